Context: an optimization exercise on an open-source flow, tuned for small area and a short achievable clock period. The choices shown serve that exercise and are no tape-out recipe.
At most, simulation tests tie the RTL to the original design; equivalence was not proved.
Runs are listed by start time; runs that overlapped did not see each other's results, and the first one shown may already differ from the original design.
Not every run is shown, and edits may drop behaviour that the tests do not exercise.
For runs 2, 5 and 8, only the layout was checked, not whether the RTL still works.
Power figures rest on the tool's default switching activity, not on a simulated workload.

==> design/flow/design.v <==
`timescale 1ns/1ps
`default_nettype none
package rv32i_types;
	typedef enum logic [6:0] {
		op_lui   = 7'b0110111,
		op_auipc = 7'b0010111,
		op_jal   = 7'b1101111,
		op_jalr  = 7'b1100111,
		op_br    = 7'b1100011,
		op_load  = 7'b0000011,
		op_store = 7'b0100011,
		op_imm   = 7'b0010011,
		op_reg   = 7'b0110011
	} rv32i_opcode;
	typedef enum logic [2:0] {
		beq  = 3'b000,
		bne  = 3'b001,
		blt  = 3'b100,
		bge  = 3'b101,
		bltu = 3'b110,
		bgeu = 3'b111
	} branch_funct3_t;
	typedef enum logic [2:0] {
		add  = 3'b000,
		sll  = 3'b001,
		slt  = 3'b010,
		sltu = 3'b011,
		axor = 3'b100,
		sr   = 3'b101,
		aor  = 3'b110,
		aand = 3'b111
	} arith_funct3_t;
	typedef enum logic [2:0] {
		alu_add = 3'b000,
		alu_sll = 3'b001,
		alu_sra = 3'b010,
		alu_sub = 3'b011,
		alu_xor = 3'b100,
		alu_srl = 3'b101,
		alu_or  = 3'b110,
		alu_and = 3'b111
	} alu_ops;
	typedef struct packed {
		logic [6:0] funct7;
		logic [4:0] rs2;
		logic [4:0] rs1;
		logic [2:0] funct3;
		logic [4:0] rd;
		logic [6:0] opcode;
	} r_fmt_t;
	typedef struct packed {
		logic [11:0] imm;
		logic [4:0]  rs1;
		logic [2:0]  funct3;
		logic [4:0]  rd;
		logic [6:0]  opcode;
	} i_fmt_t;
	typedef struct packed {
		logic [6:0] imm_hi;
		logic [4:0] rs2;
		logic [4:0] rs1;
		logic [2:0] funct3;
		logic [4:0] imm_lo;
		logic [6:0] opcode;
	} s_fmt_t;
	typedef struct packed {
		logic       imm12;
		logic [5:0] imm10_5;
		logic [4:0] rs2;
		logic [4:0] rs1;
		logic [2:0] funct3;
		logic [3:0] imm4_1;
		logic       imm11;
		logic [6:0] opcode;
	} b_fmt_t;
	typedef struct packed {
		logic [19:0] imm;
		logic [4:0]  rd;
		logic [6:0]  opcode;
	} u_fmt_t;
	typedef struct packed {
		logic       imm20;
		logic [9:0] imm10_1;
		logic       imm11;
		logic [7:0] imm19_12;
		logic [4:0] rd;
		logic [6:0] opcode;
	} j_fmt_t;
	typedef union packed {
		r_fmt_t r;
		i_fmt_t i;
		s_fmt_t s;
		b_fmt_t b;
		u_fmt_t u;
		j_fmt_t j;
	} rv32i_instr_t;
	localparam logic alumux1_rs1 = 1'b0;
	localparam logic alumux1_pc  = 1'b1;
	localparam logic [2:0] alumux2_i   = 3'd0;
	localparam logic [2:0] alumux2_u   = 3'd1;
	localparam logic [2:0] alumux2_b   = 3'd2;
	localparam logic [2:0] alumux2_s   = 3'd3;
	localparam logic [2:0] alumux2_rs2 = 3'd4;
	localparam logic [2:0] alumux2_j   = 3'd5;
	localparam logic cmpmux_rs2 = 1'b0;
	localparam logic cmpmux_i   = 1'b1;
	localparam logic [2:0] memwbmux_alu = 3'd0;
	localparam logic [2:0] memwbmux_cmp = 3'd1;
	localparam logic [2:0] memwbmux_u   = 3'd2;
	localparam logic [2:0] memwbmux_mem = 3'd3;
	localparam logic [2:0] memwbmux_pc4 = 3'd4;
	localparam logic [31:0] reset_pc = 32'h0000_0000;
endpackage
`default_nettype wire
`timescale 1ns/1ps
`default_nettype none
import rv32i_types::*;
module cpu_control
(
	input  rv32i_types::rv32i_opcode opcode,
	input  wire logic [2:0]  funct3,
	input  wire logic [6:0]  funct7,
	input  wire logic [4:0]  rd_in,
	input  wire logic [4:0]  rs1_in,
	input  wire logic [4:0]  rs2_in,
	output rv32i_types::alu_ops           aluop,
	output rv32i_types::branch_funct3_t   cmpop,
	output logic             alumux1_sel,
	output logic [2:0]       alumux2_sel,
	output logic             cmpmux_sel,
	output logic [2:0]       memwbmux_sel,
	output logic             load_regfile,
	output logic             mem_read,
	output logic             mem_write,
	output logic             jump,
	output logic             branch,
	output logic [4:0]       rd,
	output logic [4:0]       rs1,
	output logic [4:0]       rs2
);
	rv32i_types::arith_funct3_t arith_funct3;
	assign arith_funct3 = rv32i_types::arith_funct3_t'(funct3);
	always_comb begin
		aluop        = alu_add;
		cmpop        = rv32i_types::branch_funct3_t'(funct3);
		alumux1_sel  = alumux1_rs1;
		alumux2_sel  = alumux2_i;
		cmpmux_sel   = cmpmux_rs2;
		memwbmux_sel = memwbmux_alu;
		load_regfile = 1'b0;
		mem_read     = 1'b0;
		mem_write    = 1'b0;
		jump         = 1'b0;
		branch       = 1'b0;
		rs1          = 5'd0;
		rs2          = 5'd0;
		case (opcode)
			op_lui: begin
				load_regfile = 1'b1;
				memwbmux_sel = memwbmux_u;
				alumux2_sel  = alumux2_u;
			end
			op_auipc: begin
				load_regfile = 1'b1;
				alumux1_sel  = alumux1_pc;
				alumux2_sel  = alumux2_u;
			end
			op_jal: begin
				load_regfile = 1'b1;
				memwbmux_sel = memwbmux_pc4;
				alumux1_sel  = alumux1_pc;
				alumux2_sel  = alumux2_j;
				jump         = 1'b1;
			end
			op_jalr: begin
				load_regfile = 1'b1;
				memwbmux_sel = memwbmux_pc4;
				jump         = 1'b1;
				rs1          = rs1_in;
			end
			op_br: begin
				alumux1_sel = alumux1_pc;
				alumux2_sel = alumux2_b;
				branch      = 1'b1;
				rs1         = rs1_in;
				rs2         = rs2_in;
			end
			op_load: begin
				load_regfile = 1'b1;
				mem_read     = 1'b1;
				memwbmux_sel = memwbmux_mem;
				rs1          = rs1_in;
			end
			op_store: begin
				alumux2_sel = alumux2_s;
				mem_write   = 1'b1;
				rs1         = rs1_in;
				rs2         = rs2_in;
			end
			op_imm: begin
				load_regfile = 1'b1;
				aluop        = rv32i_types::alu_ops'(funct3);
				rs1          = rs1_in;
				case (arith_funct3)
					slt: begin
						cmpop        = blt;
						cmpmux_sel   = cmpmux_i;
						memwbmux_sel = memwbmux_cmp;
					end
					sltu: begin
						cmpop        = bltu;
						cmpmux_sel   = cmpmux_i;
						memwbmux_sel = memwbmux_cmp;
					end
					sr: aluop = funct7[5] ? alu_sra : alu_srl;
					default: ;
				endcase
			end
			op_reg: begin
				load_regfile = 1'b1;
				alumux2_sel  = alumux2_rs2;
				aluop        = rv32i_types::alu_ops'(funct3);
				rs1          = rs1_in;
				rs2          = rs2_in;
				case (arith_funct3)
					add: aluop = funct7[5] ? alu_sub : alu_add;
					slt: begin
						cmpop        = blt;
						memwbmux_sel = memwbmux_cmp;
					end
					sltu: begin
						cmpop        = bltu;
						memwbmux_sel = memwbmux_cmp;
					end
					sr: aluop = funct7[5] ? alu_sra : alu_srl;
					default: ;
				endcase
			end
			default: ;
		endcase
		rd = load_regfile ? rd_in : 5'd0;
	end
endmodule
`default_nettype wire
`timescale 1ns/1ps
`default_nettype none
import rv32i_types::*;
module imm_gen
(
	input  rv32i_types::rv32i_instr_t instr,
	output logic [31:0] i_imm,
	output logic [31:0] s_imm,
	output logic [31:0] b_imm,
	output logic [31:0] u_imm,
	output logic [31:0] j_imm
);
	assign i_imm = {{20{instr.i.imm[11]}}, instr.i.imm};
	assign s_imm = {{20{instr.s.imm_hi[6]}}, instr.s.imm_hi, instr.s.imm_lo};
	assign b_imm = {{19{instr.b.imm12}}, instr.b.imm12, instr.b.imm11,
			instr.b.imm10_5, instr.b.imm4_1, 1'b0};
	assign u_imm = {instr.u.imm, 12'h000};
	assign j_imm = {{11{instr.j.imm20}}, instr.j.imm20, instr.j.imm19_12,
			instr.j.imm11, instr.j.imm10_1, 1'b0};
endmodule
`default_nettype wire
`timescale 1ns/1ps
`default_nettype none
module regfile (
	input  wire logic        clk,
	input  wire logic        rst_n,
	input  wire logic        we,
	input  wire logic [4:0]  waddr,
	input  wire logic [31:0] wdata,
	input  wire logic [4:0]  raddr1,
	input  wire logic [4:0]  raddr2,
	output logic [31:0] rdata1,
	output logic [31:0] rdata2
);
	logic [31:0] regs [1:31];
	function automatic logic [31:0] read_port(input logic [4:0] addr);
		if (addr == 5'd0)
			read_port = 32'h0;
		else if (we && waddr == addr)
			read_port = wdata;
		else
			read_port = regs[addr];
	endfunction
	always_ff @(posedge clk) begin
		if (!rst_n) begin
			for (int i = 1; i < 32; i++)
				regs[i] <= 32'h0;
		end else if (we && waddr != 5'd0) begin
			regs[waddr] <= wdata;
		end
	end
	always_comb begin
		rdata1 = read_port(raddr1);
		rdata2 = read_port(raddr2);
	end
endmodule
`default_nettype wire
`timescale 1ns/1ps
`default_nettype none
import rv32i_types::*;
module execute_stage
(
	input  wire logic           clk,
	input  wire logic           rst_n,
	input  wire logic           in_valid,
	input  rv32i_types::alu_ops         aluop,
	input  rv32i_types::branch_funct3_t cmpop,
	input  wire logic           alumux1_sel,
	input  wire logic [2:0]     alumux2_sel,
	input  wire logic           cmpmux_sel,
	input  wire logic [2:0]     memwbmux_sel,
	input  wire logic           load_regfile,
	input  wire logic           dec_mem_read,
	input  wire logic           dec_mem_write,
	input  wire logic           jump,
	input  wire logic           branch,
	input  wire logic [4:0]     rd,
	input  wire logic [31:0]    i_imm,
	input  wire logic [31:0]    s_imm,
	input  wire logic [31:0]    b_imm,
	input  wire logic [31:0]    u_imm,
	input  wire logic [31:0]    j_imm,
	input  wire logic [31:0]    rs1_data,
	input  wire logic [31:0]    rs2_data,
	input  wire logic [31:0]    mem_rdata,
	output logic                we,
	output logic [4:0]          waddr,
	output logic [31:0]         wdata,
	output logic                mem_read,
	output logic                mem_write,
	output logic [31:0]         mem_addr,
	output logic [31:0]         mem_wdata,
	output logic                retire_valid,
	output logic [31:0]         retire_pc,
	output logic [31:0]         retire_next_pc,
	output logic [4:0]          retire_rd,
	output logic                retire_we,
	output logic [31:0]         retire_wdata
);
	logic           ex_valid;
	logic           ex_load_regfile;
	logic           ex_mem_read;
	logic           ex_mem_write;
	logic           ex_jump;
	logic           ex_branch;
	rv32i_types::alu_ops         ex_aluop;
	rv32i_types::branch_funct3_t ex_cmpop;
	logic           ex_alumux1_sel;
	logic [2:0]     ex_alumux2_sel;
	logic           ex_cmpmux_sel;
	logic [2:0]     ex_memwbmux_sel;
	logic [4:0]     ex_rd;
	logic [31:0]    ex_i_imm;
	logic [31:0]    ex_s_imm;
	logic [31:0]    ex_b_imm;
	logic [31:0]    ex_u_imm;
	logic [31:0]    ex_j_imm;
	logic [31:0]    ex_rs1;
	logic [31:0]    ex_rs2;
	logic [31:0]    pc;
	logic [31:0] alu_a;
	logic [31:0] alu_b;
	logic [31:0] alu_out;
	logic [31:0] cmp_b;
	logic        br_en;
	logic [31:0] pc_plus4;
	logic [31:0] next_pc;
	always_ff @(posedge clk) begin
		if (!rst_n) begin
			ex_valid        <= 1'b0;
			ex_load_regfile <= 1'b0;
			ex_mem_read     <= 1'b0;
			ex_mem_write    <= 1'b0;
			ex_jump         <= 1'b0;
			ex_branch       <= 1'b0;
			pc              <= reset_pc;
		end else begin
			ex_valid        <= in_valid;
			ex_load_regfile <= in_valid & load_regfile;
			ex_mem_read     <= in_valid & dec_mem_read;
			ex_mem_write    <= in_valid & dec_mem_write;
			ex_jump         <= in_valid & jump;
			ex_branch       <= in_valid & branch;
			if (ex_valid)
				pc <= next_pc;
		end
	end
	always_ff @(posedge clk) begin
		if (in_valid) begin
			ex_aluop        <= aluop;
			ex_cmpop        <= cmpop;
			ex_alumux1_sel  <= alumux1_sel;
			ex_alumux2_sel  <= alumux2_sel;
			ex_cmpmux_sel   <= cmpmux_sel;
			ex_memwbmux_sel <= memwbmux_sel;
			ex_rd           <= rd;
			ex_i_imm        <= i_imm;
			ex_s_imm        <= s_imm;
			ex_b_imm        <= b_imm;
			ex_u_imm        <= u_imm;
			ex_j_imm        <= j_imm;
			ex_rs1          <= rs1_data;
			ex_rs2          <= rs2_data;
		end
	end
	assign alu_a = (ex_alumux1_sel == alumux1_pc) ? pc : ex_rs1;
	always_comb begin
		case (ex_alumux2_sel)
			alumux2_u:   alu_b = ex_u_imm;
			alumux2_b:   alu_b = ex_b_imm;
			alumux2_s:   alu_b = ex_s_imm;
			alumux2_rs2: alu_b = ex_rs2;
			alumux2_j:   alu_b = ex_j_imm;
			default:     alu_b = ex_i_imm;
		endcase
	end
	always_comb begin
		case (ex_aluop)
			alu_add: alu_out = alu_a + alu_b;
			alu_sll: alu_out = alu_a << alu_b[4:0];
			alu_sra: alu_out = $signed(alu_a) >>> alu_b[4:0];
			alu_sub: alu_out = alu_a - alu_b;
			alu_xor: alu_out = alu_a ^ alu_b;
			alu_srl: alu_out = alu_a >> alu_b[4:0];
			alu_or:  alu_out = alu_a | alu_b;
			default: alu_out = alu_a & alu_b;
		endcase
	end
	assign cmp_b = (ex_cmpmux_sel == cmpmux_i) ? ex_i_imm : ex_rs2;
	always_comb begin
		case (ex_cmpop)
			beq:     br_en = ex_rs1 == cmp_b;
			bne:     br_en = ex_rs1 != cmp_b;
			blt:     br_en = $signed(ex_rs1) < $signed(cmp_b);
			bge:     br_en = $signed(ex_rs1) >= $signed(cmp_b);
			bltu:    br_en = ex_rs1 < cmp_b;
			bgeu:    br_en = ex_rs1 >= cmp_b;
			default: br_en = 1'b0;
		endcase
	end
	assign pc_plus4 = pc + 32'd4;
	always_comb begin
		if (ex_jump)
			next_pc = {alu_out[31:1], 1'b0};
		else if (ex_branch && br_en)
			next_pc = alu_out;
		else
			next_pc = pc_plus4;
	end
	always_comb begin
		case (ex_memwbmux_sel)
			memwbmux_cmp: wdata = {31'h0, br_en};
			memwbmux_u:   wdata = ex_u_imm;
			memwbmux_mem: wdata = mem_rdata;
			memwbmux_pc4: wdata = pc_plus4;
			default:      wdata = alu_out;
		endcase
	end
	assign we        = ex_load_regfile;
	assign waddr     = ex_rd;
	assign mem_read  = ex_mem_read;
	assign mem_write = ex_mem_write;
	assign mem_addr  = alu_out;
	assign mem_wdata = ex_rs2;
	assign retire_valid   = ex_valid;
	assign retire_pc      = pc;
	assign retire_next_pc = next_pc;
	assign retire_rd      = ex_rd;
	assign retire_we      = ex_load_regfile;
	assign retire_wdata   = wdata;
endmodule
`default_nettype wire
`timescale 1ns/1ps
`default_nettype none
import rv32i_types::*;
module rv32i_core
(
	input  wire logic         clk,
	input  wire logic         rst_n,
	input  wire logic         instr_valid,
	input  rv32i_types::rv32i_instr_t instr,
	input  wire logic [31:0]  mem_rdata,
	output logic              mem_read,
	output logic              mem_write,
	output logic [31:0]       mem_addr,
	output logic [31:0]       mem_wdata,
	output logic              retire_valid,
	output logic [31:0]       retire_pc,
	output logic [31:0]       retire_next_pc,
	output logic [4:0]        retire_rd,
	output logic              retire_we,
	output logic [31:0]       retire_wdata
);
	rv32i_types::alu_ops         aluop;
	rv32i_types::branch_funct3_t cmpop;
	logic           alumux1_sel;
	logic [2:0]     alumux2_sel;
	logic           cmpmux_sel;
	logic [2:0]     memwbmux_sel;
	logic           load_regfile;
	logic           dec_mem_read;
	logic           dec_mem_write;
	logic           jump;
	logic           branch;
	logic [4:0]     rd;
	logic [4:0]     rs1;
	logic [4:0]     rs2;
	logic [31:0] i_imm;
	logic [31:0] s_imm;
	logic [31:0] b_imm;
	logic [31:0] u_imm;
	logic [31:0] j_imm;
	logic [31:0] rs1_data;
	logic [31:0] rs2_data;
	logic        wb_we;
	logic [4:0]  wb_addr;
	logic [31:0] wb_data;
	cpu_control control_i (
		.opcode       (rv32i_types::rv32i_opcode'(instr.r.opcode)),
		.funct3       (instr.r.funct3),
		.funct7       (instr.r.funct7),
		.rd_in        (instr.r.rd),
		.rs1_in       (instr.r.rs1),
		.rs2_in       (instr.r.rs2),
		.aluop        (aluop),
		.cmpop        (cmpop),
		.alumux1_sel  (alumux1_sel),
		.alumux2_sel  (alumux2_sel),
		.cmpmux_sel   (cmpmux_sel),
		.memwbmux_sel (memwbmux_sel),
		.load_regfile (load_regfile),
		.mem_read     (dec_mem_read),
		.mem_write    (dec_mem_write),
		.jump         (jump),
		.branch       (branch),
		.rd           (rd),
		.rs1          (rs1),
		.rs2          (rs2)
	);
	imm_gen imm_gen_i (
		.instr (instr),
		.i_imm (i_imm),
		.s_imm (s_imm),
		.b_imm (b_imm),
		.u_imm (u_imm),
		.j_imm (j_imm)
	);
	regfile regfile_i (
		.clk    (clk),
		.rst_n  (rst_n),
		.we     (wb_we),
		.waddr  (wb_addr),
		.wdata  (wb_data),
		.raddr1 (rs1),
		.raddr2 (rs2),
		.rdata1 (rs1_data),
		.rdata2 (rs2_data)
	);
	execute_stage execute_i (
		.clk            (clk),
		.rst_n          (rst_n),
		.in_valid       (instr_valid),
		.aluop          (aluop),
		.cmpop          (cmpop),
		.alumux1_sel    (alumux1_sel),
		.alumux2_sel    (alumux2_sel),
		.cmpmux_sel     (cmpmux_sel),
		.memwbmux_sel   (memwbmux_sel),
		.load_regfile   (load_regfile),
		.dec_mem_read   (dec_mem_read),
		.dec_mem_write  (dec_mem_write),
		.jump           (jump),
		.branch         (branch),
		.rd             (rd),
		.i_imm          (i_imm),
		.s_imm          (s_imm),
		.b_imm          (b_imm),
		.u_imm          (u_imm),
		.j_imm          (j_imm),
		.rs1_data       (rs1_data),
		.rs2_data       (rs2_data),
		.mem_rdata      (mem_rdata),
		.we             (wb_we),
		.waddr          (wb_addr),
		.wdata          (wb_data),
		.mem_read       (mem_read),
		.mem_write      (mem_write),
		.mem_addr       (mem_addr),
		.mem_wdata      (mem_wdata),
		.retire_valid   (retire_valid),
		.retire_pc      (retire_pc),
		.retire_next_pc (retire_next_pc),
		.retire_rd      (retire_rd),
		.retire_we      (retire_we),
		.retire_wdata   (retire_wdata)
	);
endmodule
`default_nettype wire
==> design/flow/run.sh <==
#!/bin/bash
# synth_recipe.tcl (not shown) runs the flow's synth.tcl, then flattens the netlist and writes it again
# the make line also repeats each setting of config.mk as NAME=value (left out here)
make -C /OpenROAD-flow-scripts/flow DESIGN_CONFIG=/design/flow/config.mk WORK_HOME=/design/flow/orfs CLKGATE_MAP_FILE= SYNTH_SCRIPT=/design/flow/synth_recipe.tcl finish
==> design/flow/config.mk <==
export PLATFORM = sky130hd
export DESIGN_NAME = rv32i_core
export DESIGN_NICKNAME = rv32i_core
export VERILOG_FILES = /design/flow/design.v
export SDC_FILE = /design/flow/constraint.sdc
export NUM_CORES = 4
export LEC_CHECK = 0
export CAP_MARGIN = 20
export CORE_MARGIN = 2
export CORE_UTILIZATION = 40
export SLEW_MARGIN = 20
==> design/flow/constraint.sdc <==
create_clock -name core_clock -period 10.0 [get_ports {clk}]
set_input_delay 2.0000 -clock core_clock [delete_from_list [all_inputs] [get_ports {clk}]]
set_output_delay 2.0000 -clock core_clock [all_outputs]
set_load 0.01 [all_outputs]
==> results.rst, run 1 <==
.. list-table::
   :header-rows: 1

   * - Metric
     - Value
   * - Vias/cell
     - just under 7
   * - Cell-by-cell listing of the critical path
     - buf_4 -> nand3_1 -> o221a_2 -> buf_4 -> inv_2 -> nor3_1 -> nand3_1 -> o41ai_1 -> xnor2_1 -> ha_1 -> a21oi_1 -> nor2_1 -> a2111oi_1 -> buf_4 -> a21o_1 -> nand2_1 -> a31oi_2 -> mux2i_2 -> buf_4 -> nand3_1 -> a21oi_4 -> inv_1 -> clkdlybuf4s50_1
   * - Pre-antenna DRT Iters
     - 9
   * - H-tree depth reported by CTS
     - 4
   * - CP bufs+invs
     - 7
   * - Largest family of logic cells by synthesized area
     - compound AO/OA/AOI/OAI gates
   * - Type of the most critical hold path
     - flop to flop
   * - Worst hold margin
     - 0.676 ns
   * - Initial antenna violation count
     - 41
   * - Final design area excluding fillers
     - around 84000 sq um
   * - Proportion of netlist area held by the largest area contributor
     - a little under half
   * - Total negative slack
     - 0 ns
   * - Wire length of the first global-routing pass
     - 559 mm
   * - Final-report max-slew violation count
     - 0
   * - Final setup violation count
     - 0
   * - Congestion Overflow GR
     - 0
   * - Critical Path End Type
     - primary output
   * - Std-Cell Core Area
     - around 180000 sq um
   * - Placement-stage cell area
     - slightly below 80000 sq um
   * - Dominant register cell in the synthesized netlist
     - sky130_fd_sc_hd__edfxtp_1
   * - Clock tree from TritonCTS
     - done
   * - Sequential power share
     - just over 40%
   * - TritonCTS Sinks
     - around 1200
   * - Max Clock Skew
     - slightly below 0.05 ns
   * - Placed cell count
     - 10100
   * - Starting Density
     - about two fifths
   * - Worst rel slew slack
     - 11.2%
   * - Startpoint type of the worst setup path
     - flop
   * - CP most frequent cell
     - sky130_fd_sc_hd__buf_4
   * - Antenna viol nets, final
     - 0
   * - Via Count
     - between 70000 and 80000
   * - Maximum number of pins on one net before global-route repair
     - about 110
   * - DRC viols
     - 0
   * - Post-Layout Cell Count
     - 10400
   * - Width of the die
     - 432 microns
   * - Fraction of synthesis flops using an asynchronous set or reset pin
     - 0%
   * - Final weighted congestion of routability-driven global placement
     - approximately 1.1
   * - Count of maximum capacitance violations
     - 0
   * - Required @ worst endpoint
     - ~8 ns
   * - Total of buffers placed on input and output ports
     - 235
   * - Count of synthesis-stage warnings from yosys
     - 3
   * - Final critical-path share of the clock period
     - between 90% and 100%
   * - Number of flip-flops and latches in the synthesized netlist
     - 1170
   * - Synth top cells by count
     - 1164 x sky130_fd_sc_hd__nor2_1, 1132 x sky130_fd_sc_hd__edfxtp_1, 1116 x sky130_fd_sc_hd__nand2_1
   * - Post-synthesis mux area share
     - about 8.6%
   * - Run status
     - finished clean
   * - Mean Syn Cell Area
     - 9.32 sq um
   * - Leading post-synthesis cells by cell area
     - sky130_fd_sc_hd__edfxtp_1 46%, sky130_fd_sc_hd__nor2_1 6.0%, sky130_fd_sc_hd__nand2_1 5.7%
   * - Parity-gate share of the synthesized area counting xor and xnor cells
     - under 10%
   * - Placement Rows
     - 157
   * - Simple-Gate Fraction of Synth Area
     - between 15 and 20%
   * - Die Span Y
     - between 400 and 500 microns
   * - Maximum net fanout on the critical path
     - 34
   * - Static Leakage
     - around 30 nW
   * - Drt initial violations
     - about 12000
   * - Critical Path AT
     - around 7.8 ns
   * - Ratio of cells with drive above 1 in the final layout
     - about an eighth
   * - Compound-gate portion of the synthesized area
     - between 10% and 20%
   * - NumNets Final
     - around 8100
   * - Master cell of the clock root buffer
     - sky130_fd_sc_hd__clkbuf_16
   * - Internal power component
     - 9.17 mW
   * - Area growth from synthesis to layout
     - 13.9%
   * - Largest area contributor in the netlist
     - sky130_fd_sc_hd__edfxtp_1
   * - Sequential share of the synthesized area
     - between 40% and 50%
   * - Detail-routed net length per standard cell
     - roughly 40 microns
   * - Setup repair after global routing missed its margin
     - no
   * - Pwr/cell area
     - ~170 nW/um^2
   * - CTS Hold Buffers Added
     - 0
   * - Stage delay of the slowest cell on the critical path
     - around 0.61 ns
   * - Actual transition at the worst max-transition pin
     - ~1.3 ns
   * - HPWL after DPL
     - roughly 280 mm
   * - Total Routing Usage GR
     - 43.0%
   * - Clock buffer count from CTS
     - around 140
   * - Type of the setup path with the least slack
     - flop to primary output
   * - Count of pins on the block boundary
     - between 200 and 250
   * - Longest Clk Path Bufs
     - 3
   * - Total chip power
     - 13.9 mW
   * - Share of synthesized cell area in full adder, half adder and majority cells
     - between 2 and 2.5%
   * - Insertion delay of the later-clocked pin in the worst-skew pair
     - roughly 0.83 ns
   * - Clock input transition at the sequential cells of the worst setup and hold paths
     - 0.05 ns
   * - Maximum resistive drop on vdd
     - between 0.15 and 0.2 mV
   * - Synthesized instance count
     - between 7000 and 8000
   * - Peak Freq
     - slightly above 100 MHz
   * - Switching power of the nets
     - 4.76 mW
   * - Total die area
     - ~190000 sq um
   * - Count leader, synth
     - sky130_fd_sc_hd__nor2_1
   * - Total length of routed wires
     - between 400 and 500 mm
   * - Min cycle time layout
     - around 10 ns
   * - Clock power share
     - 35.1%
   * - Mapped cell area
     - roughly 73000 sq um
   * - Unique cell type count in the Yosys netlist
     - 102
   * - Family with the most delay on the worst path
     - compound AO/OA/AOI/OAI gates
   * - Count of flip-flops with a built-in enable after synthesis
     - approximately 1100
   * - Fillcell total
     - about 17000
   * - Proportion of total power due to net switching
     - 34.2%
   * - Final hold vios
     - 0
   * - Number of global-route vias before repair
     - between 60000 and 70000
   * - Combinational group share of total power
     - 23.4%
   * - Master of the slowest instance on the critical path
     - sky130_fd_sc_hd__a2111oi_1
-- timing repair --
action | 4_1_cts | 5_1_grt
resized for setup | 12 | 0
endpoints found under the setup margin | 15 | 15
setup buffers | 3 | 7
pin swaps | 0 | 1
-- flip-flops by register name, indices dropped and copies added (netlist names), 3 cells and up --
signal and flops:
execute_i.ex_u_imm 8, execute_i.ex_i_imm 5, execute_i.ex_s_imm 12, execute_i.ex_aluop 3, execute_i.ex_alumux2_sel 3, execute_i.pc 32
regfile_i.regs 1024, execute_i.ex_rs1 32, execute_i.ex_memwbmux_sel 3, execute_i.ex_rs2 32, execute_i.ex_cmpop 3, execute_i.ex_rd 5
-- power groups by stage --
stage / Sequential [mW] / Clock (mW) / Combinational (mW)
after floorplan: 5.74 / 0 / 1.55
after global placement: 5.85 / 0 / 3.12
after detailed placement: 5.85 / 0 / 3.11
after CTS: 5.75 / 4.91 / 3.13
after global routing: 5.77 / 5.08 / 3.32
final: 5.77 / 4.89 / 3.26
-- metal layers --
metal / vias to the layer above / share of wire [%] / GRT usage (%) / wire [microns]
met5: - / 0.026 / 0 / 108
met4: 16 / 7.7 / 27.7 / 32000
met3: 1224 / 13 / 12.3 / 53000
met2: 5859 / 43 / 64.2 / 177000
met1: 35300 / 37 / 54.6 / 151000
li1: 29000 / - / - / -
-- final cells by class --
cell class / count / area, sq um / share of cell area (%)
Multi-Input combinational cell: 5829 / 35700 / 42.8
Sequential cell: 1170 / 34800 / 41.6
Timing Repair Buffer: 593 / 5300 / 6.34
Clock buffer: 174 / 3630 / 4.35
Tap cell: 2385 / 2980 / 3.57
Clock inverter: 68 / 568 / 0.680
Inverter: 143 / 542 / 0.649
Antenna cell: 12 / 30.0 / 0.0359
-- per-stage QoR --
step / utilization, % / setup WS (ns)
final: 45.7 / 0.219
after global placement: 43.3 / 0.354
after detailed placement: 43.3 / 0.372
after global routing: 45.7 / 0.0546
after CTS: 45.7 / 0.0801
after floorplan: - / 2.49
-- cell families after synthesis --
kind of cell,after synthesis
AO/OA/AOI/OAI,2056
other,1
AND/OR/NAND/NOR,2932
XOR/XNOR,88
multiplexers,585
flip-flops,1170
adder cells (fa/ha/maj),136
buffers and inverters,898
-- cells in the final DEF (no fill, tap or decap), types with 65 or more instances in the layout --
cell type / netlist / final
sky130_fd_sc_hd__a211oi_1: 319 / 317
sky130_fd_sc_hd__a21oi_1: 467 / 461
sky130_fd_sc_hd__a31oi_1: 187 / 186
sky130_fd_sc_hd__buf_4: 10 / 342
sky130_fd_sc_hd__clkbuf_16: 0 / 140
sky130_fd_sc_hd__clkdlybuf4s50_1: 0 / 227
sky130_fd_sc_hd__edfxtp_1: 1132 / 1132
sky130_fd_sc_hd__ha_1: 135 / 135
sky130_fd_sc_hd__inv_1: 132 / 130
sky130_fd_sc_hd__mux2_2: 286 / 286
sky130_fd_sc_hd__mux2i_1: 290 / 288
sky130_fd_sc_hd__nand2_1: 1116 / 1074
sky130_fd_sc_hd__nand3_1: 272 / 272
sky130_fd_sc_hd__nor2_1: 1164 / 1153
sky130_fd_sc_hd__nor2b_1: 78 / 77
sky130_fd_sc_hd__nor3_1: 66 / 65
sky130_fd_sc_hd__o211ai_1: 122 / 122
sky130_fd_sc_hd__o21ai_0: 328 / 322
-- final timing paths --
kind	from	end	slack, ns	cells past startpoint
min reg2reg	execute_i.pc[31]	execute_i.pc[31]	0.68	3
max reg2reg	execute_i.ex_alumux2_sel[2]	execute_i.ex_rs2[28]	2.55	23
min	execute_i.pc[31]	execute_i.pc[31]	0.68	3
max	execute_i.ex_alumux2_sel[2]	retire_wdata[28]	0.22	23
-- tightest hold or removal path, cell delays in order, from the launching register on --
cell	delay, ns
sky130_fd_sc_hd__dfxtp_1	0.29
sky130_fd_sc_hd__buf_4	0.20
sky130_fd_sc_hd__nand2_1	0.08
sky130_fd_sc_hd__o22ai_1	0.05
==> run 2: changes to the inputs <==
==> design/flow/design.v (replaced) <==
`timescale 1ns/1ps
`default_nettype none
package rv32i_types;
	localparam logic [4:0] opc_load  = 5'b00000;
	localparam logic [4:0] opc_store = 5'b01000;
	localparam logic [4:0] opc_imm   = 5'b00100;
	localparam logic [4:0] opc_reg   = 5'b01100;
	localparam logic [4:0] opc_lui   = 5'b01101;
	localparam logic [4:0] opc_auipc = 5'b00101;
	localparam logic [4:0] opc_br    = 5'b11000;
	localparam logic [4:0] opc_jalr  = 5'b11001;
	localparam logic [4:0] opc_jal   = 5'b11011;
endpackage
`default_nettype wire
`timescale 1ns/1ps
`default_nettype none
module rf_aoi222 (
	input  wire logic a, b, c, d, e, f,
	output logic y
);
	assign y = ~((a & b) | (c & d) | (e & f));
endmodule
`default_nettype wire
`timescale 1ns/1ps
`default_nettype none
module ks_nand2 (input wire logic a, b, output logic y); assign y = ~(a & b); endmodule
module ks_nor2  (input wire logic a, b, output logic y); assign y = ~(a | b); endmodule
module ks_xor2  (input wire logic a, b, output logic y); assign y = a ^ b; endmodule
module ks_xnor2 (input wire logic a, b, output logic y); assign y = ~(a ^ b); endmodule
module ks_inv   (input wire logic a, output logic y); assign y = ~a; endmodule
module ks_a21oi (input wire logic a1, a2, b, output logic y); assign y = ~(b | (a1 & a2)); endmodule
module ks_o21ai (input wire logic a1, a2, b, output logic y); assign y = ~(b & (a1 | a2)); endmodule
module ks_majn  (input wire logic a, b, c, output logic y); assign y = ~((a & b) | (c & (a | b))); endmodule
module ks_add32 (
	input  wire logic [31:0] a,
	input  wire logic [31:0] b,
	input  wire logic        cin,
	output logic [31:0]      s,
	output logic [31:0]      a_and_b,
	output logic [31:0]      a_or_b,
	output logic [31:0]      a_xor_b
);
	logic [31:0] g [0:5];
	logic [31:0] t [0:5];
	logic [31:0] gn0, tn0;
	for (genvar i = 0; i < 32; i++) begin : l0
		ks_nand2 ug (.a(a[i]), .b(b[i]), .y(gn0[i]));
		ks_nor2  ut (.a(a[i]), .b(b[i]), .y(tn0[i]));
		ks_xor2  ux (.a(a[i]), .b(b[i]), .y(a_xor_b[i]));
		ks_inv   ia (.a(gn0[i]), .y(a_and_b[i]));
		ks_inv   io (.a(tn0[i]), .y(a_or_b[i]));
	end
	ks_majn um (.a(a[0]), .b(b[0]), .c(cin), .y(g[0][0]));
	assign g[0][31:1] = gn0[31:1];
	assign t[0]       = tn0;
	for (genvar l = 1; l < 6; l++) begin : lv
		localparam int D = 1 << (l - 1);
		for (genvar i = 0; i < 32; i++) begin : b_
			if (i < D) begin : pass
				ks_inv ug (.a(g[l-1][i]), .y(g[l][i]));
				assign t[l][i] = 1'b0;
			end else if (l % 2 == 1) begin : odd
				ks_o21ai ug (.a1(t[l-1][i]), .a2(g[l-1][i-D]), .b(g[l-1][i]), .y(g[l][i]));
				ks_nor2  ut (.a(t[l-1][i]), .b(t[l-1][i-D]), .y(t[l][i]));
			end else begin : even
				ks_a21oi ug (.a1(t[l-1][i]), .a2(g[l-1][i-D]), .b(g[l-1][i]), .y(g[l][i]));
				ks_nand2 ut (.a(t[l-1][i]), .b(t[l-1][i-D]), .y(t[l][i]));
			end
		end
	end
	ks_xor2 us0 (.a(a_xor_b[0]), .b(cin), .y(s[0]));
	for (genvar i = 1; i < 32; i++) begin : sum_
		ks_xor2 us (.a(a_xor_b[i]), .b(g[5][i-1]), .y(s[i]));
	end
endmodule
`default_nettype wire
`default_nettype none
module ks_nand2b (input wire logic a_n, b, output logic y); assign y = ~(~a_n & b); endmodule
module ks_a221o (input wire logic a1, a2, b1, b2, c, output logic y); assign y = (a1 & a2) | (b1 & b2) | c; endmodule
module ks_a21o  (input wire logic a1, a2, b, output logic y); assign y = (a1 & a2) | b; endmodule
module ks_mux2i (input wire logic a0, a1, s, output logic y); assign y = ~(s ? a1 : a0); endmodule
module ks_cmp32 (
	input  wire logic [31:0] a,
	input  wire logic [31:0] b,
	output logic             ltu,
	output logic             lts,
	output logic             eq
);
	logic [31:0] l_ [0:5];
	logic [31:0] e_ [0:5];
	for (genvar i = 0; i < 32; i++) begin : l0
		ks_nand2b ul (.a_n(a[i]), .b(b[i]), .y(l_[0][i]));
		ks_xor2   ue (.a(a[i]), .b(b[i]), .y(e_[0][i]));
	end
	for (genvar l = 1; l < 6; l++) begin : lv
		for (genvar i = 0; i < (32 >> l); i++) begin : g_
			if (l % 2 == 1) begin : odd
				ks_o21ai ul (.a1(e_[l-1][2*i+1]), .a2(l_[l-1][2*i]), .b(l_[l-1][2*i+1]), .y(l_[l][i]));
				ks_nor2  ue (.a(e_[l-1][2*i+1]), .b(e_[l-1][2*i]), .y(e_[l][i]));
			end else begin : even
				ks_a21oi ul (.a1(e_[l-1][2*i+1]), .a2(l_[l-1][2*i]), .b(l_[l-1][2*i+1]), .y(l_[l][i]));
				ks_nand2 ue (.a(e_[l-1][2*i+1]), .b(e_[l-1][2*i]), .y(e_[l][i]));
			end
		end
		for (genvar i = (32 >> l); i < 32; i++) begin : unused
			assign l_[l][i] = 1'b0;
			assign e_[l][i] = 1'b0;
		end
	end
	assign ltu = l_[5][0];
	assign eq  = e_[5][0];
	assign lts = l_[5][0] ^ a[31] ^ b[31];
endmodule
`default_nettype wire
`timescale 1ns/1ps
`default_nettype none
import rv32i_types::*;
module rv32i_core
(
	input  wire logic         clk,
	input  wire logic         rst_n,
	input  wire logic         instr_valid,
	input  wire logic [31:0]  instr,
	input  wire logic [31:0]  mem_rdata,
	output logic              mem_read,
	output logic              mem_write,
	output logic [31:0]       mem_addr,
	output logic [31:0]       mem_wdata,
	output logic              retire_valid,
	output logic [31:0]       retire_pc,
	output logic [31:0]       retire_next_pc,
	output logic [4:0]        retire_rd,
	output logic              retire_we,
	output logic [31:0]       retire_wdata
);
	logic [4:0] opc;
	logic [2:0] f3;
	logic [4:0] ra1, ra2, rd;
	assign opc = instr[6:2];
	assign f3  = instr[14:12];
	assign rd  = instr[11:7];
	assign ra1 = instr[19:15];
	assign ra2 = instr[24:20];
	logic d_load, d_store, d_imm, d_reg, d_lui, d_auipc, d_br, d_jalr, d_jal;
	assign d_load  = opc == opc_load;
	assign d_store = opc == opc_store;
	assign d_imm   = opc == opc_imm;
	assign d_reg   = opc == opc_reg;
	assign d_lui   = opc == opc_lui;
	assign d_auipc = opc == opc_auipc;
	assign d_br    = opc == opc_br;
	assign d_jalr  = opc == opc_jalr;
	assign d_jal   = opc == opc_jal;
	logic d_alu, d_wr, d_sub, d_shift, d_sll, d_sra, d_rs2;
	assign d_alu   = d_imm | d_reg;
	assign d_wr    = ~(d_br | d_store);
	assign d_sub   = d_reg & f3 == 3'b000 & instr[30];
	assign d_shift = d_alu & f3[1:0] == 2'b01;
	assign d_sll   = d_alu & f3 == 3'b001;
	assign d_sra   = d_alu & f3 == 3'b101 & instr[30];
	assign d_rs2   = d_reg | d_br;
	logic [31:0] i_imm, s_imm, b_imm, u_imm, j_imm;
	assign i_imm = {{20{instr[31]}}, instr[31:20]};
	assign s_imm = {{20{instr[31]}}, instr[31:25], instr[11:7]};
	assign b_imm = {{20{instr[31]}}, instr[7], instr[30:25], instr[11:8], 1'b0};
	assign u_imm = {instr[31:12], 12'h000};
	assign j_imm = {{12{instr[31]}}, instr[19:12], instr[20], instr[30:21], 1'b0};
	logic [31:0] regs [1:31];
	logic [31:0] wdata;
	logic        e_we;
	logic [4:0]  e_rd;
	for (genvar i = 1; i < 32; i++) begin : rf
		always_ff @(posedge clk)
			if (!rst_n || (e_we && e_rd == 5'(i)))
				regs[i] <= rst_n ? wdata : 32'h0;
	end
	logic        fw1, fw2;
	logic [31:1] sel1, sel2;
	logic [31:0] wdata_n;
	assign fw1 = e_we & (e_rd == ra1) & (ra1 != 5'd0);
	assign fw2 = e_we & (e_rd == ra2) & (ra2 != 5'd0);
	assign wdata_n = ~wdata;
	always_comb
		for (int i = 1; i < 32; i++) begin
			sel1[i] = ra1 == 5'(i);
			sel2[i] = ra2 == 5'(i);
		end
	logic [31:0] op1, op2;
	for (genvar b = 0; b < 32; b++) begin : rd_
		logic [9:0] n1, n2;
		logic       rf1_n, rf2_n;
		for (genvar g = 0; g < 10; g++) begin : g_
			rf_aoi222 p1 (
				.a(sel1[3*g+1]), .b(regs[3*g+1][b]),
				.c(sel1[3*g+2]), .d(regs[3*g+2][b]),
				.e(sel1[3*g+3]), .f(regs[3*g+3][b]),
				.y(n1[g])
			);
			rf_aoi222 p2 (
				.a(sel2[3*g+1]), .b(regs[3*g+1][b]),
				.c(sel2[3*g+2]), .d(regs[3*g+2][b]),
				.e(sel2[3*g+3]), .f(regs[3*g+3][b]),
				.y(n2[g])
			);
		end
		assign rf1_n = &n1 & ~(sel1[31] & regs[31][b]);
		assign rf2_n = &n2 & ~(sel2[31] & regs[31][b]);
		ks_mux2i m1 (.a0(rf1_n), .a1(wdata_n[b]), .s(fw1), .y(op1[b]));
		ks_mux2i m2 (.a0(rf2_n), .a1(wdata_n[b]), .s(fw2), .y(op2[b]));
	end
	logic        v;
	logic [31:0] pc, npc, pc_d;
	assign pc_d = v ? npc : pc;
	logic [31:0] cmp_b;
	logic        eq, ltu, lts, taken_d, slt_d;
	assign cmp_b   = d_rs2 ? op2 : i_imm;
	ks_cmp32 cmp_i (.a(op1), .b(cmp_b), .ltu(ltu), .lts(lts), .eq(eq));
	assign taken_d = (f3[2] ? (f3[1] ? ltu : lts) : eq) ^ f3[0];
	assign slt_d   = f3[0] ? ltu : lts;
	logic [31:0] x_imm, x_d;
	assign x_imm = d_jal ? j_imm : d_br ? b_imm : u_imm;
	assign x_d   = d_store ? op2 : d_lui ? u_imm : pc_d + x_imm;
	logic [31:0] sh_in, sh2, a_d, b_d;
	logic [1:0]  sh_lo;
	logic        fill_d;
	always_comb
		for (int i = 0; i < 32; i++)
			sh_in[i] = d_sll ? op1[31 - i] : op1[i];
	assign fill_d = d_sra & op1[31];
	assign sh_lo  = d_reg ? op2[1:0] : instr[21:20];
	assign sh2    = 32'({{3{fill_d}}, sh_in} >> sh_lo);
	assign a_d = d_shift ? sh2 : op1;
	assign b_d = {32{d_sub}} ^ (d_rs2 ? op2 : d_store ? s_imm : i_imm);
	logic        e_ld, e_st;
	logic [31:0] ra, rb, rx;
	logic        e_sub, e_fill, e_slt;
	logic [2:0]  e_sh;
	logic        n_x, n_sum, n_p4;
	logic        s_sum, s_and, s_or, s_xor, s_sll, s_sr, s_slt, s_x, s_link;
	always_ff @(posedge clk) begin
		if (!rst_n) begin
			v    <= 1'b0;
			e_we <= 1'b0;
			e_ld <= 1'b0;
			e_st <= 1'b0;
			pc   <= 32'h0;
		end else begin
			v    <= instr_valid;
			e_we <= instr_valid & d_wr;
			e_ld <= instr_valid & d_load;
			e_st <= instr_valid & d_store;
			if (v)
				pc <= npc;
		end
	end
	always_ff @(posedge clk) begin
		ra     <= a_d;
		rb     <= b_d;
		rx     <= x_d;
		e_rd   <= d_wr ? rd : 5'd0;
		e_sub  <= d_sub;
		e_fill <= fill_d;
		e_sh   <= d_reg ? op2[4:2] : instr[24:22];
		e_slt  <= slt_d;
		n_x    <= d_jal | (d_br & taken_d);
		n_sum  <= d_jalr;
		n_p4   <= ~(d_jal | d_jalr | (d_br & taken_d));
		s_sum  <= d_alu & f3 == 3'b000;
		s_sll  <= d_sll;
		s_slt  <= d_alu & f3[2:1] == 2'b01;
		s_xor  <= d_alu & f3 == 3'b100;
		s_sr   <= d_alu & f3 == 3'b101;
		s_or   <= d_alu & f3 == 3'b110;
		s_and  <= d_alu & f3 == 3'b111;
		s_x    <= d_lui | d_auipc;
		s_link <= d_jal | d_jalr;
	end
	logic [31:0] sum, pc4, r_and, r_or, r_xor;
	ks_add32 add_i (
		.a       (ra),
		.b       (rb),
		.cin     (e_sub),
		.s       (sum),
		.a_and_b (r_and),
		.a_or_b  (r_or),
		.a_xor_b (r_xor)
	);
	assign pc4 = pc + 32'd4;
	logic [31:0] shr, shr_rev;
	assign shr = 32'({{28{e_fill}}, ra} >> {e_sh, 2'b00});
	always_comb
		for (int i = 0; i < 32; i++)
			shr_rev[i] = shr[31 - i];
	logic [31:0] wd_rest, npc_rest;
	assign wd_rest = ({32{s_and}}  & r_and)
		       | ({32{s_or}}   & r_or)
		       | ({32{s_xor}}  & r_xor)
		       | ({32{s_sr}}   & shr)
		       | ({32{s_sll}}  & shr_rev)
		       | ({32{s_x}}    & rx)
		       | ({32{s_link}} & pc4)
		       | {31'h0, s_slt & e_slt};
	assign npc_rest = ({32{n_x}} & rx) | ({32{n_p4}} & pc4);
	for (genvar i = 0; i < 32; i++) begin : out_
		ks_a221o uw (.a1(s_sum), .a2(sum[i]), .b1(e_ld), .b2(mem_rdata[i]), .c(wd_rest[i]), .y(wdata[i]));
		if (i == 0) begin : b0
			assign npc[i] = npc_rest[i];
		end else begin : bn
			ks_a21o un (.a1(n_sum), .a2(sum[i]), .b(npc_rest[i]), .y(npc[i]));
		end
	end
	assign mem_read       = e_ld;
	assign mem_write      = e_st;
	assign mem_addr       = sum;
	assign mem_wdata      = rx;
	assign retire_valid   = v;
	assign retire_pc      = pc;
	assign retire_next_pc = npc;
	assign retire_rd      = e_rd;
	assign retire_we      = e_we;
	assign retire_wdata   = wdata;
endmodule
`default_nettype wire
--- a/design/flow/config.mk
+++ b/design/flow/config.mk
@@ -7,5 +7,8 @@
 export LEC_CHECK = 0
 export CAP_MARGIN = 20
 export CORE_MARGIN = 2
-export CORE_UTILIZATION = 40
+export CORE_UTILIZATION = 55
+export SETUP_SLACK_MARGIN = 5
 export SLEW_MARGIN = 20
+export SYNTH_HIERARCHICAL = 1
+export SYNTH_MINIMUM_KEEP_SIZE = 0
==> run 2 against run 1 <==
  * Clock-buffer cell count is 39 lower
  * Sequential share of layout area rose by 3.5 points
  * Fmax increased by 53%
  * Hold slack improved by 0.014 ns
  * Via count is 28% lower
  * First-iteration DRC count grew 5.9%
  * Clock power decreased by 11%
  * Core utilization up 29 points
  * Cell count shrank 37%
  * Combinational power is 14% lower
  * Sequential power fell by 0.9%
==> results.rst, run 2 <==
.. list-table::
   :header-rows: 1

   * - Metric
     - Value
   * - Longest Clk Path Bufs
     - 3 (unchanged)
   * - Starting Density
     - 55.5% (was 40.1%)
   * - Insertion delay of the later-clocked pin in the worst-skew pair
     - 0.74 ns (was 0.83 ns)
   * - Congestion Overflow GR
     - 0 (unchanged)
   * - Mean Syn Cell Area
     - 13.0 sq um (was 9.32 sq um)
   * - Width of the die
     - 319 microns (was 432 microns)
   * - Most frequent cells in the layout
     - 992 x sky130_fd_sc_hd__edfxtp_1, 643 x sky130_fd_sc_hd__a222oi_1, 454 x sky130_fd_sc_hd__buf_4 (was 1153 x sky130_fd_sc_hd__nor2_1, 1132 x sky130_fd_sc_hd__edfxtp_1, 1074 x sky130_fd_sc_hd__nand2_1)
   * - Total of buffers placed on input and output ports
     - 233 (was 235)
   * - Clock buffer count from CTS
     - 112 (was 138)
   * - Leading post-synthesis cells by cell area
     - sky130_fd_sc_hd__edfxtp_1 54%, sky130_fd_sc_hd__a222oi_1 12%, sky130_fd_sc_hd__dfxtp_1 5.7% (was sky130_fd_sc_hd__edfxtp_1 46%, sky130_fd_sc_hd__nor2_1 6.0%, sky130_fd_sc_hd__nand2_1 5.7%)
   * - Final setup violation count
     - 0 (unchanged)
   * - Antenna viol nets, final
     - 0 (unchanged)
   * - Final design area excluding fillers
     - 73400 sq um (was 83500 sq um)
   * - Peak Freq
     - 156 MHz (was 102 MHz)
   * - Final-report max-slew violation count
     - 0 (unchanged)
   * - TritonCTS Sinks
     - 1147 (was 1170)
   * - Max FFs per register
     - 992 (was 1024)
   * - Total length of routed wires
     - 269 mm (was 413 mm)
   * - Placement-stage cell area
     - 60300 sq um (was 79100 sq um)
   * - Die Span Y
     - 319 microns (was 432 microns)
   * - Maximum resistive drop on vdd
     - 0.167 mV (was 0.155 mV)
   * - Std-Cell Core Area
     - 98600 sq um (was 183000 sq um)
   * - CTS Hold Buffers Added
     - 0 (unchanged)
   * - Run status
     - finished clean (unchanged)
   * - Pwr/cell area
     - 176 nW/um^2 (was 167 nW/um^2)
   * - DRC viols
     - 0 (unchanged)
   * - H-tree depth reported by CTS
     - 3 (was 4)
   * - Number of global-route vias before repair
     - 47100 (was 65600)
   * - Type of the setup path with the least slack
     - input port to flop (was flop to primary output)
   * - Count leader, synth
     - sky130_fd_sc_hd__edfxtp_1 (was sky130_fd_sc_hd__nor2_1)
   * - Unique cell type count in the Yosys netlist
     - 72 (was 102)
   * - Vias/cell
     - 7.90 (was 6.88)
   * - HPWL after DPL
     - 162 mm (was 283 mm)
   * - Count of maximum capacitance violations
     - 0 (unchanged)
   * - Synth top cells by count
     - 992 x sky130_fd_sc_hd__edfxtp_1, 643 x sky130_fd_sc_hd__a222oi_1, 384 x sky130_fd_sc_hd__nand2_1 (was 1164 x sky130_fd_sc_hd__nor2_1, 1132 x sky130_fd_sc_hd__edfxtp_1, 1116 x sky130_fd_sc_hd__nand2_1)
   * - Ratio of cells with drive above 1 in the final layout
     - 33.8% (was 12.9%)
   * - Drt initial violations
     - 12800 (was 12100)
   * - Dominant register cell in the synthesized netlist
     - sky130_fd_sc_hd__edfxtp_1 (unchanged)
   * - Detail-routed net length per standard cell
     - 41.5 microns (was 39.9 microns)
   * - Area growth from synthesis to layout
     - 34.1% (was 13.9%)
   * - Clock input transition at the sequential cells of the worst setup and hold paths
     - 0.06 ns (was 0.05 ns)
   * - Actual transition at the worst max-transition pin
     - 1.36 ns (was 1.31 ns)
   * - Fraction of synthesis flops using an asynchronous set or reset pin
     - 0% (unchanged)
   * - Pre-antenna DRT Iters
     - 19 (was 9)
   * - Critical Path End Type
     - flop (was primary output)
   * - Leading cell type in the layout, fill and taps excluded
     - sky130_fd_sc_hd__edfxtp_1 (was sky130_fd_sc_hd__nor2_1)
   * - NumNets Final
     - 5202 (was 8078)
   * - Number of flip-flops and latches in the synthesized netlist
     - 1147 (was 1170)
   * - Maximum number of pins on one net before global-route repair
     - 66 (was 114)
   * - Largest Register
     - regs (was regfile_i.regs)
   * - Count of flip-flops with a built-in enable after synthesis
     - 992 (was 1132)
   * - Startpoint type of the worst setup path
     - input port (was flop)
   * - Sequential share of the synthesized area
     - 60.1% (was 47.4%)
   * - Critical Path AT
     - 7.02 ns (was 7.78 ns)
   * - Via Count
     - 51300 (was 71400)
   * - Total die area
     - 102000 sq um (was 187000 sq um)
   * - Placement Rows
     - 115 (was 157)
   * - Initial antenna violation count
     - 17 (was 41)
   * - Min cycle time layout
     - 6.41 ns (was 9.78 ns)
   * - Largest area contributor in the netlist
     - sky130_fd_sc_hd__edfxtp_1 (unchanged)
   * - Final critical-path share of the clock period
     - 64.1% (was 97.8%)
   * - Count of synthesis-stage warnings from yosys
     - 19 (was 3)
   * - Setup repair after global routing missed its margin
     - yes (was no)
   * - Static Leakage
     - 27.4 nW (was 30.1 nW)
   * - Clock tree from TritonCTS
     - done (unchanged)
   * - Count of pins on the block boundary
     - 236 (unchanged)
   * - Total negative slack
     - 0 ns (unchanged)
   * - Post-route setup slack
     - 3.59 ns (was 0.219 ns)
   * - Type of the most critical hold path
     - flop to flop (unchanged)
   * - Wire length of the first global-routing pass
     - 361 mm (was 559 mm)
   * - Final hold vios
     - 0 (unchanged)
   * - Maximum net fanout on the critical path
     - 14 (was 34)
   * - Required @ worst endpoint
     - 10.60 ns (was 8.00 ns)
   * - Final weighted congestion of routability-driven global placement
     - 1.11 (was 1.13)
   * - Mapped cell area
     - 54700 sq um (was 73300 sq um)
   * - Total Routing Usage GR
     - 50.5% (was 43.0%)
   * - Synthesized instance count
     - 4218 (was 7866)
   * - Worst rel slew slack
     - 9.15% (was 11.2%)
   * - Proportion of netlist area held by the largest area contributor
     - 54.4% (was 46.4%)
   * - Master cell of the clock root buffer
     - sky130_fd_sc_hd__clkbuf_16 (unchanged)
   * - Max Clock Skew
     - 0.0377 ns (was 0.0487 ns)
   * - Worst hold margin
     - 0.690 ns (was 0.676 ns)
   * - Place WS
     - 1.33 ns (was 0.372 ns)
-- run 2: final timing paths --
kind         endpoint       from  slack (ns)  depth (start not counted)
max               n_x  instr[16]        3.59                         20
min             pc[3]      pc[3]        0.69                          2
max reg2reg       n_x      pc[2]        4.57                         30
min reg2reg     pc[3]      pc[3]        0.69                          2
-- run 2: cells by family after synthesis --
group                    synth area share [%]
flip-flops                               60.1
multiplexers                             4.41
AO/OA/AOI/OAI                            20.8
AND/OR/NAND/NOR                          8.79
adder cells (fa/ha/maj)                 0.837
XOR/XNOR                                 3.08
buffers and inverters                    1.94
-- run 2: final cells by class --
type,count,area (sq um)
sequential,1147,33100
tap,1287,1610
inverter,141,544
clock buffer,135,2930
timing repair buffer,881,8610
antenna,10,25.0
multi-input combinational,2816,25800
fill,6289,25200
clock inverter,71,800
-- run 2: critical path, cell delays in order --
cell	delay, ns
sky130_fd_sc_hd__buf_12	0.13
sky130_fd_sc_hd__nand3b_1	0.14
sky130_fd_sc_hd__buf_6	0.16
sky130_fd_sc_hd__nor2_4	0.07
sky130_fd_sc_hd__buf_4	0.21
sky130_fd_sc_hd__a222oi_1	0.41
sky130_fd_sc_hd__nand4_1	0.98
sky130_fd_sc_hd__a2111oi_2	0.77
sky130_fd_sc_hd__mux2i_2	0.28
sky130_fd_sc_hd__xor2_1	0.22
sky130_fd_sc_hd__nor2_1	0.20
sky130_fd_sc_hd__nand2_2	0.12
sky130_fd_sc_hd__o21ai_4	0.21
sky130_fd_sc_hd__a21oi_2	0.07
sky130_fd_sc_hd__o21ai_2	0.16
sky130_fd_sc_hd__xor3_1	0.25
sky130_fd_sc_hd__mux2i_1	0.17
sky130_fd_sc_hd__a21oi_2	0.09
sky130_fd_sc_hd__xor2_1	0.16
sky130_fd_sc_hd__a21o_1	0.20
-- run 2: power by group --
part | internal, mW | switching (mW)
Clock | 2.49 | 1.88
Sequential | 5.47 | 0.247
Combinational | 1.07 | 1.73
-- run 2: through the flow --
step	cells	power (mW)	util, %
after global placement	5773	7.61	61.1
after detailed placement	5776	7.63	61.2
after global routing	6481	13.1	74.4
final	6488	12.9	74.5
after CTS	6377	12.5	72.3
after floorplan	4218	6.62	-
-- run 2: routing by layer --
layer  GRT usage, %  vias to the layer above  wire length, microns
met1           57.2                    24600                 81200
met4           45.0                        6                 32500
met3           19.3                     1504                 43000
li1               -                    19800                     -
met5          0.236                        -                    39
met2           74.4                     5304                113000
-- run 2: what timing repair did --
item,4_1_cts,5_1_grt
resized for setup,1152,319
gates cloned,24,5
endpoints found under the hold margin,0,0
setup buffers,371,96
setup endpoints to repair,197,125
pin swaps,330,173
-- run 2: per-module statistics from Yosys (local to each module, per instance), excerpt --
module | cells | cell area [sq um] | flops+latches | copies in the design
ks_a21o | 1 | 7.51 | 0 | 31
ks_cmp32 | 1 | 23.8 | 0 | 1
ks_o21ai | 1 | 5.00 | 0 | 93
rf_aoi222 | 1 | 10.0 | 0 | 640
ks_nand2 | 1 | 3.75 | 0 | 84
ks_a21oi | 1 | 8.76 | 0 | 62
ks_mux2i | 1 | 10.0 | 0 | 64
ks_a221o | 1 | 10.0 | 0 | 32
ks_majn | 2 | 12.5 | 0 | 1
ks_nor2 | 1 | 3.75 | 0 | 105
ks_inv | 1 | 3.75 | 0 | 95
rv32i_core | 2881 | 44000 | 1147 | 1
ks_nand2b | 1 | 6.26 | 0 | 32
ks_xor2 | 1 | 8.76 | 0 | 96
==> run 3: changes to the inputs <==
--- a/design/flow/design.v
+++ b/design/flow/design.v
@@ -112,6 +112,12 @@
 	assign lts = l_[5][0] ^ a[31] ^ b[31];
 endmodule
 `default_nettype wire
+`default_nettype none
+module ks_nand3 (input wire logic a, b, c, output logic y); assign y = ~(a & b & c); endmodule
+module ks_nand4 (input wire logic a, b, c, d, output logic y); assign y = ~(a & b & c & d); endmodule
+module ks_nor3  (input wire logic a, b, c, output logic y); assign y = ~(a | b | c); endmodule
+module ks_and2  (input wire logic a, b, output logic y); assign y = a & b; endmodule
+`default_nettype wire
 `timescale 1ns/1ps
 `default_nettype none
 import rv32i_types::*;
@@ -180,15 +186,27 @@
 	assign fw1 = e_we & (e_rd == ra1) & (ra1 != 5'd0);
 	assign fw2 = e_we & (e_rd == ra2) & (ra2 != 5'd0);
 	assign wdata_n = ~wdata;
-	always_comb
-		for (int i = 1; i < 32; i++) begin
-			sel1[i] = ra1 == 5'(i);
-			sel2[i] = ra2 == 5'(i);
+	logic [3:0] lo1, lo2;
+	logic [7:0] hi1, hi2;
+	always_comb begin
+		for (int i = 0; i < 4; i++) begin
+			lo1[i] = ra1[1:0] == 2'(i);
+			lo2[i] = ra2[1:0] == 2'(i);
 		end
+		for (int i = 0; i < 8; i++) begin
+			hi1[i] = ra1[4:2] == 3'(i);
+			hi2[i] = ra2[4:2] == 3'(i);
+		end
+	end
+	for (genvar i = 1; i < 32; i++) begin : sel_
+		ks_and2 s1 (.a(hi1[i / 4]), .b(lo1[i % 4]), .y(sel1[i]));
+		ks_and2 s2 (.a(hi2[i / 4]), .b(lo2[i % 4]), .y(sel2[i]));
+	end
 	logic [31:0] op1, op2;
 	for (genvar b = 0; b < 32; b++) begin : rd_
 		logic [9:0] n1, n2;
-		logic       rf1_n, rf2_n;
+		logic       rf1_n, rf2_n, t1, t2;
+		logic [2:0] h1, h2;
 		for (genvar g = 0; g < 10; g++) begin : g_
 			rf_aoi222 p1 (
 				.a(sel1[3*g+1]), .b(regs[3*g+1][b]),
@@ -203,8 +221,16 @@
 				.y(n2[g])
 			);
 		end
-		assign rf1_n = &n1 & ~(sel1[31] & regs[31][b]);
-		assign rf2_n = &n2 & ~(sel2[31] & regs[31][b]);
+		ks_nand2 q1 (.a(sel1[31]), .b(regs[31][b]), .y(t1));
+		ks_nand2 q2 (.a(sel2[31]), .b(regs[31][b]), .y(t2));
+		ks_nand4 h1a (.a(n1[0]), .b(n1[1]), .c(n1[2]), .d(n1[3]), .y(h1[0]));
+		ks_nand4 h1b (.a(n1[4]), .b(n1[5]), .c(n1[6]), .d(n1[7]), .y(h1[1]));
+		ks_nand3 h1c (.a(n1[8]), .b(n1[9]), .c(t1), .y(h1[2]));
+		ks_nand4 h2a (.a(n2[0]), .b(n2[1]), .c(n2[2]), .d(n2[3]), .y(h2[0]));
+		ks_nand4 h2b (.a(n2[4]), .b(n2[5]), .c(n2[6]), .d(n2[7]), .y(h2[1]));
+		ks_nand3 h2c (.a(n2[8]), .b(n2[9]), .c(t2), .y(h2[2]));
+		ks_nor3 r1 (.a(h1[0]), .b(h1[1]), .c(h1[2]), .y(rf1_n));
+		ks_nor3 r2 (.a(h2[0]), .b(h2[1]), .c(h2[2]), .y(rf2_n));
 		ks_mux2i m1 (.a0(rf1_n), .a1(wdata_n[b]), .s(fw1), .y(op1[b]));
 		ks_mux2i m2 (.a0(rf2_n), .a1(wdata_n[b]), .s(fw2), .y(op2[b]));
 	end
@@ -215,9 +241,16 @@
 	logic        eq, ltu, lts, taken_d, slt_d;
 	assign cmp_b   = d_rs2 ? op2 : i_imm;
 	ks_cmp32 cmp_i (.a(op1), .b(cmp_b), .ltu(ltu), .lts(lts), .eq(eq));
-	assign taken_d = (f3[2] ? (f3[1] ? ltu : lts) : eq) ^ f3[0];
-	assign slt_d   = f3[0] ? ltu : lts;
-	logic [31:0] x_imm, x_d;
+	logic sgn, k_lt1, k_lt0, k_eq1, k_eq0, jmp_x, jmp_n;
+	assign sgn   = op1[31] ^ cmp_b[31];
+	assign k_lt1 = d_br & f3[2] & (f3[1] | ~sgn) & ~f3[0] | d_br & f3[2] & ~f3[1] & sgn & f3[0];
+	assign k_lt0 = d_br & f3[2] & (f3[1] | ~sgn) & f3[0] | d_br & f3[2] & ~f3[1] & sgn & ~f3[0];
+	assign k_eq1 = d_br & ~f3[2] & ~f3[0];
+	assign k_eq0 = d_br & ~f3[2] & f3[0];
+	assign taken_d = (ltu ? k_lt1 : k_lt0) | (eq ? k_eq1 : k_eq0);
+	assign slt_d   = ltu ^ (~f3[0] & sgn);
+	logic [31:0] x_imm, x_d, p4_d;
+	assign p4_d = pc_d + 32'd4;
 	assign x_imm = d_jal ? j_imm : d_br ? b_imm : u_imm;
 	assign x_d   = d_store ? op2 : d_lui ? u_imm : pc_d + x_imm;
 	logic [31:0] sh_in, sh2, a_d, b_d;
@@ -232,7 +265,7 @@
 	assign a_d = d_shift ? sh2 : op1;
 	assign b_d = {32{d_sub}} ^ (d_rs2 ? op2 : d_store ? s_imm : i_imm);
 	logic        e_ld, e_st;
-	logic [31:0] ra, rb, rx;
+	logic [31:0] ra, rb, rx, pc4;
 	logic        e_sub, e_fill, e_slt;
 	logic [2:0]  e_sh;
 	logic        n_x, n_sum, n_p4;
@@ -257,6 +290,7 @@
 		ra     <= a_d;
 		rb     <= b_d;
 		rx     <= x_d;
+		pc4    <= p4_d;
 		e_rd   <= d_wr ? rd : 5'd0;
 		e_sub  <= d_sub;
 		e_fill <= fill_d;
@@ -275,7 +309,7 @@
 		s_x    <= d_lui | d_auipc;
 		s_link <= d_jal | d_jalr;
 	end
-	logic [31:0] sum, pc4, r_and, r_or, r_xor;
+	logic [31:0] sum, r_and, r_or, r_xor;
 	ks_add32 add_i (
 		.a       (ra),
 		.b       (rb),
@@ -285,28 +319,31 @@
 		.a_or_b  (r_or),
 		.a_xor_b (r_xor)
 	);
-	assign pc4 = pc + 32'd4;
 	logic [31:0] shr, shr_rev;
 	assign shr = 32'({{28{e_fill}}, ra} >> {e_sh, 2'b00});
 	always_comb
 		for (int i = 0; i < 32; i++)
 			shr_rev[i] = shr[31 - i];
-	logic [31:0] wd_rest, npc_rest;
-	assign wd_rest = ({32{s_and}}  & r_and)
-		       | ({32{s_or}}   & r_or)
-		       | ({32{s_xor}}  & r_xor)
-		       | ({32{s_sr}}   & shr)
-		       | ({32{s_sll}}  & shr_rev)
-		       | ({32{s_x}}    & rx)
-		       | ({32{s_link}} & pc4)
-		       | {31'h0, s_slt & e_slt};
-	assign npc_rest = ({32{n_x}} & rx) | ({32{n_p4}} & pc4);
+	logic [31:0] wd_rest_n, npc_rest_n;
+	assign wd_rest_n = ~(({32{s_and}}  & r_and)
+			   | ({32{s_or}}   & r_or)
+			   | ({32{s_xor}}  & r_xor)
+			   | ({32{s_sr}}   & shr)
+			   | ({32{s_sll}}  & shr_rev)
+			   | ({32{s_x}}    & rx)
+			   | ({32{s_link}} & pc4)
+			   | {31'h0, s_slt & e_slt});
+	assign npc_rest_n = ~(({32{n_x}} & rx) | ({32{n_p4}} & pc4));
 	for (genvar i = 0; i < 32; i++) begin : out_
-		ks_a221o uw (.a1(s_sum), .a2(sum[i]), .b1(e_ld), .b2(mem_rdata[i]), .c(wd_rest[i]), .y(wdata[i]));
+		logic ws_n, wl_n, ns_n;
+		ks_nand2 ws (.a(s_sum), .b(sum[i]), .y(ws_n));
+		ks_nand2 wl (.a(e_ld), .b(mem_rdata[i]), .y(wl_n));
+		ks_nand3 uw (.a(ws_n), .b(wl_n), .c(wd_rest_n[i]), .y(wdata[i]));
 		if (i == 0) begin : b0
-			assign npc[i] = npc_rest[i];
+			assign npc[i] = ~npc_rest_n[i];
 		end else begin : bn
-			ks_a21o un (.a1(n_sum), .a2(sum[i]), .b(npc_rest[i]), .y(npc[i]));
+			ks_nand2 ns (.a(n_sum), .b(sum[i]), .y(ns_n));
+			ks_nand2 un (.a(ns_n), .b(npc_rest_n[i]), .y(npc[i]));
 		end
 	end
 	assign mem_read       = e_ld;
--- a/design/flow/config.mk
+++ b/design/flow/config.mk
@@ -8,7 +8,10 @@
 export CAP_MARGIN = 20
 export CORE_MARGIN = 2
 export CORE_UTILIZATION = 55
+export CTS_CLUSTER_DIAMETER = 60
+export CTS_CLUSTER_SIZE = 20
 export SETUP_SLACK_MARGIN = 5
 export SLEW_MARGIN = 20
 export SYNTH_HIERARCHICAL = 1
 export SYNTH_MINIMUM_KEEP_SIZE = 0
+export TNS_END_PERCENT = 10
==> run 3 against run 2 <==
  * Non-clock buffer count decreased by 367
  * Highest routed layer unchanged
  * Via count is 7.1% lower
  * Sequential cell count grew 32
  * Fmax up 10%
  * Register-to-register slack improved by 0.17 ns
  * Clock power shrank 6.2%
  * Clock-buffer cell count shrank 36
  * Largest cell class unchanged
  * Critical endpoint unchanged
  * Critical path depth rose by 3
==> results.rst, run 3 <==
.. list-table::
   :header-rows: 1

   * - Metric
     - Value
   * - H-tree depth reported by CTS
     - 3 (unchanged)
   * - Family with the most delay on the worst path
     - simple AND/OR/NAND/NOR gates (was compound AO/OA/AOI/OAI gates)
   * - Critical Path End Type
     - flop (unchanged)
   * - TritonCTS Sinks
     - 1179 (was 1147)
   * - Clock buffer count from CTS
     - 95 (was 112)
   * - Static Leakage
     - 24.8 nW (was 27.4 nW)
   * - Clock tree from TritonCTS
     - done (unchanged)
   * - Type of the setup path with the least slack
     - input port to flop (unchanged)
   * - Min cycle time layout
     - 5.82 ns (was 6.41 ns)
   * - Antenna viol nets, final
     - 0 (unchanged)
   * - Critical Path AT
     - 6.40 ns (was 7.02 ns)
   * - Total Routing Usage GR
     - 45.3% (was 50.5%)
   * - Placement Rows
     - 116 (was 115)
   * - Most frequent cells in the layout
     - 992 x sky130_fd_sc_hd__edfxtp_1, 671 x sky130_fd_sc_hd__a222oi_1, 425 x sky130_fd_sc_hd__nand2_1 (was 992 x sky130_fd_sc_hd__edfxtp_1, 643 x sky130_fd_sc_hd__a222oi_1, 454 x sky130_fd_sc_hd__buf_4)
   * - Std-Cell Core Area
     - 100000 sq um (was 98600 sq um)
   * - Pwr/cell area
     - 179 nW/um^2 (was 176 nW/um^2)
   * - Total die area
     - 104000 sq um (was 102000 sq um)
   * - NumNets Final
     - 4961 (was 5202)
   * - Fillcell total
     - 7562 (was 6289)
   * - Leading cell type in the layout, fill and taps excluded
     - sky130_fd_sc_hd__edfxtp_1 (unchanged)
   * - Stage delay of the slowest cell on the critical path
     - 0.63 ns (was 0.98 ns)
   * - Max Clock Skew
     - 0.0532 ns (was 0.0377 ns)
   * - Initial antenna violation count
     - 14 (was 17)
   * - CP bufs+invs
     - 6 (was 3)
   * - Worst hold margin
     - 0.593 ns (was 0.690 ns)
   * - Type of the most critical hold path
     - flop to flop (unchanged)
   * - Required @ worst endpoint
     - 10.59 ns (was 10.60 ns)
   * - Post-Layout Cell Count
     - 6301 (was 6488)
   * - Master of the slowest instance on the critical path
     - sky130_fd_sc_hd__nand4_1 (unchanged)
   * - Maximum net fanout on the critical path
     - 7 (was 14)
   * - Insertion delay of the later-clocked pin in the worst-skew pair
     - 0.75 ns (was 0.74 ns)
   * - Die Span Y
     - 323 microns (was 319 microns)
   * - Placed cell count
     - 6000 (was 5776)
   * - Final critical-path share of the clock period
     - 58.2% (was 64.1%)
   * - Detail-routed net length per standard cell
     - 38.3 microns (was 41.5 microns)
   * - Final weighted congestion of routability-driven global placement
     - 1.05 (was 1.11)
   * - Starting Density
     - 55.6% (was 55.5%)
   * - Worst rel slew slack
     - 23.6% (was 9.15%)
   * - CP most frequent cell
     - sky130_fd_sc_hd__buf_12
   * - Clock input transition at the sequential cells of the worst setup and hold paths
     - 0.06 ns (about the same)
   * - Pre-antenna DRT Iters
     - 14 (was 19)
   * - Longest Clk Path Bufs
     - 3 (unchanged)
   * - Cell-by-cell listing of the critical path
     - buf_6 -> buf_12 -> clkinvlp_4 -> nor3_4 -> and2_4 -> buf_12 -> buf_12 -> a222oi_1 -> nand4_1 -> nor3_4 -> mux2i_2 -> a21oi_4 -> inv_2 -> xor2_1 -> nor2_1 -> nand2_1 -> nor2_4 -> nand2_2 -> o21ai_2 -> xnor2_2 -> a21oi_2 -> xor2_1 -> a21o_1 (was buf_12 -> nand3b_1 -> buf_6 -> nor2_4 -> buf_4 -> a222oi_1 -> nand4_1 -> a2111oi_2 -> mux2i_2 -> xor2_1 -> nor2_1 -> nand2_2 -> o21ai_4 -> a21oi_2 -> o21ai_2 -> xor3_1 -> mux2i_1 -> a21oi_2 -> xor2_1 -> a21o_1)
   * - Number of global-route vias before repair
     - 43700 (was 47100)
   * - Final setup violation count
     - 0 (unchanged)
   * - Via Count
     - 47600 (was 51300)
   * - Maximum resistive drop on vdd
     - 0.181 mV (was 0.167 mV)
   * - Worst r2r dst
     - rx[28] (was n_x)
   * - Worst reg-to-reg path cell count
     - 22 (was 30)
   * - Total negative slack
     - 0 ns (unchanged)
   * - Count of synthesis-stage warnings from yosys
     - 19 (unchanged)
   * - Post-route setup slack
     - 4.18 ns (was 3.59 ns)
   * - Master cell of the clock root buffer
     - sky130_fd_sc_hd__clkbuf_16 (unchanged)
   * - Area growth from synthesis to layout
     - 20.8% (was 34.1%)
   * - Worst hold path endpoint
     - pc[12] (was pc[3])
   * - Wire length of the first global-routing pass
     - 331 mm (was 361 mm)
   * - HPWL after DPL
     - 165 mm (was 162 mm)
   * - Startpoint of the worst register-to-register path
     - ra[0] (was pc[2])
   * - Total chip power
     - 12.1 mW (was 12.9 mW)
   * - Maximum number of pins on one net before global-route repair
     - 66 (unchanged)
   * - Number of cells on the worst hold path
     - 2 (unchanged)
   * - DRC viols
     - 0 (unchanged)
   * - Drt initial violations
     - 11900 (was 12800)
   * - Setup repair after global routing missed its margin
     - yes (unchanged)
   * - Startpoint type of the worst setup path
     - input port (unchanged)
   * - Count of maximum capacitance violations
     - 0 (unchanged)
   * - Mean Syn Cell Area
     - 12.8 sq um (was 13.0 sq um)
   * - Width of the die
     - 323 microns (was 319 microns)
   * - CTS Hold Buffers Added
     - 0 (unchanged)
   * - Final hold vios
     - 0 (unchanged)
   * - Vias/cell
     - 7.56 (was 7.90)
   * - Total of buffers placed on input and output ports
     - 233 (unchanged)
   * - Count of pins on the block boundary
     - 236 (unchanged)
   * - Max FFs per register
     - 992 (unchanged)
   * - Reg-to-reg slack, setup
     - 4.74 ns (was 4.57 ns)
   * - Run status
     - finished clean (unchanged)
   * - Peak Freq
     - 172 MHz (was 156 MHz)
   * - Ratio of cells with drive above 1 in the final layout
     - 21.5% (was 33.8%)
   * - Place WS
     - 1.86 ns (was 1.33 ns)
   * - Synthesized instance count
     - 4363 (was 4218)
   * - Mapped cell area
     - 55900 sq um (was 54700 sq um)
   * - Beginning of the worst hold path
     - pc[12] (was pc[3])
   * - Largest Register
     - regs (unchanged)
   * - Final-report max-slew violation count
     - 0 (unchanged)
   * - Congestion Overflow GR
     - 0 (unchanged)
   * - Total length of routed wires
     - 241 mm (was 269 mm)
   * - Actual transition at the worst max-transition pin
     - 1.15 ns (was 1.36 ns)
## run 3: worst max-delay path by stage
stage / slack, ns / cells after the start / start / endpoint
detailed placement: 1.86 / 18 / instr[15] / n_p4
CTS: 4.51 / 22 / instr[22] / n_x
global route: 4.16 / 22 / instr[22] / n_x
floorplan: 4.16 / 17 / instr[20] / n_x
global placement: 1.93 / 18 / instr[15] / n_p4
finish: 4.18 / 23 / instr[22] / n_x
## run 3: stage by stage
stage	util (%)	cell area (sq um)
floorplan	-	56000
global placement	60.9	61100
detailed placement	60.9	61100
CTS	66.3	66600
global route	67.2	67500
finish	67.3	67500
## run 3: final cells by class
type                       instances  area [sq um]  area share [%]
sequential                      1179         33600            49.8
multi-input combinational       2899         23300            34.5
timing repair buffer             514          4840            7.17
clock buffer                      99          2400            3.56
tap                             1357          1700            2.51
clock inverter                    75           986            1.46
inverter                         170           659           0.976
antenna                            8          20.0          0.0296
## run 3: power by group
group	internal, mW	leakage [nW]	switching [mW]
Combinational	0.768	11.4	1.38
Clock	2.07	1.62	2.03
Sequential	5.61	11.8	0.257
Total	8.45	24.8	3.66
## run 3: per-layer routing
| metal | global-route usage [%] | wire (microns) | share of wire [%] | up-vias |
|---|---|---|---|---|
| met5 | 0 | 76 | 0.031 | - |
| met3 | 14.1 | 38300 | 16 | 722 |
| met1 | 59.4 | 82600 | 34 | 23300 |
| met2 | 65.1 | 101000 | 42 | 4276 |
| li1 | - | - | - | 19300 |
| met4 | 29.5 | 19300 | 8.0 | 12 |
## run 3: worst register-to-register path, cell delays in order, from the launching register on
cell                       delay, ns
sky130_fd_sc_hd__dfxtp_4        0.37
sky130_fd_sc_hd__o21ai_2        0.31
sky130_fd_sc_hd__inv_1          0.12
sky130_fd_sc_hd__a21oi_2        0.19
sky130_fd_sc_hd__inv_1          0.11
sky130_fd_sc_hd__inv_1          0.14
sky130_fd_sc_hd__inv_1          0.07
sky130_fd_sc_hd__xor2_1         0.42
sky130_fd_sc_hd__nand2_1        0.09
sky130_fd_sc_hd__nand2_1        0.32
sky130_fd_sc_hd__mux2i_1        0.14
sky130_fd_sc_hd__buf_4          0.20
sky130_fd_sc_hd__inv_1          0.11
sky130_fd_sc_hd__ha_1           0.27
sky130_fd_sc_hd__o21ai_0        0.16
sky130_fd_sc_hd__o211ai_1       0.20
sky130_fd_sc_hd__nand2_1        0.25
sky130_fd_sc_hd__o41ai_2        0.39
sky130_fd_sc_hd__nor2_1         0.18
sky130_fd_sc_hd__o31a_1         0.41
sky130_fd_sc_hd__o41ai_2        0.36
sky130_fd_sc_hd__xnor2_1        0.16
sky130_fd_sc_hd__a21oi_1        0.11
## run 3: repair_timing
item / CTS / global route
endpoints found under the setup margin: 197 / 142
gates resized for setup: 415 / 194
gates cloned: 3 / 4
pin swaps: 83 / 35
endpoints found under the hold margin: 0 / 0
setup buffers: 85 / 27
==> run 4: changes to the inputs <==
--- a/design/flow/design.v
+++ b/design/flow/design.v
@@ -118,6 +118,10 @@
 module ks_nor3  (input wire logic a, b, c, output logic y); assign y = ~(a | b | c); endmodule
 module ks_and2  (input wire logic a, b, output logic y); assign y = a & b; endmodule
 `default_nettype wire
+`default_nettype none
+module ks_and3  (input wire logic a, b, c, output logic y); assign y = a & b & c; endmodule
+module ks_mux2  (input wire logic a0, a1, s, output logic y); assign y = s ? a1 : a0; endmodule
+`default_nettype wire
 `timescale 1ns/1ps
 `default_nettype none
 import rv32i_types::*;
@@ -238,8 +242,14 @@
 	logic [31:0] pc, npc, pc_d;
 	assign pc_d = v ? npc : pc;
 	logic [31:0] cmp_b;
-	logic        eq, ltu, lts, taken_d, slt_d;
-	assign cmp_b   = d_rs2 ? op2 : i_imm;
+	logic        eq, ltu, lts, slt_d;
+	logic [31:0] cb_rest_n;
+	logic        cb_rf_n;
+	assign cb_rf_n   = ~(d_rs2 & ~fw2);
+	assign cb_rest_n = ~(({32{d_rs2 & fw2}} & wdata) | ({32{~d_rs2}} & i_imm));
+	for (genvar b = 0; b < 32; b++) begin : cb_
+		ks_o21ai u (.a1(cb_rf_n), .a2(rd_[b].rf2_n), .b(cb_rest_n[b]), .y(cmp_b[b]));
+	end
 	ks_cmp32 cmp_i (.a(op1), .b(cmp_b), .ltu(ltu), .lts(lts), .eq(eq));
 	logic sgn, k_lt1, k_lt0, k_eq1, k_eq0, jmp_x, jmp_n;
 	assign sgn   = op1[31] ^ cmp_b[31];
@@ -247,8 +257,14 @@
 	assign k_lt0 = d_br & f3[2] & (f3[1] | ~sgn) & f3[0] | d_br & f3[2] & ~f3[1] & sgn & ~f3[0];
 	assign k_eq1 = d_br & ~f3[2] & ~f3[0];
 	assign k_eq0 = d_br & ~f3[2] & f3[0];
-	assign taken_d = (ltu ? k_lt1 : k_lt0) | (eq ? k_eq1 : k_eq0);
-	assign slt_d   = ltu ^ (~f3[0] & sgn);
+	logic m_lt_n, m_eq_n, njal, njj, nx_d, np4_d;
+	assign njal = ~d_jal;
+	assign njj  = ~(d_jal | d_jalr);
+	ks_mux2i mlt (.a0(k_lt0), .a1(k_lt1), .s(ltu), .y(m_lt_n));
+	ks_mux2i meq (.a0(k_eq0), .a1(k_eq1), .s(eq), .y(m_eq_n));
+	ks_nand3 unx (.a(m_lt_n), .b(m_eq_n), .c(njal), .y(nx_d));
+	ks_and3  unp (.a(m_lt_n), .b(m_eq_n), .c(njj), .y(np4_d));
+	assign slt_d = ltu ^ (~f3[0] & sgn);
 	logic [31:0] x_imm, x_d, p4_d;
 	assign p4_d = pc_d + 32'd4;
 	assign x_imm = d_jal ? j_imm : d_br ? b_imm : u_imm;
@@ -296,9 +312,9 @@
 		e_fill <= fill_d;
 		e_sh   <= d_reg ? op2[4:2] : instr[24:22];
 		e_slt  <= slt_d;
-		n_x    <= d_jal | (d_br & taken_d);
+		n_x    <= nx_d;
 		n_sum  <= d_jalr;
-		n_p4   <= ~(d_jal | d_jalr | (d_br & taken_d));
+		n_p4   <= np4_d;
 		s_sum  <= d_alu & f3 == 3'b000;
 		s_sll  <= d_sll;
 		s_slt  <= d_alu & f3[2:1] == 2'b01;
==> design/flow/flow/run.sh (new file) <==
#!/bin/bash
# Standard layout, with plain buffers on the ports instead of the delay
# cells that buffer_ports picks by default.
set -e
cp standard.sh standard_sh.log
export BUFFER_PORTS_ARGS="-buffer_cell sky130_fd_sc_hd__buf_2"
bash standard.sh > standard.log 2>&1
==> design/flow/standard.sh (new file) <==
#!/bin/bash
# synth_recipe.tcl (not shown) runs the flow's synth.tcl, then flattens the netlist and writes it again
# the make line also repeats each setting of config.mk as NAME=value (left out here)
make -C /OpenROAD-flow-scripts/flow DESIGN_CONFIG=/design/flow/config.mk WORK_HOME=/design/flow/orfs CLKGATE_MAP_FILE= SYNTH_SCRIPT=/design/flow/synth_recipe.tcl "${@:-finish}"
--- a/design/flow/config.mk
+++ b/design/flow/config.mk
@@ -7,9 +7,10 @@
 export LEC_CHECK = 0
 export CAP_MARGIN = 20
 export CORE_MARGIN = 2
-export CORE_UTILIZATION = 55
+export CORE_UTILIZATION = 60
 export CTS_CLUSTER_DIAMETER = 60
 export CTS_CLUSTER_SIZE = 20
+export PLACE_DENSITY = 0.7
 export SETUP_SLACK_MARGIN = 5
 export SLEW_MARGIN = 20
 export SYNTH_HIERARCHICAL = 1
removed: design/flow/run.sh
==> run 4 against run 3 <==
  * Still clean on timing, DRC and antenna
  * Global-route usage rose by 2.3 points
  * Cell area shrank 2.1%
  * Die area shrank 7.6%
  * Fmax is 14% higher
  * Via count is 2.4% higher
  * Synthesized cell count is 1.5% higher
  * Area after synthesis is 0.73% higher
  * Total power decreased by 2.3%
  * Register-to-register slack gained 0.33 ns
  * Critical path depth is 15 lower
  * Critical endpoint is now retire_wdata[18]
  * Largest cell class unchanged
==> results.rst, run 4 <==
.. list-table::
   :header-rows: 1

   * - Metric
     - Value
   * - Run status
     - finished clean (unchanged)
   * - Final weighted congestion of routability-driven global placement
     - 1.10 (was 1.05)
   * - Most frequent cells in the layout
     - 992 x sky130_fd_sc_hd__edfxtp_1, 671 x sky130_fd_sc_hd__a222oi_1, 431 x sky130_fd_sc_hd__nand2_1 (was 992 x sky130_fd_sc_hd__edfxtp_1, 671 x sky130_fd_sc_hd__a222oi_1, 425 x sky130_fd_sc_hd__nand2_1)
   * - Clock input transition at the sequential cells of the worst setup and hold paths
     - 0.09 ns (was 0.06 ns)
   * - Internal power component
     - 8.21 mW (was 8.45 mW)
   * - Stage delay of the slowest cell on the critical path
     - 0.40 ns (was 0.63 ns)
   * - Initial antenna violation count
     - 10 (was 14)
   * - Total Routing Usage GR
     - 47.6% (was 45.3%)
   * - Area growth from synthesis to layout
     - 17.4% (was 20.8%)
   * - Drt initial violations
     - 11800 (was 11900)
   * - Proportion of total power due to net switching
     - 30.6% (was 30.2%)
   * - Pwr/cell area
     - 179 nW/um^2 (about the same)
   * - Total die area
     - 96300 sq um (was 104000 sq um)
   * - Total chip power
     - 11.8 mW (was 12.1 mW)
   * - Family with the most delay on the worst path
     - compound AO/OA/AOI/OAI gates (was simple AND/OR/NAND/NOR gates)
   * - Switching power of the nets
     - 3.62 mW (was 3.66 mW)
   * - Post-route core utilization
     - 70.9% (was 67.3%)
   * - Worst r2r dst
     - rx[28] (unchanged)
   * - Clock tree from TritonCTS
     - done (unchanged)
   * - Number of cells on the worst hold path
     - 1 (was 2)
   * - Worst hold margin
     - 0.577 ns (was 0.593 ns)
   * - Worst rel slew slack
     - 24.1% (was 23.6%)
   * - Synthesized instance count
     - 4427 (was 4363)
   * - Startpoint type of the worst setup path
     - flop (was input port)
   * - Critical Path AT
     - 3.12 ns (was 6.40 ns)
   * - Final design area excluding fillers
     - 66100 sq um (was 67500 sq um)
   * - Longest Clk Path Bufs
     - 3 (unchanged)
   * - CP most frequent cell
     - sky130_fd_sc_hd__a21oi_1 (was sky130_fd_sc_hd__buf_12)
   * - Placed cell count
     - 5923 (was 6000)
   * - Startpoint of the worst register-to-register path
     - ra[8] (was ra[0])
   * - Starting Density
     - 60.4% (was 55.6%)
   * - Place WS
     - 3.40 ns (was 1.86 ns)
   * - Final-report max-slew violation count
     - 0 (unchanged)
   * - Master cell of the clock root buffer
     - sky130_fd_sc_hd__clkbuf_16 (unchanged)
   * - Placement Rows
     - 112 (was 116)
   * - Reg-to-reg slack, setup
     - 5.07 ns (was 4.74 ns)
   * - Antenna viol nets, final
     - 0 (unchanged)
   * - Max Clock Skew
     - 0.0650 ns (was 0.0532 ns)
   * - Static Leakage
     - 24.4 nW (was 24.8 nW)
   * - Post-Layout Cell Count
     - 6160 (was 6301)
   * - Total negative slack
     - 0 ns (unchanged)
   * - TritonCTS Sinks
     - 1179 (unchanged)
   * - Wire length of the first global-routing pass
     - 322 mm (was 331 mm)
   * - Fillcell total
     - 6538 (was 7562)
   * - Number of global-route vias before repair
     - 44400 (was 43700)
   * - Min cycle time layout
     - 5.12 ns (was 5.82 ns)
   * - Clock buffer count from CTS
     - 88 (was 95)
   * - Largest Register
     - regs (unchanged)
   * - Mean Syn Cell Area
     - 12.7 sq um (was 12.8 sq um)
   * - CP bufs+invs
     - 2 (was 6)
   * - Total length of routed wires
     - 237 mm (was 241 mm)
   * - Peak Freq
     - 195 MHz (was 172 MHz)
   * - Post-route setup slack
     - 4.88 ns (was 4.18 ns)
   * - Count of pins on the block boundary
     - 236 (unchanged)
   * - Width of the die
     - 310 microns (was 323 microns)
   * - Die Span Y
     - 310 microns (was 323 microns)
   * - Clock power share
     - 32.3% (was 33.9%)
   * - Sequential power share
     - 49.6% (was 48.4%)
   * - Detail-routed net length per standard cell
     - 38.4 microns (was 38.3 microns)
   * - Setup repair after global routing missed its margin
     - yes (unchanged)
   * - Placement-stage cell area
     - 60000 sq um (was 61100 sq um)
   * - Combinational group share of total power
     - 18.1% (was 17.7%)
   * - Worst reg-to-reg path cell count
     - 21 (was 22)
   * - Leading cell type in the layout, fill and taps excluded
     - sky130_fd_sc_hd__edfxtp_1 (unchanged)
   * - Via Count
     - 48800 (was 47600)
   * - NumNets Final
     - 4936 (was 4961)
   * - Congestion Overflow GR
     - 0 (unchanged)
   * - DRC viols
     - 0 (unchanged)
   * - Type of the most critical hold path
     - flop to flop (unchanged)
   * - Count of synthesis-stage warnings from yosys
     - 19 (unchanged)
   * - Required @ worst endpoint
     - 8.00 ns (was 10.59 ns)
   * - Maximum resistive drop on vdd
     - 0.186 mV (was 0.181 mV)
   * - Sequential standard cell area
     - 33600 sq um (about the same)
   * - Worst path depth
     - 8 (was 23)
   * - CTS Hold Buffers Added
     - 0 (unchanged)
   * - Mapped cell area
     - 56300 sq um (was 55900 sq um)
   * - Worst hold path endpoint
     - pc4[1] (was pc[12])
   * - Master of the slowest instance on the critical path
     - sky130_fd_sc_hd__dfxtp_2 (was sky130_fd_sc_hd__nand4_1)
   * - H-tree depth reported by CTS
     - 3 (unchanged)
   * - HPWL after DPL
     - 156 mm (was 165 mm)
   * - Maximum net fanout on the critical path
     - 20 (was 7)
   * - Pre-antenna DRT Iters
     - 14 (unchanged)
   * - Cell-by-cell listing of the critical path
     - buf_12 -> mux2_2 -> or2_2 -> a21oi_1 -> a21oi_1 -> a221oi_2 -> nand3_2 -> buf_2 (was buf_6 -> buf_12 -> clkinvlp_4 -> nor3_4 -> and2_4 -> buf_12 -> buf_12 -> a222oi_1 -> nand4_1 -> nor3_4 -> mux2i_2 -> a21oi_4 -> inv_2 -> xor2_1 -> nor2_1 -> nand2_1 -> nor2_4 -> nand2_2 -> o21ai_2 -> xnor2_2 -> a21oi_2 -> xor2_1 -> a21o_1)
   * - Actual transition at the worst max-transition pin
     - 1.14 ns (was 1.15 ns)
   * - Multi-input logic area
     - 24000 sq um (was 23300 sq um)
   * - Total of buffers placed on input and output ports
     - 233 (unchanged)
   * - Ratio of cells with drive above 1 in the final layout
     - 23.9% (was 21.5%)
   * - Final setup violation count
     - 0 (unchanged)
   * - Vias/cell
     - 7.92 (was 7.56)
   * - Type of the setup path with the least slack
     - flop to primary output (was input port to flop)
   * - Beginning of the worst hold path
     - pc[1] (was pc[12])
   * - Final critical-path share of the clock period
     - 51.2% (was 58.2%)
   * - Insertion delay of the later-clocked pin in the worst-skew pair
     - 0.74 ns (was 0.75 ns)
   * - Max FFs per register
     - 992 (unchanged)
   * - Final hold vios
     - 0 (unchanged)
   * - Critical Path End Type
     - primary output (was flop)
   * - Maximum number of pins on one net before global-route repair
     - 66 (unchanged)
   * - Std-Cell Core Area
     - 93200 sq um (was 100000 sq um)
   * - Count of maximum capacitance violations
     - 0 (unchanged)
==> run 4: power groups by stage <==
stage	sequential, mW	combinational, mW	clock [mW]
6_report	5.86	2.14	3.82
5_1_grt	5.88	2.20	3.99
4_1_cts	5.84	1.90	3.80
3_5_place_dp	5.94	1.75	0
3_3_place_gp	5.92	1.74	0
2_1_floorplan	5.86	0.976	0
==> run 4: repair_timing <==
item                                    4_1_cts  5_1_grt
gates cloned                                  0        3
pin swaps                                    75      124
endpoints found under the setup margin      139      117
setup buffers                                27       44
gates resized for setup                     278      287
endpoints found under the hold margin         0        0
==> run 4: area by class of cell <==
type	instances	share of cell area (%)
Clock inverter	57	1.24
Tap cell	1254	2.37
Timing Repair Buffer	444	4.87
Multi-Input combinational cell	2956	36.3
Sequential cell	1179	50.8
Antenna cell	10	0.0379
Inverter	166	0.967
Clock buffer	94	3.40
==> run 4: worst max-delay path by stage <==
stage / start / to / slack, ns
finish: e_sh[1] / retire_wdata[18] / 4.88
floorplan: instr[18] / n_p4 / 4.53
CTS: e_sh[0] / retire_wdata[27] / 4.87
global route: e_sh[1] / retire_wdata[18] / 4.87
detailed placement: instr[5] / rx[31] / 3.40
global placement: instr[21] / ra[0] / 3.43
==> run 4: routing by layer <==
metal,track usage [%],up-vias,part of all wire (%)
met1,59.7,23500,32
met2,70.7,4785,43
met5,0,-,0.067
li1,-,19400,-
met3,15.8,1116,16
met4,31.7,4,9.0
==> run 5: changes to the inputs <==
--- a/design/flow/design.v
+++ b/design/flow/design.v
@@ -122,6 +122,12 @@
 module ks_and3  (input wire logic a, b, c, output logic y); assign y = a & b & c; endmodule
 module ks_mux2  (input wire logic a0, a1, s, output logic y); assign y = s ? a1 : a0; endmodule
 `default_nettype wire
+`default_nettype none
+module ks_a22oi (input wire logic a1, a2, b1, b2, output logic y); assign y = ~((a1 & a2) | (b1 & b2)); endmodule
+`default_nettype wire
+`default_nettype none
+module ks_o31ai (input wire logic a1, a2, a3, b, output logic y); assign y = ~((a1 | a2 | a3) & b); endmodule
+`default_nettype wire
 `timescale 1ns/1ps
 `default_nettype none
 import rv32i_types::*;
@@ -186,10 +192,11 @@
 	end
 	logic        fw1, fw2;
 	logic [31:1] sel1, sel2;
-	logic [31:0] wdata_n;
 	assign fw1 = e_we & (e_rd == ra1) & (ra1 != 5'd0);
 	assign fw2 = e_we & (e_rd == ra2) & (ra2 != 5'd0);
-	assign wdata_n = ~wdata;
+	logic nfw1, nfw2;
+	assign nfw1 = ~fw1;
+	assign nfw2 = ~fw2;
 	logic [3:0] lo1, lo2;
 	logic [7:0] hi1, hi2;
 	always_comb begin
@@ -233,10 +240,13 @@
 		ks_nand4 h2a (.a(n2[0]), .b(n2[1]), .c(n2[2]), .d(n2[3]), .y(h2[0]));
 		ks_nand4 h2b (.a(n2[4]), .b(n2[5]), .c(n2[6]), .d(n2[7]), .y(h2[1]));
 		ks_nand3 h2c (.a(n2[8]), .b(n2[9]), .c(t2), .y(h2[2]));
-		ks_nor3 r1 (.a(h1[0]), .b(h1[1]), .c(h1[2]), .y(rf1_n));
-		ks_nor3 r2 (.a(h2[0]), .b(h2[1]), .c(h2[2]), .y(rf2_n));
-		ks_mux2i m1 (.a0(rf1_n), .a1(wdata_n[b]), .s(fw1), .y(op1[b]));
-		ks_mux2i m2 (.a0(rf2_n), .a1(wdata_n[b]), .s(fw2), .y(op2[b]));
+		logic f1_n, f2_n;
+		ks_o31ai r1 (.a1(h1[0]), .a2(h1[1]), .a3(h1[2]), .b(nfw1), .y(rf1_n));
+		ks_o31ai r2 (.a1(h2[0]), .a2(h2[1]), .a3(h2[2]), .b(nfw2), .y(rf2_n));
+		ks_nand2 f1 (.a(fw1), .b(wdata[b]), .y(f1_n));
+		ks_nand2 f2 (.a(fw2), .b(wdata[b]), .y(f2_n));
+		ks_nand2 m1 (.a(rf1_n), .b(f1_n), .y(op1[b]));
+		ks_nand2 m2 (.a(rf2_n), .b(f2_n), .y(op2[b]));
 	end
 	logic        v;
 	logic [31:0] pc, npc, pc_d;
@@ -344,17 +354,16 @@
 	assign wd_rest_n = ~(({32{s_and}}  & r_and)
 			   | ({32{s_or}}   & r_or)
 			   | ({32{s_xor}}  & r_xor)
-			   | ({32{s_sr}}   & shr)
-			   | ({32{s_sll}}  & shr_rev)
 			   | ({32{s_x}}    & rx)
 			   | ({32{s_link}} & pc4)
 			   | {31'h0, s_slt & e_slt});
 	assign npc_rest_n = ~(({32{n_x}} & rx) | ({32{n_p4}} & pc4));
 	for (genvar i = 0; i < 32; i++) begin : out_
-		logic ws_n, wl_n, ns_n;
+		logic ws_n, wl_n, wh_n, ns_n;
 		ks_nand2 ws (.a(s_sum), .b(sum[i]), .y(ws_n));
 		ks_nand2 wl (.a(e_ld), .b(mem_rdata[i]), .y(wl_n));
-		ks_nand3 uw (.a(ws_n), .b(wl_n), .c(wd_rest_n[i]), .y(wdata[i]));
+		ks_a22oi wh (.a1(s_sr), .a2(shr[i]), .b1(s_sll), .b2(shr_rev[i]), .y(wh_n));
+		ks_nand4 uw (.a(ws_n), .b(wl_n), .c(wh_n), .d(wd_rest_n[i]), .y(wdata[i]));
 		if (i == 0) begin : b0
 			assign npc[i] = ~npc_rest_n[i];
 		end else begin : bn
==> design/flow/flow/run.sh (replaced) <==
#!/bin/bash
set -e
cp standard.sh standard_sh.log
export BUFFER_PORTS_ARGS="-buffer_cell sky130_fd_sc_hd__buf_2"
export SETUP_SLACK_MARGIN=5.6
bash standard.sh > standard.log 2>&1
--- a/design/flow/config.mk
+++ b/design/flow/config.mk
@@ -11,7 +11,6 @@
 export CTS_CLUSTER_DIAMETER = 60
 export CTS_CLUSTER_SIZE = 20
 export PLACE_DENSITY = 0.7
-export SETUP_SLACK_MARGIN = 5
 export SLEW_MARGIN = 20
 export SYNTH_HIERARCHICAL = 1
 export SYNTH_MINIMUM_KEEP_SIZE = 0
==> run 5 against run 4 <==
  * Clock skew fell by 0.035 ns
  * Still clean
  * Non-clock buffer count rose by 103
  * Via count is 3.3% higher
  * Total power is 2.3% higher
  * Setup slack got worse by 0.021 ns
  * Clock power rose by 3%
  * Area after synthesis up 0.33%
  * Critical path type is now input port to flop
  * First-iteration DRC count up 8.7%
  * Sequential cell count unchanged
==> results.rst, run 5 <==
.. list-table::
   :header-rows: 1

   * - Metric
     - Value
   * - Count of maximum capacitance violations
     - 0 (unchanged)
   * - Type of the most critical hold path
     - flop to flop (unchanged)
   * - Final weighted congestion of routability-driven global placement
     - 1.14 (was 1.10)
   * - Pwr/cell area
     - 178 nW/um^2 (was 179 nW/um^2)
   * - Type of the setup path with the least slack
     - input port to flop (was flop to primary output)
   * - Count of synthesis-stage warnings from yosys
     - 19 (unchanged)
   * - Insertion delay of the later-clocked pin in the worst-skew pair
     - 0.73 ns (was 0.74 ns)
   * - TritonCTS Sinks
     - 1179 (unchanged)
   * - Final setup violation count
     - 0 (unchanged)
   * - Total length of routed wires
     - 251 mm (was 237 mm)
   * - Total of buffers placed on input and output ports
     - 233 (unchanged)
   * - Total chip power
     - 12.1 mW (was 11.8 mW)
   * - Total die area
     - 96600 sq um (was 96300 sq um)
   * - Vias/cell
     - 7.98 (was 7.92)
   * - Worst rel slew slack
     - 24.7% (was 24.1%)
   * - Clock tree from TritonCTS
     - done (unchanged)
   * - Width of the die
     - 311 microns (was 310 microns)
   * - Final hold vios
     - 0 (unchanged)
   * - Number of global-route vias before repair
     - 47000 (was 44400)
   * - H-tree depth reported by CTS
     - 3 (unchanged)
   * - Maximum number of pins on one net before global-route repair
     - 65 (was 66)
   * - Antenna viol nets, final
     - 0 (unchanged)
   * - Most frequent cells in the layout
     - 992 x sky130_fd_sc_hd__edfxtp_1, 671 x sky130_fd_sc_hd__a222oi_1, 465 x sky130_fd_sc_hd__nand2_1 (was 992 x sky130_fd_sc_hd__edfxtp_1, 671 x sky130_fd_sc_hd__a222oi_1, 431 x sky130_fd_sc_hd__nand2_1)
   * - Ratio of cells with drive above 1 in the final layout
     - 27.9% (was 23.9%)
   * - Post-route core utilization
     - 72.8% (was 70.9%)
   * - Master cell of the clock root buffer
     - sky130_fd_sc_hd__clkbuf_16 (unchanged)
   * - Post-route setup slack
     - 4.85 ns (was 4.88 ns)
   * - Area growth from synthesis to layout
     - 20.3% (was 17.4%)
   * - Initial antenna violation count
     - 17 (was 10)
   * - Required @ worst endpoint
     - 10.66 ns (was 8.00 ns)
   * - Placed cell count
     - 5947 (was 5923)
   * - Mean Syn Cell Area
     - 12.7 sq um (about the same)
   * - Clock power share
     - 32.6% (was 32.3%)
   * - Static Leakage
     - 25.3 nW (was 24.4 nW)
   * - Mapped cell area
     - 56500 sq um (was 56300 sq um)
   * - Proportion of total power due to net switching
     - 30.8% (was 30.6%)
   * - Total negative slack
     - 0 ns (unchanged)
   * - Post-Layout Cell Count
     - 6310 (was 6160)
   * - Internal power component
     - 8.38 mW (was 8.21 mW)
   * - Clock buffer count from CTS
     - 91 (was 88)
   * - Worst hold margin
     - 0.565 ns (was 0.577 ns)
   * - Longest Clk Path Bufs
     - 3 (unchanged)
   * - Total Routing Usage GR
     - 50.4% (was 47.6%)
   * - Via Count
     - 50400 (was 48800)
   * - Pre-antenna DRT Iters
     - 12 (was 14)
   * - Count of pins on the block boundary
     - 236 (unchanged)
   * - Leading cell type in the layout, fill and taps excluded
     - sky130_fd_sc_hd__edfxtp_1 (unchanged)
   * - Congestion Overflow GR
     - 0 (unchanged)
   * - Maximum net fanout on the critical path
     - 8 (was 20)
   * - Final-report max-slew violation count
     - 0 (unchanged)
   * - Maximum resistive drop on vdd
     - 0.201 mV (was 0.186 mV)
   * - Std-Cell Core Area
     - 93300 sq um (was 93200 sq um)
   * - Combinational group share of total power
     - 18.8% (was 18.1%)
   * - HPWL after DPL
     - 154 mm (was 156 mm)
   * - Clock input transition at the sequential cells of the worst setup and hold paths
     - 0.08 ns (was 0.09 ns)
   * - Max Clock Skew
     - 0.0302 ns (was 0.0650 ns)
   * - DRC viols
     - 0 (unchanged)
   * - Placement Rows
     - 112 (unchanged)
   * - Max FFs per register
     - 992 (unchanged)
   * - Placement-stage cell area
     - 60000 sq um (about the same)
   * - Critical Path End Type
     - flop (was primary output)
   * - Peak Freq
     - 194 MHz (was 195 MHz)
   * - Wire length of the first global-routing pass
     - 345 mm (was 322 mm)
   * - Switching power of the nets
     - 3.72 mW (was 3.62 mW)
   * - Drt initial violations
     - 12800 (was 11800)
   * - Place WS
     - 3.19 ns (was 3.40 ns)
   * - Run status
     - finished clean (unchanged)
   * - Die Span Y
     - 311 microns (was 310 microns)
   * - NumNets Final
     - 5082 (was 4936)
   * - Critical Path AT
     - 5.81 ns (was 3.12 ns)
   * - Sequential power share
     - 48.7% (was 49.6%)
   * - Final design area excluding fillers
     - 68000 sq um (was 66100 sq um)
   * - CTS Hold Buffers Added
     - 0 (unchanged)
   * - Actual transition at the worst max-transition pin
     - 1.13 ns (was 1.14 ns)
   * - Detail-routed net length per standard cell
     - 39.8 microns (was 38.4 microns)
   * - Startpoint type of the worst setup path
     - input port (was flop)
   * - Final critical-path share of the clock period
     - 51.5% (was 51.2%)
   * - Min cycle time layout
     - 5.15 ns (was 5.12 ns)
   * - Setup repair after global routing missed its margin
     - yes (unchanged)
   * - Starting Density
     - 60.5% (was 60.4%)
   * - Synthesized instance count
     - 4460 (was 4427)
   * - Largest Register
     - regs (unchanged)
## run 5: cell count changes in the layout (fill, tap and decap cells not counted), moves of 30 or more
cell / delta
sky130_fd_sc_hd__buf_4: +77
sky130_fd_sc_hd__nand2_2: +57
sky130_fd_sc_hd__mux2i_1: -42
sky130_fd_sc_hd__nor3_2: -42
sky130_fd_sc_hd__o31ai_4: +41
sky130_fd_sc_hd__a22oi_1: -34
sky130_fd_sc_hd__nand2_1: +34
sky130_fd_sc_hd__a22oi_2: +32
sky130_fd_sc_hd__nand4_1: +32
sky130_fd_sc_hd__nor2_4: +30
## run 5: final timing paths
path / endpoint / slack (ns) / from / depth (start not counted)
worst max-delay path: n_p4 / 4.85 / instr[15] / 18
worst min-delay path: pc4[2] / 0.56 / pc[2] / 1
worst max register to register: rx[23] / 5.25 / ra[7] / 22
worst min register to register: pc4[2] / 0.56 / pc[2] / 1
## run 5: routing by layer
metal	track usage [%]	share of wire [%]	up-vias	routed length [microns]
li1	-	-	19800	-
met3	21.2	17	1382	42200
met2	73.4	42	5172	106000
met5	0.840	0.15	-	365
met4	42.6	11	16	27600
met1	57.4	30	24000	75200
## run 5: cell type report
type / instances / area (sq um)
Sequential cell: 1179 / 33700
Fill cell: 6399 / 25400
Multi-Input combinational cell: 2995 / 24400
Timing Repair Buffer: 547 / 4520
Clock buffer: 97 / 2340
Tap cell: 1254 / 1570
Clock inverter: 62 / 812
Inverter: 165 / 627
Antenna cell: 9 / 22.5
Timing Repair inverter: 2 / 12.5
## run 5: timing repair
| item | in CTS | in global routing |
|---|---|---|
| setup buffers | 140 | 33 |
| cloned | 18 | 1 |
| endpoints found under the setup margin | 198 | 178 |
| endpoints found under the hold margin | 0 | 0 |
| pin swaps | 265 | 63 |
| resized for setup | 632 | 131 |
## run 5: power by group through the flow
stage	logic, mW	registers [mW]	clock network, mW
after floorplan	0.994	5.86	0
after global placement	1.70	5.95	0
after detailed placement	1.71	5.97	0
after CTS	2.05	5.86	3.91
after global routing	2.32	5.90	4.09
final	2.27	5.89	3.94
## run 5: worst max-delay path, stage by stage
cell                       delay, ns
sky130_fd_sc_hd__buf_12         0.11
sky130_fd_sc_hd__nor2b_1        0.12
sky130_fd_sc_hd__buf_4          0.19
sky130_fd_sc_hd__and2_4         0.20
sky130_fd_sc_hd__buf_12         0.15
sky130_fd_sc_hd__buf_4          0.16
sky130_fd_sc_hd__a222oi_1       0.37
sky130_fd_sc_hd__nand4_1        0.39
sky130_fd_sc_hd__o31ai_2        0.48
sky130_fd_sc_hd__nand2_2        0.19
sky130_fd_sc_hd__xor2_1         0.19
sky130_fd_sc_hd__nor2_1         0.16
sky130_fd_sc_hd__nand2_1        0.10
sky130_fd_sc_hd__nor2_2         0.20
sky130_fd_sc_hd__nand2_2        0.15
sky130_fd_sc_hd__o21ai_4        0.21
sky130_fd_sc_hd__mux2i_1        0.25
sky130_fd_sc_hd__and3_1         0.17
==> run 6: changes to the inputs <==
==> design/flow/design.v: back to that of run 4 <==
==> design/flow/flow/run.sh (replaced) <==
#!/bin/bash
# Standard layout, with plain buffers on the ports instead of the delay
# cells that buffer_ports picks by default.
set -e
cp standard.sh standard_sh.log
export BUFFER_PORTS_ARGS="-buffer_cell sky130_fd_sc_hd__buf_2"
bash standard.sh > standard.log 2>&1
--- a/design/flow/config.mk
+++ b/design/flow/config.mk
@@ -8,9 +8,11 @@
 export CAP_MARGIN = 20
 export CORE_MARGIN = 2
 export CORE_UTILIZATION = 60
+export CTS_BUF_LIST = sky130_fd_sc_hd__clkbuf_8 sky130_fd_sc_hd__clkbuf_16
 export CTS_CLUSTER_DIAMETER = 60
 export CTS_CLUSTER_SIZE = 20
 export PLACE_DENSITY = 0.7
+export SETUP_SLACK_MARGIN = 5
 export SLEW_MARGIN = 20
 export SYNTH_HIERARCHICAL = 1
 export SYNTH_MINIMUM_KEEP_SIZE = 0
==> run 6 against run 5 <==
  * Critical path type unchanged
  * Sequential share of layout area increased by 0.97 points
  * Non-clock buffer count shrank 92
  * Clock skew is 0.037 ns higher
  * Cell area is 2.2% lower
  * Area after synthesis fell by 0.33%
  * Routed wire length is 4.5% lower
  * Via count shrank 2.7%
  * Still clean
  * Register-to-register slack lost 0.23 ns
  * Largest power group unchanged
  * Largest cell class unchanged
  * Hold slack better by 0.012 ns
==> results.rst, run 6 <==
.. list-table::
   :header-rows: 1

   * - Metric
     - Value
   * - Run status
     - finished clean (unchanged)
   * - Longest Clk Path Bufs
     - 3 (unchanged)
   * - Actual transition at the worst max-transition pin
     - 1.11 ns (was 1.13 ns)
   * - Peak Freq
     - 195 MHz (was 194 MHz)
   * - Global routing met2 resource utilization
     - 70.8% (was 73.4%)
   * - Max Clock Skew
     - 0.0672 ns (was 0.0302 ns)
   * - Count of synthesis-stage warnings from yosys
     - 19 (unchanged)
   * - TritonCTS Sinks
     - 1179 (unchanged)
   * - Min cycle time layout
     - 5.12 ns (was 5.15 ns)
   * - Max FFs per register
     - 992 (unchanged)
   * - Routing layer with the top usage in global route
     - met2 (unchanged)
   * - Total negative slack
     - 0 ns (unchanged)
   * - Final setup violation count
     - 0 (unchanged)
   * - DRC viols
     - 0 (unchanged)
   * - Maximum net fanout on the critical path
     - 16 (was 8)
   * - Mapped cell area
     - 56300 sq um (was 56500 sq um)
   * - Most frequent cells in the layout
     - 992 x sky130_fd_sc_hd__edfxtp_1, 671 x sky130_fd_sc_hd__a222oi_1, 429 x sky130_fd_sc_hd__nand2_1 (was 992 x sky130_fd_sc_hd__edfxtp_1, 671 x sky130_fd_sc_hd__a222oi_1, 465 x sky130_fd_sc_hd__nand2_1)
   * - Routing usage on met1
     - 59.7% (was 57.4%)
   * - Worst hold path endpoint
     - pc4[2] (unchanged)
   * - Number of global-route vias before repair
     - 44400 (was 47000)
   * - Count of maximum capacitance violations
     - 0 (unchanged)
   * - H-tree depth reported by CTS
     - 3 (unchanged)
   * - Drt initial violations
     - 12500 (was 12800)
   * - Final-report max-slew violation count
     - 0 (unchanged)
   * - Maximum number of pins on one net before global-route repair
     - 66 (was 65)
   * - Final hold vios
     - 0 (unchanged)
   * - Die Span Y
     - 310 microns (was 311 microns)
   * - HPWL after DPL
     - 156 mm (was 154 mm)
   * - Total die area
     - 96300 sq um (was 96600 sq um)
   * - Synthesized instance count
     - 4427 (was 4460)
   * - Total chip power
     - 11.8 mW (was 12.1 mW)
   * - Final weighted congestion of routability-driven global placement
     - 1.10 (was 1.14)
   * - CTS Hold Buffers Added
     - 0 (unchanged)
   * - Number of cells on the worst hold path
     - 1 (unchanged)
   * - Placed cell count
     - 5923 (was 5947)
   * - Clock buffer count from CTS
     - 88 (was 91)
   * - Type of the setup path with the least slack
     - input port to flop (unchanged)
   * - Mean Syn Cell Area
     - 12.7 sq um (about the same)
   * - Post-Layout Cell Count
     - 6168 (was 6310)
   * - Worst r2r dst
     - rx[31] (was rx[23])
   * - Type of the most critical hold path
     - flop to flop (unchanged)
   * - Beginning of the worst hold path
     - pc[2] (unchanged)
   * - Std-Cell Core Area
     - 93200 sq um (was 93300 sq um)
   * - Largest Register
     - regs (unchanged)
   * - Worst rel slew slack
     - 26.1% (was 24.7%)
   * - Critical Path End Type
     - flop (unchanged)
   * - Count of pins on the block boundary
     - 236 (unchanged)
   * - Critical path startpoint
     - instr[19] (was instr[15])
   * - Leading cell type in the layout, fill and taps excluded
     - sky130_fd_sc_hd__edfxtp_1 (unchanged)
   * - Detail-routed net length per standard cell
     - 38.9 microns (was 39.8 microns)
   * - Startpoint type of the worst setup path
     - input port (unchanged)
   * - Starting Density
     - 60.4% (was 60.5%)
   * - Pre-antenna DRT Iters
     - 14 (was 12)
   * - Initial antenna violation count
     - 10 (was 17)
   * - Startpoint of the worst register-to-register path
     - ra[10] (was ra[7])
   * - Met3 Use GR
     - 15.8% (was 21.2%)
   * - Clock tree from TritonCTS
     - done (unchanged)
   * - Vias/cell
     - 7.95 (was 7.98)
   * - Maximum resistive drop on vdd
     - 0.186 mV (was 0.201 mV)
   * - Required @ worst endpoint
     - 10.64 ns (was 10.66 ns)
   * - Setup repair after global routing missed its margin
     - yes (unchanged)
   * - Pwr/cell area
     - 178 nW/um^2 (about the same)
   * - Insertion delay of the later-clocked pin in the worst-skew pair
     - 0.75 ns (was 0.73 ns)
   * - Clock input transition at the sequential cells of the worst setup and hold paths
     - 0.08 ns (about the same)
   * - Total Routing Usage GR
     - 47.6% (was 50.4%)
   * - Via Count
     - 49000 (was 50400)
   * - Width of the die
     - 310 microns (was 311 microns)
   * - Master cell of the clock root buffer
     - sky130_fd_sc_hd__clkbuf_16 (unchanged)
   * - Total of buffers placed on input and output ports
     - 233 (unchanged)
   * - Antenna viol nets, final
     - 0 (unchanged)
   * - Final critical-path share of the clock period
     - 51.2% (was 51.5%)
   * - Critical Path AT
     - 5.76 ns (was 5.81 ns)
   * - Worst reg-to-reg path cell count
     - 23 (was 22)
   * - Total length of routed wires
     - 240 mm (was 251 mm)
   * - Area growth from synthesis to layout
     - 18.1% (was 20.3%)
   * - Congestion Overflow GR
     - 0 (unchanged)
   * - Reg-to-reg slack, setup
     - 5.02 ns (was 5.25 ns)
   * - Ratio of cells with drive above 1 in the final layout
     - 24.3% (was 27.9%)
   * - Placement Rows
     - 112 (unchanged)
   * - NumNets Final
     - 4947 (was 5082)
   * - Static Leakage
     - 24.6 nW (was 25.3 nW)
   * - Wire length of the first global-routing pass
     - 322 mm (was 345 mm)
run 6: cell types whose count changed in the layout (fill, tap and decap cells not counted), sizes merged, moves of 12 or more:
| cell | delta |
|---|---|
| buf | -95 |
| nand3 | +33 |
| nand2 | -104 |
| nand4 | -32 |
| nor2 | -12 |
| nor3 | +69 |
| o31ai | -64 |
| mux2i | +72 |
run 6: layout make-up:
type | instances | area (sq um)
Fill cell | 6480 | 26700
Antenna cell | 7 | 17.5
Sequential cell | 1179 | 33600
Timing Repair Buffer | 455 | 3560
Clock buffer | 90 | 2230
Multi-Input combinational cell | 2956 | 24000
Tap cell | 1254 | 1570
Clock inverter | 61 | 837
Inverter | 166 | 639
run 6: timing repair:
item                                    CTS  global route
cloned                                    0            11
resized for setup                       278           342
pin swaps                                75           120
setup buffers                            27            47
endpoints found under the setup margin  139           117
run 6: worst max-delay path by stage:
stage / to
after global routing: rx[31]
after global placement: ra[0]
final: n_p4
after CTS: retire_wdata[27]
after floorplan: n_p4
after detailed placement: rx[31]
run 6: critical path, cell delays in order:
cell and delay (ns):
sky130_fd_sc_hd__buf_8 0.13, sky130_fd_sc_hd__and3b_2 0.25, sky130_fd_sc_hd__and2_4 0.21, sky130_fd_sc_hd__buf_12 0.17, sky130_fd_sc_hd__a222oi_1 0.40, sky130_fd_sc_hd__nand4_1 0.57
sky130_fd_sc_hd__nor3_4 0.48, sky130_fd_sc_hd__mux2i_4 0.14, sky130_fd_sc_hd__xor2_2 0.25, sky130_fd_sc_hd__nor2_4 0.19, sky130_fd_sc_hd__nand2_4 0.12, sky130_fd_sc_hd__o21ai_2 0.16
sky130_fd_sc_hd__a21oi_2 0.05, sky130_fd_sc_hd__o21ai_2 0.19, sky130_fd_sc_hd__mux2i_1 0.24, sky130_fd_sc_hd__and3_1 0.16
run 6: metal layers:
metal / share of wire [%] / wire (microns)
met5: 0.0054 / 13
met2: 43 / 102000
met1: 32 / 75800
met4: 9.0 / 21600
met3: 17 / 40000
run 6: power by group:
part,internal [mW],switching (mW),total [mW]
registers,5.61,0.254,5.86
logic,0.686,1.47,2.16
clock network,1.92,1.91,3.82
run 6: metrics by stage:
step / cell area [sq um] / utilization (%) / hold WS (ns) / worst slack (ns)
after floorplan: 56400 / - / 0.537 / 4.53
after global routing: 66500 / 71.3 / 0.595 / 4.82
after detailed placement: 60000 / 64.3 / 0.549 / 3.40
after CTS: 64500 / 69.2 / 0.569 / 4.87
after global placement: 59900 / 64.3 / 0.553 / 3.43
final: 66500 / 71.3 / 0.577 / 4.88
==> run 7: changes to the inputs <==
--- a/design/flow/config.mk
+++ b/design/flow/config.mk
@@ -8,7 +8,6 @@
 export CAP_MARGIN = 20
 export CORE_MARGIN = 2
 export CORE_UTILIZATION = 60
-export CTS_BUF_LIST = sky130_fd_sc_hd__clkbuf_8 sky130_fd_sc_hd__clkbuf_16
 export CTS_CLUSTER_DIAMETER = 60
 export CTS_CLUSTER_SIZE = 20
 export PLACE_DENSITY = 0.7
@@ -16,4 +15,4 @@
 export SLEW_MARGIN = 20
 export SYNTH_HIERARCHICAL = 1
 export SYNTH_MINIMUM_KEEP_SIZE = 0
-export TNS_END_PERCENT = 10
+export TNS_END_PERCENT = 25
==> run 7 against run 6 <==
  * Still clean
  * Synthesized cell count unchanged
  * Combinational power about the same
  * Hold slack better by 0.0020 ns
  * Sequential cell count unchanged
  * Fmax down 0.17%
  * Via count down 1.1%
  * Register-to-register slack better by 0.20 ns
  * Non-clock buffer count down 12
  * Global-route usage up 0.14 points
  * Critical path type is now flop to primary output
==> results.rst, run 7 <==
.. list-table::
   :header-rows: 1

   * - Metric
     - Value
   * - Cell-by-cell listing of the critical path
     - a21o_1 -> o21ai_2 -> o21ai_2 -> buf_4 -> a21oi_2 -> inv_1 -> inv_1 -> clkinvlp_4 -> xor2_4 -> nand2_1 -> nand3_4 -> buf_2 (was buf_8 -> and3b_2 -> and2_4 -> buf_12 -> a222oi_1 -> nand4_1 -> nor3_4 -> mux2i_4 -> xor2_2 -> nor2_4 -> nand2_4 -> o21ai_2 -> a21oi_2 -> o21ai_2 -> mux2i_1 -> and3_1)
   * - Master cell of the clock root buffer
     - sky130_fd_sc_hd__clkbuf_16 (unchanged)
   * - Std-Cell Core Area
     - 93200 sq um (unchanged)
   * - Stage delay of the slowest cell on the critical path
     - 0.38 ns (was 0.57 ns)
   * - Max FFs per register
     - 992 (unchanged)
   * - Combinational group share of total power
     - 18.1% (was 18.2%)
   * - Placement-stage cell area
     - 60000 sq um (unchanged)
   * - Proportion of total power due to net switching
     - 30.6% (was 30.7%)
   * - Pre-antenna DRT Iters
     - 14 (unchanged)
   * - Switching power of the nets
     - 3.62 mW (was 3.63 mW)
   * - Sequential power share
     - 49.6% (was 49.5%)
   * - Run status
     - finished clean (unchanged)
   * - Static Leakage
     - 24.4 nW (was 24.6 nW)
   * - Most frequent cells in the layout
     - 992 x sky130_fd_sc_hd__edfxtp_1, 671 x sky130_fd_sc_hd__a222oi_1, 429 x sky130_fd_sc_hd__nand2_1 (unchanged)
   * - Type of the most critical hold path
     - flop to flop (unchanged)
   * - Critical path startpoint
     - ra[0] (was instr[19])
   * - Mean Syn Cell Area
     - 12.7 sq um (unchanged)
   * - Type of the setup path with the least slack
     - flop to primary output (was input port to flop)
   * - Die Span Y
     - 310 microns (unchanged)
   * - Worst hold margin
     - 0.579 ns (was 0.577 ns)
   * - Total Routing Usage GR
     - 47.8% (was 47.6%)
   * - Count of synthesis-stage warnings from yosys
     - 19 (unchanged)
   * - Reg-to-reg slack, setup
     - 5.22 ns (was 5.02 ns)
   * - Mapped cell area
     - 56300 sq um (unchanged)
   * - Worst rel slew slack
     - 27.5% (was 26.1%)
   * - Insertion delay of the later-clocked pin in the worst-skew pair
     - 0.73 ns (was 0.75 ns)
   * - Max Clock Skew
     - 0.0590 ns (was 0.0672 ns)
   * - Maximum resistive drop on vdd
     - 0.185 mV (was 0.186 mV)
   * - Longest Clk Path Bufs
     - 3 (unchanged)
   * - Via Count
     - 48500 (was 49000)
   * - Actual transition at the worst max-transition pin
     - 1.09 ns (was 1.11 ns)
   * - Detail-routed net length per standard cell
     - 38.6 microns (was 38.9 microns)
   * - Clock tree from TritonCTS
     - done (unchanged)
   * - Number of global-route vias before repair
     - 44500 (was 44400)
   * - NumNets Final
     - 4934 (was 4947)
   * - Final setup violation count
     - 0 (unchanged)
   * - HPWL after DPL
     - 156 mm (unchanged)
   * - Clock power share
     - 32.3% (about the same)
   * - Worst reg-to-reg path cell count
     - 23 (unchanged)
   * - Width of the die
     - 310 microns (unchanged)
   * - Internal power component
     - 8.21 mW (about the same)
   * - Final design area excluding fillers
     - 66200 sq um (was 66500 sq um)
   * - Maximum number of pins on one net before global-route repair
     - 66 (unchanged)
   * - Drt initial violations
     - 12200 (was 12500)
   * - Final-report max-slew violation count
     - 0 (unchanged)
   * - Ratio of cells with drive above 1 in the final layout
     - 23.9% (was 24.3%)
   * - TritonCTS Sinks
     - 1179 (unchanged)
   * - Largest Register
     - regs (unchanged)
   * - Clock input transition at the sequential cells of the worst setup and hold paths
     - 0.09 ns (was 0.08 ns)
   * - Worst r2r dst
     - rx[28] (was rx[31])
   * - Count of pins on the block boundary
     - 236 (unchanged)
   * - Setup repair after global routing missed its margin
     - yes (unchanged)
   * - Initial antenna violation count
     - 8 (was 10)
   * - Total die area
     - 96300 sq um (unchanged)
   * - Total of buffers placed on input and output ports
     - 233 (unchanged)
   * - Antenna viol nets, final
     - 0 (unchanged)
   * - Capturing instance or port of the critical path
     - retire_wdata[4] (was n_p4)
   * - Total length of routed wires
     - 238 mm (was 240 mm)
   * - Synthesized instance count
     - 4427 (unchanged)
   * - Required @ worst endpoint
     - 8.00 ns (was 10.64 ns)
   * - Total negative slack
     - 0 ns (unchanged)
   * - Min cycle time layout
     - 5.13 ns (was 5.12 ns)
   * - Maximum net fanout on the critical path
     - 6 (was 16)
   * - Wire length of the first global-routing pass
     - 324 mm (was 322 mm)
   * - Final critical-path share of the clock period
     - 51.3% (was 51.2%)
   * - Final hold vios
     - 0 (unchanged)
   * - Count of maximum capacitance violations
     - 0 (unchanged)
   * - Congestion Overflow GR
     - 0 (unchanged)
   * - Startpoint of the worst register-to-register path
     - ra[0] (was ra[10])
   * - H-tree depth reported by CTS
     - 3 (unchanged)
   * - Clock buffer count from CTS
     - 88 (unchanged)
   * - Peak Freq
     - 195 MHz (about the same)
   * - Leading cell type in the layout, fill and taps excluded
     - sky130_fd_sc_hd__edfxtp_1 (unchanged)
   * - Vias/cell
     - 7.88 (was 7.95)
   * - Critical Path AT
     - 3.13 ns (was 5.76 ns)
   * - DRC viols
     - 0 (unchanged)
   * - Pwr/cell area
     - 179 nW/um^2 (was 178 nW/um^2)
   * - Master of the slowest instance on the critical path
     - sky130_fd_sc_hd__dfxtp_4 (was sky130_fd_sc_hd__nand4_1)
   * - Final weighted congestion of routability-driven global placement
     - 1.10 (unchanged)
   * - Placement Rows
     - 112 (unchanged)
   * - Starting Density
     - 60.4% (unchanged)
   * - Startpoint type of the worst setup path
     - flop (was input port)
   * - Critical Path End Type
     - primary output (was flop)
   * - Area growth from synthesis to layout
     - 17.6% (was 18.1%)
-- run 7: power by group through the flow --
stage                     registers (mW)  clock network [mW]  logic, mW
after floorplan                     5.86                   0      0.976
after global placement              5.92                   0       1.74
after detailed placement            5.94                   0       1.75
after CTS                           5.84                3.80       1.92
after global routing                5.88                3.99       2.19
final                               5.87                3.82       2.14
-- run 7: worst min path at each step --
stage / from / end / slack [ns] / cells after the start
after floorplan: pc[0] / pc4[0] / 0.54 / 2
after global placement: pc[1] / pc4[1] / 0.55 / 1
after detailed placement: pc[1] / pc4[1] / 0.55 / 1
after CTS: pc[1] / pc4[1] / 0.57 / 1
after global routing: pc[1] / pc4[1] / 0.59 / 1
final: pc[1] / pc4[1] / 0.58 / 1
-- run 7: critical path, delay by kind of cell (launching register included) --
family	cells	cell delay [ns]
flip-flops	1	0.38
AND/OR/NAND/NOR	2	0.35
XOR/XNOR	1	0.28
buffers and inverters	5	0.88
AO/OA/AOI/OAI	4	0.53
-- run 7: timing repair --
| item | 4_1_cts | 5_1_grt |
|---|---|---|
| cloned | 0 | 8 |
| setup buffers | 31 | 33 |
| pin swaps | 93 | 107 |
| resized for setup | 344 | 231 |
| hold buffers | 0 | 0 |
| endpoints found under the setup margin | 139 | 110 |
-- run 7: final cells by class --
class,instances,area (sq um)
Sequential cell,1179,33600
Fill cell,6528,27000
Multi-Input combinational cell,2955,24000
Timing Repair Buffer,443,3310
Clock buffer,94,2240
Tap cell,1254,1570
Clock inverter,57,822
Inverter,166,636
Antenna cell,3,7.51
-- run 7: per-stage QoR --
stage	setup slack (ns)	cells	utilization, %	power [mW]
detailed placement	3.40	5923	64.3	7.69
finish	4.87	6151	71.0	11.8
floorplan	4.53	4427	-	6.83
global placement	3.43	5922	64.3	7.66
global route	4.84	6149	71.0	12.1
CTS	4.87	6105	69.5	11.6
-- run 7: per-layer routing --
layer  vias up  part of all wire, %  track usage [%]
met5         -                0.019           0.0506
met4         6                  8.9             31.6
met3      1101                   17             16.4
met2      4826                   43             70.7
met1     23200                   32             59.7
li1      19300                    -                -
==> run 8: changes to the inputs <==
--- a/design/flow/design.v
+++ b/design/flow/design.v
@@ -265,10 +265,9 @@
 	ks_nand3 unx (.a(m_lt_n), .b(m_eq_n), .c(njal), .y(nx_d));
 	ks_and3  unp (.a(m_lt_n), .b(m_eq_n), .c(njj), .y(np4_d));
 	assign slt_d = ltu ^ (~f3[0] & sgn);
-	logic [31:0] x_imm, x_d, p4_d;
+	logic [31:0] x_d, p4_d;
 	assign p4_d = pc_d + 32'd4;
-	assign x_imm = d_jal ? j_imm : d_br ? b_imm : u_imm;
-	assign x_d   = d_store ? op2 : d_lui ? u_imm : pc_d + x_imm;
+	assign x_d   = d_store ? op2 : u_imm;
 	logic [31:0] sh_in, sh2, a_d, b_d;
 	logic [1:0]  sh_lo;
 	logic        fill_d;
@@ -278,13 +277,16 @@
 	assign fill_d = d_sra & op1[31];
 	assign sh_lo  = d_reg ? op2[1:0] : instr[21:20];
 	assign sh2    = 32'({{3{fill_d}}, sh_in} >> sh_lo);
-	assign a_d = d_shift ? sh2 : op1;
-	assign b_d = {32{d_sub}} ^ (d_rs2 ? op2 : d_store ? s_imm : i_imm);
+	logic d_pcrel;
+	assign d_pcrel = d_br | d_jal | d_auipc;
+	assign a_d = ({32{~d_shift & ~d_pcrel}} & op1) | ({32{d_shift}} & sh2) | ({32{d_pcrel}} & pc_d);
+	assign b_d = {32{d_sub}} ^ (d_reg ? op2 : d_store ? s_imm : d_br ? b_imm : d_jal ? j_imm :
+			d_auipc ? u_imm : i_imm);
 	logic        e_ld, e_st;
 	logic [31:0] ra, rb, rx, pc4;
 	logic        e_sub, e_fill, e_slt;
 	logic [2:0]  e_sh;
-	logic        n_x, n_sum, n_p4;
+	logic        n_s, n_p4;
 	logic        s_sum, s_and, s_or, s_xor, s_sll, s_sr, s_slt, s_x, s_link;
 	always_ff @(posedge clk) begin
 		if (!rst_n) begin
@@ -312,17 +314,16 @@
 		e_fill <= fill_d;
 		e_sh   <= d_reg ? op2[4:2] : instr[24:22];
 		e_slt  <= slt_d;
-		n_x    <= nx_d;
-		n_sum  <= d_jalr;
+		n_s    <= nx_d | d_jalr;
 		n_p4   <= np4_d;
-		s_sum  <= d_alu & f3 == 3'b000;
+		s_sum  <= (d_alu & f3 == 3'b000) | d_auipc;
 		s_sll  <= d_sll;
 		s_slt  <= d_alu & f3[2:1] == 2'b01;
 		s_xor  <= d_alu & f3 == 3'b100;
 		s_sr   <= d_alu & f3 == 3'b101;
 		s_or   <= d_alu & f3 == 3'b110;
 		s_and  <= d_alu & f3 == 3'b111;
-		s_x    <= d_lui | d_auipc;
+		s_x    <= d_lui;
 		s_link <= d_jal | d_jalr;
 	end
 	logic [31:0] sum, r_and, r_or, r_xor;
@@ -349,7 +350,7 @@
 			   | ({32{s_x}}    & rx)
 			   | ({32{s_link}} & pc4)
 			   | {31'h0, s_slt & e_slt});
-	assign npc_rest_n = ~(({32{n_x}} & rx) | ({32{n_p4}} & pc4));
+	assign npc_rest_n = ~({32{n_p4}} & pc4);
 	for (genvar i = 0; i < 32; i++) begin : out_
 		logic ws_n, wl_n, ns_n;
 		ks_nand2 ws (.a(s_sum), .b(sum[i]), .y(ws_n));
@@ -358,7 +359,7 @@
 		if (i == 0) begin : b0
 			assign npc[i] = ~npc_rest_n[i];
 		end else begin : bn
-			ks_nand2 ns (.a(n_sum), .b(sum[i]), .y(ns_n));
+			ks_nand2 ns (.a(n_s), .b(sum[i]), .y(ns_n));
 			ks_nand2 un (.a(ns_n), .b(npc_rest_n[i]), .y(npc[i]));
 		end
 	end
--- a/design/flow/config.mk
+++ b/design/flow/config.mk
@@ -15,4 +15,4 @@
 export SLEW_MARGIN = 20
 export SYNTH_HIERARCHICAL = 1
 export SYNTH_MINIMUM_KEEP_SIZE = 0
-export TNS_END_PERCENT = 25
+export TNS_END_PERCENT = 10
==> run 8 against run 7 <==
  * Critical path depth is 5 higher
  * Sequential cell count decreased by 1
  * Hold slack improved by 0.0034 ns
  * Core utilization increased by 1.3 points
  * Fmax decreased by 13%
  * Setup slack got worse by 0.78 ns
  * Cell count shrank 0.21%
  * Routed wire length up 8.2%
  * Highest routed layer unchanged
  * Still clean
  * Largest power group unchanged
  * Sequential share of layout area up 0.076 points
  * Critical path type is now input port to flop
  * Non-clock buffer count grew 105
  * Sequential power is 0.7% higher
==> results.rst, run 8 <==
.. list-table::
   :header-rows: 1

   * - Metric
     - Value
   * - Final critical-path share of the clock period
     - 59.0% (was 51.3%)
   * - Critical Path End Type
     - flop (was primary output)
   * - Static Leakage
     - 24.2 nW (was 24.4 nW)
   * - HPWL after DPL
     - 160 mm (was 156 mm)
   * - Final setup violation count
     - 0 (unchanged)
   * - Reg-to-reg slack, setup
     - 5.39 ns (was 5.22 ns)
   * - Worst hold path endpoint
     - pc4[1] (unchanged)
   * - Maximum net fanout on the critical path
     - 8 (was 6)
   * - Type of the setup path with the least slack
     - input port to flop (was flop to primary output)
   * - Insertion delay of the later-clocked pin in the worst-skew pair
     - 0.74 ns (was 0.73 ns)
   * - Area growth from synthesis to layout
     - 19.7% (was 17.6%)
   * - Count of synthesis-stage warnings from yosys
     - 19 (unchanged)
   * - Total length of routed wires
     - 257 mm (was 238 mm)
   * - Antenna viol nets, final
     - 0 (unchanged)
   * - Ratio of cells with drive above 1 in the final layout
     - 24.9% (was 23.9%)
   * - Number of cells on the worst hold path
     - 1 (unchanged)
   * - Count of maximum capacitance violations
     - 0 (unchanged)
   * - Initial antenna violation count
     - 6 (was 8)
   * - Pre-antenna DRT Iters
     - 15 (was 14)
   * - Drt initial violations
     - 14500 (was 12200)
   * - Synthesized instance count
     - 4373 (was 4427)
   * - Worst reg-to-reg path cell count
     - 14 (was 23)
   * - Worst r2r dst
     - n_s (was rx[28])
   * - Total of buffers placed on input and output ports
     - 233 (unchanged)
   * - Std-Cell Core Area
     - 91400 sq um (was 93200 sq um)
   * - Placement Rows
     - 111 (was 112)
   * - Vias/cell
     - 8.22 (was 7.88)
   * - Run status
     - finished clean (unchanged)
   * - Actual transition at the worst max-transition pin
     - 1.21 ns (was 1.09 ns)
   * - Count of pins on the block boundary
     - 236 (unchanged)
   * - Most frequent cells in the layout
     - 992 x sky130_fd_sc_hd__edfxtp_1, 671 x sky130_fd_sc_hd__a222oi_1, 456 x sky130_fd_sc_hd__nand2_1 (was 992 x sky130_fd_sc_hd__edfxtp_1, 671 x sky130_fd_sc_hd__a222oi_1, 429 x sky130_fd_sc_hd__nand2_1)
   * - Pwr/cell area
     - 182 nW/um^2 (was 179 nW/um^2)
   * - Max FFs per register
     - 992 (unchanged)
   * - Worst rel slew slack
     - 19.1% (was 27.5%)
   * - Via Count
     - 50500 (was 48500)
   * - Master cell of the clock root buffer
     - sky130_fd_sc_hd__clkbuf_16 (unchanged)
   * - Width of the die
     - 307 microns (was 310 microns)
   * - Final weighted congestion of routability-driven global placement
     - 1.07 (was 1.10)
   * - Beginning of the worst hold path
     - pc[1] (unchanged)
   * - Required @ worst endpoint
     - 10.59 ns (was 8.00 ns)
   * - Die Span Y
     - 307 microns (was 310 microns)
   * - Detail-routed net length per standard cell
     - 41.9 microns (was 38.6 microns)
   * - Post-route core utilization
     - 72.3% (was 71.0%)
   * - Peak Freq
     - 169 MHz (was 195 MHz)
   * - H-tree depth reported by CTS
     - 3 (unchanged)
   * - Max Clock Skew
     - 0.0690 ns (was 0.0590 ns)
   * - Longest Clk Path Bufs
     - 3 (unchanged)
   * - Worst hold margin
     - 0.582 ns (was 0.579 ns)
   * - Starting Density
     - 60.4% (about the same)
   * - Total negative slack
     - 0 ns (unchanged)
   * - Number of global-route vias before repair
     - 45400 (was 44500)
   * - DRC viols
     - 0 (unchanged)
   * - Place WS
     - 2.70 ns (was 3.40 ns)
   * - Leading cell type in the layout, fill and taps excluded
     - sky130_fd_sc_hd__edfxtp_1 (unchanged)
   * - Congestion Overflow GR
     - 0 (unchanged)
   * - Startpoint type of the worst setup path
     - input port (was flop)
   * - Final-report max-slew violation count
     - 0 (unchanged)
   * - Type of the most critical hold path
     - flop to flop (unchanged)
   * - Startpoint of the worst register-to-register path
     - e_rd[3] (was ra[0])
   * - Total die area
     - 94400 sq um (was 96300 sq um)
   * - Setup repair after global routing missed its margin
     - yes (unchanged)
   * - Maximum resistive drop on vdd
     - 0.181 mV (was 0.185 mV)
   * - Clock input transition at the sequential cells of the worst setup and hold paths
     - 0.08 ns (was 0.09 ns)
   * - Wire length of the first global-routing pass
     - 341 mm (was 324 mm)
   * - Clock buffer count from CTS
     - 84 (was 88)
   * - Largest Register
     - regs (unchanged)
   * - Maximum number of pins on one net before global-route repair
     - 66 (unchanged)
   * - Mapped cell area
     - 55200 sq um (was 56300 sq um)
   * - Post-route setup slack
     - 4.10 ns (was 4.87 ns)
   * - Mean Syn Cell Area
     - 12.6 sq um (was 12.7 sq um)
   * - TritonCTS Sinks
     - 1178 (was 1179)
   * - Min cycle time layout
     - 5.90 ns (was 5.13 ns)
   * - NumNets Final
     - 4965 (was 4934)
   * - Clock tree from TritonCTS
     - done (unchanged)
   * - Total Routing Usage GR
     - 51.7% (was 47.8%)
   * - Critical Path AT
     - 6.49 ns (was 3.13 ns)
   * - Final hold vios
     - 0 (unchanged)
run 8: power by group:
part | internal [mW] | switching (mW) | total [mW]
logic | 0.791 | 1.69 | 2.48
registers | 5.63 | 0.277 | 5.91
clock network | 1.77 | 1.86 | 3.63
total | 8.19 | 3.83 | 12.0
run 8: worst max-delay path by stage:
stage	end	startpoint	cells after the start	slack, ns
global route	n_s	instr[18]	17	4.15
floorplan	n_s	instr[18]	14	4.37
finish	n_s	instr[18]	17	4.10
detailed placement	ra[5]	instr[20]	14	2.70
global placement	ra[5]	instr[20]	14	2.70
CTS	retire_next_pc[25]	ra[8]	11	4.84
run 8: layout make-up:
cell class	count	area, sq um
repair buffers	548	4320
fillers	6145	25300
diodes	5	12.5
multi-input cells	2941	23300
flip-flops and latches	1178	33600
clock inverters	48	686
inverters	144	553
clock buffers	88	2120
well taps	1186	1480
run 8: worst max-delay path, stage by stage:
cell	delay, ns
sky130_fd_sc_hd__buf_12	0.11
sky130_fd_sc_hd__and3b_2	0.24
sky130_fd_sc_hd__and2_4	0.22
sky130_fd_sc_hd__clkbuf_16	0.20
sky130_fd_sc_hd__a222oi_1	0.46
sky130_fd_sc_hd__nand4_1	1.02
sky130_fd_sc_hd__nor3_2	0.58
sky130_fd_sc_hd__mux2i_2	0.25
sky130_fd_sc_hd__xor2_1	0.24
sky130_fd_sc_hd__nor2_1	0.13
sky130_fd_sc_hd__nand2_1	0.09
sky130_fd_sc_hd__nor2_2	0.15
sky130_fd_sc_hd__nand2_1	0.10
sky130_fd_sc_hd__nor2_2	0.14
sky130_fd_sc_hd__mux2i_1	0.26
sky130_fd_sc_hd__nand3_1	0.09
sky130_fd_sc_hd__o21bai_1	0.16
run 8: stage by stage:
step                power [mW]  cell area [sq um]  cells
floorplan                 6.89              55400   4373
global placement          7.86              58700   5778
detailed placement        7.89              58700   5780
CTS                       11.7              64900   6068
global route              12.2              66100   6133
finish                    12.0              66100   6138
run 8: timing repair:
action | 4_1_cts | 5_1_grt
gates resized for setup | 412 | 108
endpoints found under the setup margin | 160 | 94
setup buffers | 131 | 55
pin swaps | 137 | 101
cloned | 21 | 10
hold buffers | 0 | 0
run 8: layer usage:
metal  up-vias  GRT usage, %  wire [microns]
met5         -             0              39
met4         4          46.8           32500
met3      1526          17.6           43300
met2      5799          75.5          105000
met1     23700          60.4           76000
li1      19400             -               -

port drivers added, routing unchanged:
How much do the figures lean on ideal ports? The routed layouts below were timed once more, with nothing changed but the port constraints. Step 1: set_driving_cell puts a clkbuf_16 on clk and a buf_2 on each other input, an assumption about the parent block. Step 2 times the ports against the registers' clock, not the clock port: input delays grow and output delays shrink by t, the midpoint of the rising clock arrivals with the driver on. a / b / c = no drivers / after step 1 / after step 2; a / b = the first two.
run | t (ns) | slack for setup (ns) | cell pins on the clock port's net
run 1 | 0.898 | 0.219 / 0.131 / 1.029 | 1
run 2 | 0.793 | 3.589 / 3.456 / 2.662 | 1
run 3 | 0.795 | 4.183 / 4.226 / 3.431 | 1
run 4 | 0.783 | 4.875 / 4.719 / 3.936 | 1
run 5 | 0.788 | 4.855 / 4.701 / 3.913 | 1
run 6 | 0.789 | 4.881 / 4.715 / 3.926 | 1
run 7 | 0.780 | 4.872 / 4.702 / 3.922 | 1
run 8 | 0.778 | 4.095 / 3.981 / 3.204 | 1
After both steps every run listed still meets setup and hold. For run 6, which loses most, drivers alone change the setup slack by -0.166 ns; drivers and shift together by -0.955 ns.
